Source: an optimization exercise on an open RTL-to-GDS flow (aim: small area, a short achievable clock period and few clock cycles). Production flows keep margins and buffers that such runs may drop. The RTL was checked by simulation tests, not by an equivalence proof against the original design. Order is by start time. A run may have started before the one above it ended, and the first run may already hold edits. The series may have gaps, and a smaller design here may also do less where the tests do not look. Power figures rest on the tool's default switching activity, not on a simulated workload.

==> design/flow/design.v <==
package mem_pkg;
  localparam int DATA_W    = 32;
  localparam int NUM_BYTES = DATA_W / 8;  
  localparam logic MODE_FILL = 1'b0;  
  localparam logic MODE_COPY = 1'b1;  
  typedef union packed {
    logic [DATA_W-1:0]         word;   
    logic [NUM_BYTES-1:0][7:0] bytes;  
  } mem_word_u;
endpackage
module dp_ram_wbe #(
  parameter int ADDR_W = 6
) (
  input  logic                          clk,
  input  logic                          en_a,
  input  logic                          en_b,
  input  logic [mem_pkg::NUM_BYTES-1:0] wbe_a,
  input  logic [mem_pkg::NUM_BYTES-1:0] wbe_b,
  input  logic [ADDR_W-1:0]             addr_a,
  input  logic [ADDR_W-1:0]             addr_b,
  input  mem_pkg::mem_word_u            wdata_a,
  input  mem_pkg::mem_word_u            wdata_b,
  output mem_pkg::mem_word_u            rdata_a,
  output mem_pkg::mem_word_u            rdata_b
);
  localparam int DEPTH = 1 << ADDR_W;
  logic [mem_pkg::DATA_W-1:0] mem [DEPTH];  
  logic [mem_pkg::NUM_BYTES-1:0] we;
  logic [ADDR_W-1:0]             waddr;
  logic [mem_pkg::DATA_W-1:0]    wdata;
  always_comb begin
    if (en_b) begin
      we    = wbe_b;
      waddr = addr_b;
      wdata = wdata_b.word;
    end else if (en_a) begin
      we    = wbe_a;
      waddr = addr_a;
      wdata = wdata_a.word;
    end else begin
      we    = '0;
      waddr = addr_a;
      wdata = wdata_a.word;
    end
  end
  always_ff @(posedge clk) begin
    if (en_a) begin
      rdata_a.word <= mem[addr_a];  
    end
    if (en_b) begin
      rdata_b.word <= mem[addr_b];  
    end
    for (int i = 0; i < mem_pkg::NUM_BYTES; i++) begin
      if (we[i]) begin
        mem[waddr][8*i +: 8] <= wdata[8*i +: 8];
      end
    end
  end
endmodule
module word_counter #(
  parameter int ADDR_W = 6
) (
  input  logic              clk,
  input  logic              rst,
  input  logic              load,
  input  logic              step,
  input  logic [ADDR_W-1:0] src_base,
  input  logic [ADDR_W-1:0] dst_base,
  input  logic [ADDR_W:0]   length,
  output logic [ADDR_W-1:0] src_addr,
  output logic [ADDR_W-1:0] dst_addr,
  output logic              last,
  output logic              empty
);
  logic [ADDR_W:0] remain_q;  
  always_ff @(posedge clk) begin
    if (rst) begin
      src_addr <= '0;
      dst_addr <= '0;
      remain_q <= '0;
    end else if (load) begin
      src_addr <= src_base;
      dst_addr <= dst_base;
      remain_q <= length;
    end else if (step) begin
      src_addr <= src_addr + 1'b1;  
      dst_addr <= dst_addr + 1'b1;
      remain_q <= remain_q - 1'b1;
    end
  end
  assign last  = (remain_q == {{ADDR_W{1'b0}}, 1'b1});
  assign empty = (remain_q == '0);
endmodule
module move_fsm #(
  parameter int ADDR_W = 6
) (
  input  logic                          clk,
  input  logic                          rst,
  input  logic                          start,
  input  logic                          mode,
  input  mem_pkg::mem_word_u            pattern,
  input  logic [ADDR_W-1:0]             src_addr,
  input  logic [ADDR_W-1:0]             dst_addr,
  input  logic                          last,
  input  logic                          empty,
  input  mem_pkg::mem_word_u            rdata_b,
  output logic                          load,
  output logic                          step,
  output logic                          en_b,
  output logic [mem_pkg::NUM_BYTES-1:0] wbe_b,
  output logic [ADDR_W-1:0]             addr_b,
  output mem_pkg::mem_word_u            wdata_b,
  output logic                          busy,
  output logic                          done
);
  localparam logic [2:0] S_IDLE       = 3'd0;
  localparam logic [2:0] S_CHECK      = 3'd1;
  localparam logic [2:0] S_FILL       = 3'd2;
  localparam logic [2:0] S_COPY_READ  = 3'd3;
  localparam logic [2:0] S_COPY_WRITE = 3'd4;
  localparam logic [2:0] S_FINISH     = 3'd5;
  logic [2:0] state_q;
  logic [2:0] state_d;
  logic       mode_q;     
  mem_pkg::mem_word_u  pattern_q;  
  assign load = (state_q == S_IDLE) && start;
  always_ff @(posedge clk) begin
    if (rst) begin
      state_q <= S_IDLE;
      mode_q  <= mem_pkg::MODE_FILL;
      busy    <= 1'b0;
      done    <= 1'b0;
    end else begin
      state_q <= state_d;
      done    <= (state_d == S_FINISH);  
      if (load) begin
        mode_q <= mode;
        busy   <= 1'b1;  
      end else if (state_d == S_FINISH) begin
        busy <= 1'b0;
      end
    end
  end
  always_ff @(posedge clk) begin
    if (load) begin
      pattern_q <= pattern;
    end
  end
  always_comb begin
    state_d = state_q;
    case (state_q)
      S_IDLE:       if (start) state_d = S_CHECK;
      S_CHECK: begin
        if (empty) begin
          state_d = S_FINISH;  
        end else if (mode_q == mem_pkg::MODE_FILL) begin
          state_d = S_FILL;
        end else begin
          state_d = S_COPY_READ;
        end
      end
      S_FILL:       if (last) state_d = S_FINISH;
      S_COPY_READ:  state_d = S_COPY_WRITE;
      S_COPY_WRITE: state_d = last ? S_FINISH : S_COPY_READ;
      S_FINISH:     state_d = S_IDLE;
      default:      state_d = S_IDLE;
    endcase
  end
  always_comb begin
    en_b   = 1'b0;
    wbe_b  = '0;
    step   = 1'b0;
    addr_b = dst_addr;
    case (state_q)
      S_FILL, S_COPY_WRITE: begin
        en_b  = 1'b1;
        wbe_b = '1;  
        step  = 1'b1;
      end
      S_COPY_READ: begin
        en_b   = 1'b1;
        addr_b = src_addr;
      end
      default: ;
    endcase
    wdata_b.word = (mode_q == mem_pkg::MODE_COPY) ? rdata_b.word : pattern_q.word;
  end
endmodule
module mem_move_top #(
  parameter int ADDR_W = 6
) (
  input  logic                          clk,
  input  logic                          rst,
  input  logic                          host_en,
  input  logic [mem_pkg::NUM_BYTES-1:0] host_wbe,
  input  logic [ADDR_W-1:0]             host_addr,
  input  logic [mem_pkg::DATA_W-1:0]    host_wdata,
  output logic [mem_pkg::DATA_W-1:0]    host_rdata,
  input  logic                          start,
  input  logic                          mode,
  input  logic [ADDR_W-1:0]             src_base,
  input  logic [ADDR_W-1:0]             dst_base,
  input  logic [ADDR_W:0]               length,
  input  logic [mem_pkg::DATA_W-1:0]    pattern,
  output logic                          busy,
  output logic                          done
);
  logic                 en_b;
  logic [mem_pkg::NUM_BYTES-1:0] wbe_b;
  logic [ADDR_W-1:0]    addr_b;
  mem_pkg::mem_word_u            wdata_b;
  mem_pkg::mem_word_u            rdata_b;
  logic              load;
  logic              step;
  logic [ADDR_W-1:0] src_addr;
  logic [ADDR_W-1:0] dst_addr;
  logic              last;
  logic              empty;
  dp_ram_wbe #(.ADDR_W(ADDR_W)) i_ram (
    .clk     (clk),
    .en_a    (host_en),
    .en_b    (en_b),
    .wbe_a   (host_wbe),
    .wbe_b   (wbe_b),
    .addr_a  (host_addr),
    .addr_b  (addr_b),
    .wdata_a (host_wdata),
    .wdata_b (wdata_b),
    .rdata_a (host_rdata),
    .rdata_b (rdata_b)
  );
  word_counter #(.ADDR_W(ADDR_W)) i_counter (
    .clk      (clk),
    .rst      (rst),
    .load     (load),
    .step     (step),
    .src_base (src_base),
    .dst_base (dst_base),
    .length   (length),
    .src_addr (src_addr),
    .dst_addr (dst_addr),
    .last     (last),
    .empty    (empty)
  );
  move_fsm #(.ADDR_W(ADDR_W)) i_fsm (
    .clk      (clk),
    .rst      (rst),
    .start    (start),
    .mode     (mode),
    .pattern  (pattern),
    .src_addr (src_addr),
    .dst_addr (dst_addr),
    .last     (last),
    .empty    (empty),
    .rdata_b  (rdata_b),
    .load     (load),
    .step     (step),
    .en_b     (en_b),
    .wbe_b    (wbe_b),
    .addr_b   (addr_b),
    .wdata_b  (wdata_b),
    .busy     (busy),
    .done     (done)
  );
endmodule
==> design/flow/run.sh <==
#!/bin/bash
# synth_recipe.tcl (not shown) runs the flow's synth.tcl, then flattens the netlist and writes it again
# the make line also repeats each setting of config.mk as NAME=value (left out here)
make -C /OpenROAD-flow-scripts/flow DESIGN_CONFIG=/design/flow/config.mk WORK_HOME=/design/flow/orfs CLKGATE_MAP_FILE= SYNTH_SCRIPT=/design/flow/synth_recipe.tcl finish
==> design/flow/config.mk <==
export PLATFORM = sky130hd
export DESIGN_NAME = mem_move_top
export DESIGN_NICKNAME = mem_move_top
export VERILOG_FILES = /design/flow/design.v
export SDC_FILE = /design/flow/constraint.sdc
export NUM_CORES = 4
export LEC_CHECK = 0
export CAP_MARGIN = 20
export CORE_MARGIN = 2
export CORE_UTILIZATION = 30
export PLACE_DENSITY = 0.5
export SLEW_MARGIN = 20
==> design/flow/constraint.sdc <==
create_clock -name core_clock -period 5.0 [get_ports {clk}]
set_input_delay 1.0000 -clock core_clock [delete_from_list [all_inputs] [get_ports {clk}]]
set_output_delay 1.0000 -clock core_clock [all_outputs]
set_load 0.01 [all_outputs]
==> run summary, run 1 <==
Reg2Reg Setup Slack=about 0.18 ns; min-delay src=i_counter.remain_q[1]$_SDFFE_PP0P_; setup ws final=0.181 ns; clock skew=0.0674 ns; Tightest Pin Transition=around 1.2 ns; routability cong.=0.886; vias in the first global route=69,600; status=finished clean; port bufs=roughly 130; HPWL after detailed placement=approximately 270,000 um; warnings from Yosys=3; CTS tree=built; Total Power=60.3 mW; post-place setup slack=0.143 ns; Final Routed Wirelength=410,000 um; mapped cell area=0.104 mm^2; Overflow after GRT=0; DP Cell Count=11,400; CTS sink count=2,169; initial antenna violation count=28; Worst Path Required=~5.5 ns; Pint=38.3 mW; GRT Overall Usage=approximately 23%; RSZ-0062 raised after global routing=false; drt pass-1 iters=6; Total Nets Final=7,192; # IOs=132; CTS clock-pin slew for the worst setup and hold paths=0.06 ns; fin crit share=96.4%; H-tree depth=4; Max Fanout on Critical Path=21; drt via density=6.04; CP peak stage delay=0.80 ns; Hold Path Stages=2; Period minus WS final=4.82 ns; predominant post-synthesis flop cell=edfxtp_1; initial DRC count=10,100; most common cell after layout, fill and taps aside=edfxtp_1; WL per Instance=34.6 um; Hold WS=0.534 ns; CTS Buffer Depth=4; Worst Setup Path Type=flip-flop to flip-flop; number of enable flip-flop cells after synthesis=2,144; fin util=about a third; switching share of total power=36.5%; area of the multi-input gates=0.0369 mm^2; CP delay by family, top=simple AND/OR/NAND/NOR gates; combinational group share of total power=31.5%; Seq/Total Area, Yosys=62.4%; PD cells=498 mW/mm^2; crit-path cells=nand3b_1 > buf_12 > mux2_8 > a31oi_1 > nor2_2 > nand2_1 > buf_4 > nor2_1; final std cells w/o fill=between 10,000 and 15,000; slew margin rel.=20.1%; critical path endpoint category=flip-flop; first-pass GRT wire length=566,000 um; die height=593 um; FILL cells=32,500; commonest cells after routing, fill and taps aside=edfxtp_1, nor2b_1, a221oi_1; R2R depth=8; # rows=roughly 220; Max Fclk=208 MHz; Netlist cell types=49; Core Area=roughly 0.35 mm^2; Clk Latency, worst-skew pair=about 0.94 ns; Initial Util=about 30%; hold path endpoint=i_counter.remain_q[1]$_SDFFE_PP0P_; antenna-violating nets left=0; fin. max-slew vios=0; area grow syn2layout=16.6%; storage element area=0.0649 mm^2; syn nets=about 7,000; CP startpoint kind=flip-flop; Finish-stage setup viols=0; Max VDD drop=317 uV; Crit path buffers/inverters=2; final hold violation count=0; worst r2r src=i_fsm.state_q[0]$_SDFF_PP0_; Synth Register Bits=~2,200; number of remaining DRC errors=0; clock share of power=29.1%; largest net degree at the start of global routing=126; number of CTS-inserted buffers=240; post-CTS setup buffers=0; HP Class=flip-flop to flip-flop; Switch Pwr=22.0 mW; DIE AREA=0.351 mm^2; sequential power share=39.3%; Post-CTS Resized=0; Hold Buf Count CTS=0; Syn Area/Cell=approximately 15 um^2; die width=a little under 600 um; LEAKAGE=37.2 nW; R2R Path End=i_ram.mem[37][10]$_DFFE_PP_; Root Driver=clkbuf_16; max-cap viol count=0; Slowest-stage cell, CP=nor2_2; via count=around 72,000; Async SR Flop Fraction=0%; WP data arrival=5.36 ns; share of cells above drive strength 1=22.2%; Post-Synthesis Cells=6,889
[cell families (layout without fill, tap and decap cells)]
group | after synthesis | count (layout) | share of synthesized area, %
compound gates | 1768 | 1768 | 12.2
xor+xnor | 9 | 9 | 0.0758
fa+ha+maj | 5 | 5 | 0.0602
buf+inv | 690 | 1083 | 2.71
flops | 2169 | 2169 | 62.4
mux | 714 | 714 | 15.0
other cells | 0 | 9 | 0
simple gates | 1534 | 1534 | 7.61
[state kept, by name, indices dropped and copies added (netlist names)]
name,flops
i_counter.dst_addr,6
i_counter.remain_q,7
i_counter.src_addr,6
i_fsm.busy,1
i_fsm.done,1
i_fsm.mode_q,1
i_fsm.pattern_q,32
i_fsm.state_q,3
i_ram.mem,2048
i_ram.rdata_a,32
i_ram.rdata_b,32
[power by group through the flow]
stage | Combinational, mW | Clock, mW | Sequential, mW
6_report | 19.0 | 17.6 | 23.7
5_1_grt | 19.8 | 18.4 | 23.8
4_1_cts | 18.7 | 17.8 | 23.7
3_5_place_dp | 18.6 | 0 | 24.1
3_3_place_gp | 18.4 | 0 | 24.1
2_1_floorplan | 9.44 | 0 | 23.8
[worst min-delay path: cells and delay by family, from the launching register on]
| kind | cells | cell delay (ns) |
|---|---|---|
| flops | 1 | 0.32 |
| simple gates | 1 | 0.11 |
| compound gates | 1 | 0.06 |
[per-stage QoR]
stage                     instance area, um^2  TNS [ns]
after floorplan                        104000         0
after global placement                 114000    -20.14
after detailed placement               114000         0
after CTS                              121000         0
after global routing                   121000         0
final                                  121000         0
[routing by layer]
| layer | share of wire, % | vias to the layer above | track usage, % |
|---|---|---|---|
| li1 | - | 28800 | - |
| met1 | 40 | 37900 | 30.9 |
| met2 | 47 | 4305 | 36.4 |
| met3 | 8.9 | 695 | 3.76 |
| met4 | 4.5 | 8 | 9.15 |
| met5 | 0.013 | - | 0 |
[area by class of cell]
| cell class | count | share of cell area (%) |
|---|---|---|
| timing repair buffer | 638 | 5.00 |
| tap | 4578 | 4.73 |
| multi-input combinational | 4030 | 30.4 |
| inverter | 10 | 0.0330 |
| clock inverter | 152 | 1.14 |
| antenna | 9 | 0.0186 |
| sequential | 2169 | 53.5 |
| clock buffer | 283 | 5.14 |
[cell usage after synthesis (8+ instances only)]
library cell	n	area (um^2)
inv_1	8	30.0
dfxtp_1	25	500
nor2b_1	778	4870
edfxtp_1	2144	64400
a21oi_1	274	1370
buf_1	69	259
nand3_1	9	45.0
nor4_1	33	206
nor3_1	10	50.1
o21ai_0	429	2150
mux4_2	672	15100
buf_2	150	751
o2111ai_1	128	1120
mux2i_1	39	390
a211oi_1	8	60.1
a22oi_1	130	976
nand2_1	373	1400
nor2_1	300	1130
a221oi_1	771	6750
clkbuf_1	455	1710
[worst max-delay path by stage]
| stage | end | cells after the start | from | slack [ns] |
|---|---|---|---|---|
| after floorplan | i_ram.mem[0][23]$_DFFE_PP_ | 6 | i_fsm.state_q[2]$_SDFF_PP0_ | 0.05 |
| after global placement | i_ram.mem[37][10]$_DFFE_PP_ | 8 | host_addr[0] | -0.28 |
| after detailed placement | i_ram.mem[41][25]$_DFFE_PP_ | 7 | host_addr[0] | 0.14 |
| after CTS | i_ram.mem[40][25]$_DFFE_PP_ | 8 | i_fsm.state_q[0]$_SDFF_PP0_ | 0.36 |
| after global routing | i_ram.mem[40][25]$_DFFE_PP_ | 8 | i_fsm.state_q[0]$_SDFF_PP0_ | 0.13 |
| final | i_ram.mem[37][10]$_DFFE_PP_ | 8 | i_fsm.state_q[0]$_SDFF_PP0_ | 0.18 |
Testbench counts, summed over its fixed seeds: cycles 52,720.
==> inputs of run 2 (changes only) <==
==> design/flow/design.v (replaced) <==
package mem_pkg;
  localparam int DATA_W    = 32;
  localparam int NUM_BYTES = DATA_W / 8;  
  localparam logic MODE_FILL = 1'b0;  
  localparam logic MODE_COPY = 1'b1;  
  localparam int NBANK_W = 3;
  localparam int NBANK   = 1 << NBANK_W;
endpackage
module dp_ram_wbe #(
  parameter int ADDR_W = 6,
  parameter int BW     = 3,
  parameter int NBANK  = 1 << BW,
  parameter int ROW_W  = ADDR_W - BW
) (
  input  logic                                          clk,
  input  logic [NBANK-1:0][ROW_W-1:0]                   ridx,   
  output logic [NBANK-1:0][mem_pkg::DATA_W-1:0]         rdata,  
  input  logic [(1<<ADDR_W)-1:0][mem_pkg::NUM_BYTES-1:0] we,    
  input  logic [NBANK-1:0][mem_pkg::DATA_W-1:0]         wdata   
);
  localparam int DEPTH = 1 << ADDR_W;
  localparam int ROWS  = DEPTH / NBANK;
  logic [DEPTH-1:0][mem_pkg::DATA_W-1:0] mem_q;
  for (genvar w = 0; w < DEPTH; w++) begin : g_word
    for (genvar l = 0; l < mem_pkg::NUM_BYTES; l++) begin : g_lane
      always_ff @(posedge clk) begin
        if (we[w][l]) begin
          mem_q[w][8*l +: 8] <= wdata[w % NBANK][8*l +: 8];
        end
      end
    end
  end
  logic [NBANK-1:0][ROWS*mem_pkg::DATA_W-1:0] bank_rows;
  for (genvar b = 0; b < NBANK; b++) begin : g_bank
    for (genvar r = 0; r < ROWS; r++) begin : g_row
      assign bank_rows[b][r*mem_pkg::DATA_W +: mem_pkg::DATA_W] = mem_q[r*NBANK + b];
    end
    assign rdata[b] = bank_rows[b][ridx[b]*mem_pkg::DATA_W +: mem_pkg::DATA_W];
  end
endmodule
module word_counter #(
  parameter int ADDR_W = 6
) (
  input  logic [ADDR_W-1:0]        base,
  input  logic [ADDR_W:0]          count,
  output logic [(1<<ADDR_W)-1:0]   mask
);
  localparam int DEPTH = 1 << ADDR_W;
  logic [ADDR_W+1:0] last_q;  
  logic              full;
  assign last_q = {2'b00, base} + {1'b0, count};
  assign full   = count[ADDR_W];
  for (genvar w = 0; w < DEPTH; w++) begin : g_word
    logic ge_base;
    logic lt_end;
    assign ge_base = (w >= base);
    assign lt_end  = (w < last_q[ADDR_W-1:0]);
    assign mask[w] = full | (last_q[ADDR_W] ? (ge_base | lt_end) : (ge_base & lt_end));
  end
endmodule
module move_fsm #(
  parameter int ADDR_W = 6,
  parameter int BW     = 3,
  parameter int NBANK  = 1 << BW,
  parameter int ROW_W  = ADDR_W - BW
) (
  input  logic                        clk,
  input  logic                        rst,
  input  logic                        start,
  input  logic                        mode,
  input  logic [ADDR_W-1:0]           src_base,
  input  logic [ADDR_W-1:0]           dst_base,
  input  logic [ADDR_W:0]             length,
  output logic [NBANK-1:0][ROW_W-1:0] eng_ridx,   
  output logic [BW-1:0]               rot,        
  output logic [NBANK-1:0]            cwr_v,      
  output logic [NBANK-1:0][ROW_W-1:0] cwr_row,    
  output logic [(1<<ADDR_W)-1:0]      fill_we,    
  output logic                        fill_now,   
  output logic                        busy,
  output logic                        done
);
  localparam int DEPTH = 1 << ADDR_W;
  localparam logic [BW:0] STEP_MAX = NBANK;
  logic              fill_q;    
  logic [DEPTH-1:0]  fmask_q;   
  logic [ADDR_W-1:0] rptr_q;    
  logic [ADDR_W-1:0] wptr_q;    
  logic [ADDR_W:0]   rem_q;     
  logic [BW:0]       step_q;    
  logic [BW:0]       cnt_q;     
  logic              last_q;    
  logic [BW-1:0]     rot_q;
  logic              idle;
  logic              accept;
  logic [ADDR_W-1:0] delta;
  logic [BW:0]       step_d;
  logic [ADDR_W:0]   step_ext;
  logic [ADDR_W:0]   len_left;
  logic [ADDR_W:0]   rem_next;
  logic [DEPTH-1:0]  fmask_d;
  assign idle   = !busy && !done;
  assign accept = idle && start && !rst;
  assign delta    = dst_base - src_base;
  assign step_d   = (delta == '0 || delta >= NBANK) ? STEP_MAX : delta[BW:0];
  assign step_ext = {{(ADDR_W-BW){1'b0}}, step_q};
  assign len_left = idle ? length : rem_q;
  assign rem_next = rem_q - step_ext;
  always_ff @(posedge clk) begin
    if (rst) begin
      busy <= 1'b0;
      done <= 1'b0;
    end else if (accept) begin
      if (mode == mem_pkg::MODE_COPY && length != '0) begin
        busy <= 1'b1;
      end else begin
        done <= 1'b1;
      end
    end else if (busy) begin
      if (last_q) begin
        busy <= 1'b0;
        done <= 1'b1;
      end
    end else begin
      done <= 1'b0;
    end
  end
  word_counter #(.ADDR_W(ADDR_W)) i_range (
    .base  (dst_base),
    .count (length),
    .mask  (fmask_d)
  );
  always_ff @(posedge clk) begin
    fill_q <= accept && (mode == mem_pkg::MODE_FILL);
    if (idle) begin
      fmask_q <= fmask_d;
      rptr_q  <= src_base;
      wptr_q  <= dst_base;
      step_q  <= step_d;
      rot_q   <= delta[BW-1:0];
      if (length <= {{(ADDR_W-BW){1'b0}}, step_d}) begin
        last_q <= 1'b1;
        cnt_q  <= length[BW:0];
      end else begin
        last_q <= 1'b0;
        cnt_q  <= step_d;
      end
      rem_q   <= length - {{(ADDR_W-BW){1'b0}}, step_d};
    end else if (busy) begin
      rptr_q <= rptr_q + step_ext[ADDR_W-1:0];
      wptr_q <= wptr_q + step_ext[ADDR_W-1:0];
      rem_q  <= rem_next;
      if (rem_q <= step_ext) begin
        last_q <= 1'b1;
        cnt_q  <= rem_q[BW:0];
      end else begin
        last_q <= 1'b0;
        cnt_q  <= step_q;
      end
    end
  end
  for (genvar b = 0; b < NBANK; b++) begin : g_bank
    logic [BW-1:0] wk;
    assign wk          = b - wptr_q[BW-1:0];
    assign eng_ridx[b] = rptr_q[ADDR_W-1:BW] + ((b >= rptr_q[BW-1:0]) ? 1'b0 : 1'b1);
    assign cwr_row[b]  = wptr_q[ADDR_W-1:BW] + ((b >= wptr_q[BW-1:0]) ? 1'b0 : 1'b1);
    assign cwr_v[b]    = busy && ({1'b0, wk} < cnt_q);
  end
  assign rot      = rot_q;
  assign fill_now = done && fill_q;
  assign fill_we  = fmask_q & {DEPTH{fill_now}};
endmodule
module mem_move_top #(
  parameter int ADDR_W = 6
) (
  input  logic                          clk,
  input  logic                          rst,
  input  logic                          host_en,
  input  logic [mem_pkg::NUM_BYTES-1:0] host_wbe,
  input  logic [ADDR_W-1:0]             host_addr,
  input  logic [mem_pkg::DATA_W-1:0]    host_wdata,
  output logic [mem_pkg::DATA_W-1:0]    host_rdata,
  input  logic                          start,
  input  logic                          mode,
  input  logic [ADDR_W-1:0]             src_base,
  input  logic [ADDR_W-1:0]             dst_base,
  input  logic [ADDR_W:0]               length,
  input  logic [mem_pkg::DATA_W-1:0]    pattern,
  output logic                          busy,
  output logic                          done
);
  localparam int DEPTH = 1 << ADDR_W;
  localparam int BW    = mem_pkg::NBANK_W;
  localparam int NB    = 1 << BW;
  localparam int ROW_W = ADDR_W - BW;
  localparam int DW    = mem_pkg::DATA_W;
  localparam int NL    = mem_pkg::NUM_BYTES;
  logic [NB-1:0][ROW_W-1:0] eng_ridx;
  logic [BW-1:0]            rot;
  logic [NB-1:0]            cwr_v;
  logic [NB-1:0][ROW_W-1:0] cwr_row;
  logic [DEPTH-1:0]         fill_we;
  logic                     fill_now;
  move_fsm #(.ADDR_W(ADDR_W), .BW(BW)) i_fsm (
    .clk      (clk),
    .rst      (rst),
    .start    (start),
    .mode     (mode),
    .src_base (src_base),
    .dst_base (dst_base),
    .length   (length),
    .eng_ridx (eng_ridx),
    .rot      (rot),
    .cwr_v    (cwr_v),
    .cwr_row  (cwr_row),
    .fill_we  (fill_we),
    .fill_now (fill_now),
    .busy     (busy),
    .done     (done)
  );
  logic              hb_v_q;
  logic [ADDR_W-1:0] hb_addr_q;
  logic [NL-1:0]     hb_wbe_q;
  logic [DW-1:0]     hb_data_q;
  always_ff @(posedge clk) begin
    hb_v_q    <= host_en;
    hb_addr_q <= host_addr;
    hb_wbe_q  <= host_wbe;
    hb_data_q <= host_en ? host_wdata : pattern;
  end
  logic [NB-1:0][ROW_W-1:0]       ridx;
  logic [NB-1:0][DW-1:0]          rdata;
  logic [DEPTH-1:0][NL-1:0]       we;
  logic [NB-1:0][DW-1:0]          wdata;
  for (genvar b = 0; b < NB; b++) begin : g_bank
    logic [BW-1:0] sb;
    assign sb       = b - rot;
    assign ridx[b]  = busy ? eng_ridx[b] : host_addr[ADDR_W-1:BW];
    assign wdata[b] = busy ? rdata[sb] : hb_data_q;
  end
  for (genvar w = 0; w < DEPTH; w++) begin : g_word
    logic hb_sel;
    logic eng_sel;
    assign hb_sel  = hb_v_q && (hb_addr_q == w);
    assign eng_sel = fill_we[w] || (cwr_v[w % NB] && cwr_row[w % NB] == w / NB);
    for (genvar l = 0; l < NL; l++) begin : g_lane
      assign we[w][l] = eng_sel || (hb_sel && hb_wbe_q[l]);
    end
  end
  dp_ram_wbe #(.ADDR_W(ADDR_W), .BW(BW)) i_ram (
    .clk   (clk),
    .ridx  (ridx),
    .rdata (rdata),
    .we    (we),
    .wdata (wdata)
  );
  logic [DW-1:0] host_word;
  logic          hb_hit;
  logic          fill_hit;
  assign host_word = rdata[host_addr[BW-1:0]];
  assign hb_hit    = hb_v_q && (hb_addr_q == host_addr);
  assign fill_hit  = fill_we[host_addr];
  for (genvar l = 0; l < NL; l++) begin : g_lane
    always_ff @(posedge clk) begin
      host_rdata[8*l +: 8] <= (fill_hit || (hb_hit && hb_wbe_q[l])) ?
                              hb_data_q[8*l +: 8] : host_word[8*l +: 8];
    end
  end
endmodule
==> run summary, run 2 <==
mux cell area share after synthesis=7.97% (-7.0 points); first-pass GRT wire length=725,000 um (+28%); drt pass-1 iters=10 (+4); max-cap viol count=0 (unchanged); sequential power share=36.6% (-2.7 points); status=complete, but fails checks; Core Area=0.362 mm^2 (+4.8%); Total Nets Final=10,300 (+43%); post-CTS setup buffers=0 (unchanged); HPWL after detailed placement=403,000 um (+47%); Finish-stage setup viols=8 (+8); area leader, netlist=edfxtp_1; Failed Checks=negative setup slack; area of the multi-input gates=0.0406 mm^2 (+10%); Synth Register Bits=2,221 (+2.4%); CTS Buffer Depth=4 (unchanged); CP startpoint kind=flip-flop; Async SR Flop Fraction=0% (unchanged); Max Fanout on Critical Path=8 (-62%); post-synth top area share=58.9% (-3.0 points); Tightest Pin Transition=1.24 ns (+0.0433 ns); most instantiated library cell after synthesis=edfxtp_1; mapped cell area=0.109 mm^2 (+5.0%); antenna-violating nets left=0 (unchanged); Netlist cell types=80 (+63%); storage element area=0.0659 mm^2 (+1.6%); FILL cells=35,000 (+7.6%); Worst Path Required=5.84 ns (+0.30 ns); fin util=37.1% (+2.0 points); Max Fclk=196 MHz (-5.8%); post-place setup slack=-0.376 ns (-0.520 ns); warnings from Yosys=3 (unchanged); Worst Setup Path Type=flip-flop to flip-flop; critical path endpoint category=flip-flop; predominant post-synthesis flop cell=edfxtp_1; CTS tree=built; # IOs=132 (unchanged); WP data arrival=5.95 ns (+0.59 ns); share of cells above drive strength 1=18.3% (-3.9 points); Post-CTS Resized=1 (+1); GRT Overall Usage=28.3% (+5.5 points); Syn Area/Cell=11.8 um^2 (-22%); max reg flops=2,048 (unchanged); combinational group share of total power=35.1% (+3.6 points); number of enable flip-flop cells after synthesis=2,143 (-0.047%); fin. max-slew vios=0 (unchanged); WL per Instance=35.6 um (+2.9%); fin crit share=102% (+5.9 points); CTS sink count=2,221 (+2.4%); main combinational cell family by area after synthesis=compound AO/OA/AOI/OAI gates; final hold violation count=0 (unchanged); switching share of total power=36.7% (+0.14 points); routability cong.=1.02 (+15%); Seq/Total Area, Yosys=60.4% (-2.0 points); area grow syn2layout=23.1%; Adder-Cell Fraction of Synth Area=1.12% (+1.1 points); commonest cells after routing, fill and taps aside=edfxtp_1, nand2_1, buf_4; Largest Register=i_ram.mem_q; slew margin rel.=17.0% (-3.1 points); die width=607 um (+2.5%); CTS clock-pin slew for the worst setup and hold paths=0.06 ns (about the same); number of CTS-inserted buffers=242 (+0.83%); initial DRC count=12,600 (+25%); top post-synthesis cells by area=edfxtp_1, mux2i_1, nand2_1; vias in the first global route=85,200 (+22%); Initial Util=30.1% (+0.062 points); Compound-Gate Fraction of Synth Area=18.0% (+5.8 points); via count=89,200 (+24%); DIE AREA=0.369 mm^2 (+5.0%); PD cells=466 mW/mm^2 (-6.3%); Switch Pwr=23.0 mW (+4.3%); LEAKAGE=49.2 nW (+32%); Period minus WS final=5.11 ns (+0.294 ns); number of remaining DRC errors=0 (unchanged); drt via density=5.89 (-2.5%); port bufs=131 (unchanged); Final Routed Wirelength=539,000 um (+31%); # rows=221 (+2.3%); most common cell after layout, fill and taps aside=edfxtp_1; Hold Buf Count CTS=0 (unchanged); H-tree depth=4 (unchanged); XOR/XNOR Fraction of Synth Area=0.464% (+0.39 points); clock skew=0.0978 ns (+0.0304 ns); die height=607 um (+2.5%); Pint=39.7 mW (+3.6%); HP Class=input pin to flip-flop; initial antenna violation count=56 (+100%); Hold WS=0.399 ns (-0.135 ns); RSZ-0062 raised after global routing=false; simple-gate area share of the yosys netlist=9.01% (+1.4 points); Post-synth top cells=edfxtp_1, nand2_1, nor2_1; largest net degree at the start of global routing=122 (-3.2%); Overflow after GRT=0 (unchanged); Post-Synthesis Cells=9,227 (+34%); Clk Latency, worst-skew pair=1.00 ns (+0.06 ns); largest registers=i_ram.mem_q x2048, i_fsm.fmask_q x64; Root Driver=clkbuf_16; syn nets=9,411 (+35%); setup ws final=-0.114 ns (-0.294 ns); clock share of power=28.4% (-0.7 points); Max VDD drop=327 uV (+3.2%)
==> run 2: cell types whose count changed after synthesis, moves of 274 or more <==
cell      before   now
a21o_1         3   287
nor2b_1      778    39
nor2_1       300   723
mux4_2       672    26
a221oi_1     771    85
mux2i_1       39   676
nand2_1      373  1047
o22ai_1        5   279
==> run 2: final timing paths <==
path              slack [ns]                 startpoint  cells after the start                     endpoint
setup / recovery       -0.11  i_fsm.rptr_q[0]$_DFFE_PP_                     16  i_ram.mem_q[1279]$_DFFE_PP_
hold / removal          0.40               host_addr[4]                      1         hb_addr_q[4]$_DFF_P_
setup reg to reg       -0.11  i_fsm.rptr_q[0]$_DFFE_PP_                     16  i_ram.mem_q[1279]$_DFFE_PP_
hold reg to reg         0.59       hb_data_q[4]$_DFF_P_                      2        host_rdata[4]$_DFF_P_
==> run 2: worst max-delay path: stages (launching register included) <==
cell,delay (ns)
edfxtp_1,0.62
o21a_1,0.32
ha_1,0.20
ha_1,0.19
xnor2_1,0.41
buf_4,0.29
o21ai_2,0.12
buf_4,0.19
buf_4,0.17
a222oi_1,0.35
o21ai_0,0.28
buf_12,0.24
buf_4,0.16
a22oi_1,0.16
nand2_1,0.13
a221oi_1,0.85
buf_4,0.31
==> run 2: stage by stage <==
step	instance area (um^2)	cells	setup TNS [ns]	power, mW
final	134000	15100	-0.892	62.7
after global routing	134000	15100	0	64.2
after CTS	134000	15100	0	62.2
after detailed placement	126000	14700	-28.85	44.5
after global placement	126000	14600	-42.68	44.3
after floorplan	109000	9227	0	32.3
==> run 2: power groups by stage <==
stage / combinational, mW / clock, mW / sequential [mW]
global route: 22.5 / 18.8 / 23.0
floorplan: 9.32 / 0 / 23.0
CTS: 21.3 / 18.0 / 22.9
finish: 22.0 / 17.8 / 22.9
detailed placement: 21.2 / 0 / 23.3
global placement: 21.0 / 0 / 23.3
==> run 2: routing by layer <==
layer  wire length (um)  vias up  GRT usage [%]  part of all wire [%]
met5                200        -              0                 0.037
met4              34700       28           15.7                   6.4
met3              58200     1106           7.97                    11
met2             229000     5100           41.7                    42
met1             217000    45400           37.2                    40
li1                   -    37500              -                     -
==> run 2: cells by family after synthesis <==
logic type / Yosys count
buffers and inverters: 821
AND/OR/NAND/NOR: 2327
AO/OA/AOI/OAI: 2884
flip-flops: 2221
multiplexers: 821
XOR/XNOR: 57
adder cells (fa/ha/maj): 96
==> run 2: area by class of cell <==
| type | count | share of cell area (%) |
|---|---|---|
| Antenna cell | 36 | 0.0671 |
| Clock buffer | 311 | 4.84 |
| Clock inverter | 142 | 1.01 |
| Inverter | 112 | 0.320 |
| Multi-Input combinational cell | 6185 | 30.2 |
| Sequential cell | 2221 | 49.1 |
| Tap cell | 4794 | 4.47 |
| Timing Repair Buffer | 1339 | 10.0 |
Testbench counts for the RTL of run 2, summed over its fixed seeds: cycles 4,774.
==> inputs of run 3 (changes only) <==
==> design/flow/design.v (replaced) <==
package mem_pkg;
  localparam int DATA_W    = 32;
  localparam int NUM_BYTES = DATA_W / 8;  
  localparam logic MODE_FILL = 1'b0;  
  localparam logic MODE_COPY = 1'b1;  
  localparam int NBANK_W = 3;
  localparam int NBANK   = 1 << NBANK_W;
endpackage
module dp_ram_wbe #(
  parameter int ADDR_W = 6,
  parameter int BW     = 3,
  parameter int NBANK  = 1 << BW,
  parameter int ROWS   = (1 << ADDR_W) / NBANK
) (
  input  logic                                           clk,
  input  logic [NBANK-1:0][ROWS-1:0]                     rsel,   
  output logic [NBANK-1:0][mem_pkg::DATA_W-1:0]          rdata,  
  input  logic [(1<<ADDR_W)-1:0][mem_pkg::NUM_BYTES-1:0] we,     
  input  logic [NBANK-1:0][mem_pkg::DATA_W-1:0]          wdata   
);
  localparam int DEPTH = 1 << ADDR_W;
  localparam int DW    = mem_pkg::DATA_W;
  logic [DEPTH-1:0][DW-1:0] mem_q;
  for (genvar w = 0; w < DEPTH; w++) begin : g_word
    for (genvar l = 0; l < mem_pkg::NUM_BYTES; l++) begin : g_lane
      always_ff @(posedge clk) begin
        if (we[w][l]) begin
          mem_q[w][8*l +: 8] <= wdata[w % NBANK][8*l +: 8];
        end
      end
    end
  end
  logic [NBANK-1:0][(ROWS+1)*DW-1:0] acc;
  for (genvar b = 0; b < NBANK; b++) begin : g_bank
    assign acc[b][DW-1:0] = '0;
    for (genvar r = 0; r < ROWS; r++) begin : g_row
      assign acc[b][(r+1)*DW +: DW] = acc[b][r*DW +: DW] |
                                      (mem_q[r*NBANK + b] & {DW{rsel[b][r]}});
    end
    assign rdata[b] = acc[b][ROWS*DW +: DW];
  end
endmodule
module word_counter #(
  parameter int ADDR_W = 6
) (
  input  logic [ADDR_W-1:0]        base,
  input  logic [ADDR_W:0]          count,
  output logic [(1<<ADDR_W)-1:0]   mask
);
  localparam int DEPTH = 1 << ADDR_W;
  logic [ADDR_W+1:0] last_q;  
  logic              full;
  assign last_q = {2'b00, base} + {1'b0, count};
  assign full   = count[ADDR_W];
  for (genvar w = 0; w < DEPTH; w++) begin : g_word
    logic ge_base;
    logic lt_end;
    assign ge_base = (w >= base);
    assign lt_end  = (w < last_q[ADDR_W-1:0]);
    assign mask[w] = full | (last_q[ADDR_W] ? (ge_base | lt_end) : (ge_base & lt_end));
  end
endmodule
module move_fsm #(
  parameter int ADDR_W = 6,
  parameter int BW     = 3,
  parameter int NBANK  = 1 << BW,
  parameter int ROWS   = (1 << ADDR_W) / NBANK
) (
  input  logic                         clk,
  input  logic                         rst,
  input  logic                         start,
  input  logic                         mode,
  input  logic [ADDR_W-1:0]            src_base,
  input  logic [ADDR_W-1:0]            dst_base,
  input  logic [ADDR_W:0]              length,
  output logic [NBANK-1:0][ROWS-1:0]   eng_rsel,   
  output logic [NBANK-1:0]             rot_sel,    
  output logic [(1<<ADDR_W)-1:0]       eng_we,     
  output logic                         busy,
  output logic                         done
);
  localparam int DEPTH = 1 << ADDR_W;
  localparam int ROW_W = ADDR_W - BW;
  localparam logic [BW:0] STEP_MAX = NBANK;
  logic [ADDR_W-1:0] rptr_q;    
  logic [ADDR_W-1:0] wptr_q;    
  logic [ADDR_W:0]   rem_q;     
  logic [BW:0]       step_q;    
  logic              last_q;    
  logic              idle;
  logic              accept;
  logic [ADDR_W-1:0] delta;
  logic [BW:0]       step_d;
  logic [ADDR_W:0]   step_ext;
  logic [ADDR_W:0]   step_d_ext;
  assign idle   = !busy && !done;
  assign accept = idle && start && !rst;
  assign delta      = dst_base - src_base;
  assign step_d     = (delta == '0 || delta >= NBANK) ? STEP_MAX : delta[BW:0];
  assign step_ext   = {{(ADDR_W-BW){1'b0}}, step_q};
  assign step_d_ext = {{(ADDR_W-BW){1'b0}}, step_d};
  logic              busy_n;
  logic [ADDR_W-1:0] rptr_n;
  logic [ADDR_W-1:0] wptr_n;
  logic [ADDR_W:0]   cnt_n;
  logic              wr_n;      
  logic [DEPTH-1:0]  range_n;
  always_comb begin
    if (idle) begin
      rptr_n = src_base;
      wptr_n = dst_base;
      if (mode == mem_pkg::MODE_FILL || length <= step_d_ext) begin
        cnt_n = length;
      end else begin
        cnt_n = step_d_ext;
      end
    end else begin
      rptr_n = rptr_q + step_ext[ADDR_W-1:0];
      wptr_n = wptr_q + step_ext[ADDR_W-1:0];
      cnt_n  = (rem_q <= step_ext) ? rem_q : step_ext;
    end
    if (rst) begin
      busy_n = 1'b0;
    end else if (accept) begin
      busy_n = (mode == mem_pkg::MODE_COPY) && (length != '0);
    end else begin
      busy_n = busy && !last_q;
    end
    wr_n = accept || busy_n;
  end
  word_counter #(.ADDR_W(ADDR_W)) i_range (
    .base  (wptr_n),
    .count (cnt_n),
    .mask  (range_n)
  );
  always_ff @(posedge clk) begin
    busy <= busy_n;
    if (rst) begin
      done <= 1'b0;
    end else if (accept) begin
      done <= !busy_n;
    end else begin
      done <= busy && last_q;
    end
  end
  always_ff @(posedge clk) begin
    eng_we <= range_n & {DEPTH{wr_n}};
    if (idle) begin
      step_q  <= step_d;
      for (int r = 0; r < NBANK; r++) begin
        rot_sel[r] <= (delta[BW-1:0] == r);
      end
      last_q  <= (length <= step_d_ext);
      rem_q   <= length - step_d_ext;
    end else if (busy) begin
      last_q  <= (rem_q <= step_ext);
      rem_q   <= rem_q - step_ext;
    end
    if (idle || busy) begin
      rptr_q <= rptr_n;
      wptr_q <= wptr_n;
    end
  end
  for (genvar b = 0; b < NBANK; b++) begin : g_bank
    logic [ROW_W-1:0] row_n;
    assign row_n = rptr_n[ADDR_W-1:BW] + ((b >= rptr_n[BW-1:0]) ? 1'b0 : 1'b1);
    always_ff @(posedge clk) begin
      for (int r = 0; r < ROWS; r++) begin
        eng_rsel[b][r] <= (row_n == r);
      end
    end
  end
endmodule
module mem_move_top #(
  parameter int ADDR_W = 6
) (
  input  logic                          clk,
  input  logic                          rst,
  input  logic                          host_en,
  input  logic [mem_pkg::NUM_BYTES-1:0] host_wbe,
  input  logic [ADDR_W-1:0]             host_addr,
  input  logic [mem_pkg::DATA_W-1:0]    host_wdata,
  output logic [mem_pkg::DATA_W-1:0]    host_rdata,
  input  logic                          start,
  input  logic                          mode,
  input  logic [ADDR_W-1:0]             src_base,
  input  logic [ADDR_W-1:0]             dst_base,
  input  logic [ADDR_W:0]               length,
  input  logic [mem_pkg::DATA_W-1:0]    pattern,
  output logic                          busy,
  output logic                          done
);
  localparam int DEPTH = 1 << ADDR_W;
  localparam int BW    = mem_pkg::NBANK_W;
  localparam int NB    = 1 << BW;
  localparam int ROWS  = DEPTH / NB;
  localparam int DW    = mem_pkg::DATA_W;
  localparam int NL    = mem_pkg::NUM_BYTES;
  logic [NB-1:0][ROWS-1:0] eng_rsel;
  logic [NB-1:0]           rot_sel;
  logic [DEPTH-1:0]        eng_we;
  move_fsm #(.ADDR_W(ADDR_W), .BW(BW)) i_fsm (
    .clk      (clk),
    .rst      (rst),
    .start    (start),
    .mode     (mode),
    .src_base (src_base),
    .dst_base (dst_base),
    .length   (length),
    .eng_rsel (eng_rsel),
    .rot_sel  (rot_sel),
    .eng_we   (eng_we),
    .busy     (busy),
    .done     (done)
  );
  logic              hb_v_q;
  logic [ADDR_W-1:0] hb_addr_q;
  logic [NL-1:0]     hb_wbe_q;
  logic [DW-1:0]     hb_data_q;
  always_ff @(posedge clk) begin
    hb_v_q    <= host_en;
    hb_addr_q <= host_addr;
    hb_wbe_q  <= host_wbe;
    hb_data_q <= host_en ? host_wdata : pattern;
  end
  logic [NB-1:0][ROWS-1:0]  rsel;
  logic [NB-1:0][DW-1:0]    rdata;
  logic [DEPTH-1:0][NL-1:0] we;
  logic [NB-1:0][DW-1:0]    wdata;
  logic [ROWS-1:0]          host_row;
  logic [NB-1:0]            host_bank;
  for (genvar r = 0; r < ROWS; r++) begin : g_hrow
    assign host_row[r] = (host_addr[ADDR_W-1:BW] == r);
  end
  for (genvar b = 0; b < NB; b++) begin : g_hbank
    assign host_bank[b] = (host_addr[BW-1:0] == b);
  end
  logic [NB-1:0][(NB+1)*DW-1:0] wacc;
  for (genvar b = 0; b < NB; b++) begin : g_bank
    assign rsel[b] = busy ? eng_rsel[b] : host_row;
    assign wacc[b][DW-1:0] = hb_data_q & {DW{!busy}};
    for (genvar r = 0; r < NB; r++) begin : g_rot
      assign wacc[b][(r+1)*DW +: DW] = wacc[b][r*DW +: DW] |
                                       (rdata[(b + NB - r) % NB] & {DW{busy && rot_sel[r]}});
    end
    assign wdata[b] = wacc[b][NB*DW +: DW];
  end
  for (genvar w = 0; w < DEPTH; w++) begin : g_word
    logic hb_sel;
    assign hb_sel = hb_v_q && (hb_addr_q == w);
    for (genvar l = 0; l < NL; l++) begin : g_lane
      assign we[w][l] = eng_we[w] || (hb_sel && hb_wbe_q[l]);
    end
  end
  dp_ram_wbe #(.ADDR_W(ADDR_W), .BW(BW)) i_ram (
    .clk   (clk),
    .rsel  (rsel),
    .rdata (rdata),
    .we    (we),
    .wdata (wdata)
  );
  logic [DW-1:0] host_word;
  logic          hb_hit;
  logic          fill_hit;
  logic [(NB+1)*DW-1:0] hacc;
  assign hacc[DW-1:0] = '0;
  for (genvar b = 0; b < NB; b++) begin : g_hsel
    assign hacc[(b+1)*DW +: DW] = hacc[b*DW +: DW] | (rdata[b] & {DW{host_bank[b]}});
  end
  assign host_word = hacc[NB*DW +: DW];
  assign hb_hit   = hb_v_q && (hb_addr_q == host_addr);
  assign fill_hit = eng_we[host_addr];
  for (genvar l = 0; l < NL; l++) begin : g_lane
    always_ff @(posedge clk) begin
      host_rdata[8*l +: 8] <= (fill_hit || (hb_hit && hb_wbe_q[l])) ?
                              hb_data_q[8*l +: 8] : host_word[8*l +: 8];
    end
  end
endmodule
--- a/design/flow/config.mk
+++ b/design/flow/config.mk
@@ -5,8 +5,10 @@
 export SDC_FILE = /design/flow/constraint.sdc
 export NUM_CORES = 4
 export LEC_CHECK = 0
+export ABC_CLOCK_PERIOD_IN_PS = 2800
 export CAP_MARGIN = 20
 export CORE_MARGIN = 2
-export CORE_UTILIZATION = 30
-export PLACE_DENSITY = 0.5
+export CORE_UTILIZATION = 55
+export PLACE_DENSITY = 0.65
+export SETUP_SLACK_MARGIN = 2.2
 export SLEW_MARGIN = 20
==> run summary, run 3 <==
clock skew=0.0588 ns (-0.0390 ns); antenna-violating nets left=0 (unchanged); Max Fclk=182 MHz (-7.1%); LEAKAGE=44.6 nW (-9.3%); setup ws final=-0.506 ns (-0.393 ns); CP startpoint kind=input pin; routability cong.=1.07 (+5.1%); share of cells above drive strength 1=20.4% (+2.2 points); clock share of power=23.0% (-5.4 points); Syn Area/Cell=11.4 um^2 (-3.6%); Async SR Flop Fraction=0% (unchanged); max reg flops=2,048 (unchanged); drt pass-1 iters=9 (-1); die width=439 um (-28%); max-cap viol count=0 (unchanged); Period minus WS final=5.51 ns (+0.393 ns); Pint=45.4 mW (+14%); largest registers=i_ram.mem_q x2048, i_fsm.eng_rsel x64, i_fsm.eng_we x64; top post-synthesis cells by area=edfxtp_1, o21ai_0, o22ai_1; # IOs=132 (unchanged); Worst Path Required=5.80 ns (-0.04 ns); DIE AREA=0.193 mm^2 (-48%); CTS clock-pin slew for the worst setup and hold paths=0.06 ns (about the same); H-tree depth=4 (unchanged); Seq/Total Area, Yosys=63.9% (+3.5 points); Initial Util=55.4% (+25 points); fin util=67.8% (+31 points); sequential power share=38.3% (+1.7 points); Finish-stage setup viols=63 (+55); initial DRC count=17,300 (+38%); post-synth top area share=60.0% (+1.0 points); vias in the first global route=86,100 (+1.0%); syn nets=9,279 (-1.4%); switching share of total power=39.1% (+2.4 points); fin crit share=110% (+7.9 points); PD cells=585 mW/mm^2 (+25%); Largest Register=i_ram.mem_q; commonest cells after routing, fill and taps aside=edfxtp_1, o21ai_0, nor2_1; slew margin rel.=8.65% (-8.3 points); HPWL after detailed placement=329,000 um (-18%); Post-synth top cells=edfxtp_1, o21ai_0, nor2_1; RSZ-0062 raised after global routing=true; post-place setup slack=-2.14 ns (-1.77 ns); Total Nets Final=10,000 (-2.7%); CTS Buffer Depth=3 (-1); Hold Buf Count CTS=0 (unchanged); area leader, netlist=edfxtp_1; Overflow after GRT=0 (unchanged); Final Routed Wirelength=494,000 um (-8.3%); die height=439 um (-28%); HP Class=input pin to flip-flop; number of enable flip-flop cells after synthesis=2,080 (-2.9%); Core Area=0.188 mm^2 (-48%); CTS sink count=2,285 (+2.9%); area grow syn2layout=22.4%; Netlist cell types=73 (-8.8%); largest net degree at the start of global routing=187 (+53%); Max VDD drop=395 uV (+21%); most instantiated library cell after synthesis=edfxtp_1; Max Fanout on Critical Path=5 (-3); drt via density=7.43 (+26%); number of remaining DRC errors=0 (unchanged); Failed Checks=negative setup slack; warnings from Yosys=3 (unchanged); CTS tree=built; Tightest Pin Transition=1.37 ns (+0.126 ns); mapped cell area=0.104 mm^2 (-4.6%); critical path endpoint category=flip-flop; via count=93,500 (+4.9%); status=complete, but fails checks; Switch Pwr=29.1 mW (+27%); final hold violation count=0 (unchanged); Post-Synthesis Cells=9,134 (-1.0%); Worst Setup Path Type=input pin to flip-flop; port bufs=131 (unchanged); most common cell after layout, fill and taps aside=edfxtp_1; combinational group share of total power=38.7% (+3.6 points); WP data arrival=6.31 ns (+0.36 ns); number of CTS-inserted buffers=219 (-9.5%); GRT Overall Usage=49.4% (+21 points); Slowest-stage cell, CP=fa_2; predominant post-synthesis flop cell=edfxtp_1; CP peak stage delay=0.41 ns (-0.44 ns); Root Driver=clkbuf_16; Most common cell on crit path=buf_6; first-pass GRT wire length=668,000 um (-7.8%); WL per Instance=39.3 um (+10%); fin. max-slew vios=0 (unchanged); # rows=159 (-28%); Clk Latency, worst-skew pair=0.91 ns (-0.09 ns); Synth Register Bits=2,285 (+2.9%); initial antenna violation count=44 (-21%)
-- run 3: changes by cell type in the layout (fill, tap and decap cells not counted), moves of 101 or more --
cell       change
o22ai_1      +580
mux2i_1      -659
buf_6        +111
a211oi_1     -126
nand3_1      -152
a21oi_1      -367
nand4_1      +481
o2111ai_1    +144
o211ai_1     -114
nor2_1       +280
o21ai_0     +1380
nand2_1      -954
buf_4        -101
-- run 3: cell families (layout without fill, tap and decap cells) --
family / after synthesis / count (layout) / synth area share (%)
flops: 2285 / 2285 / 63.9
mux: 61 / 61 / 0.871
compound gates: 3786 / 3786 / 21.5
other cells: 0 / 36 / 0
buf+inv: 858 / 1778 / 3.19
fa+ha+maj: 53 / 53 / 0.666
simple gates: 2051 / 2051 / 9.54
xor+xnor: 40 / 40 / 0.336
-- run 3: timing repair --
item                       in CTS  in global routing
cloned                         18                 18
setup endpoints to repair    3166               3192
pin swaps                     100                106
setup buffers                  70                 78
resized for setup             344                364
-- run 3: worst max-delay path: cells and delay by family --
family	cells	cell delay [ns]
and+or+nand+nor	11	1.69
buffers and inverters	10	1.03
AOI/OAI and AO/OA	6	1.02
xor gates and xnor gates	1	0.19
adders and majority gates	5	1.36
-- run 3: final timing paths --
path                              from                  endpoint  slack [ns]  depth (start not counted)
max                        dst_base[0]  i_fsm.eng_we[40]$_DFF_P_       -0.51                         33
min                       host_addr[0]      hb_addr_q[0]$_DFF_P_        0.42                          1
max reg2reg  i_fsm.step_q[2]$_DFFE_PP_  i_fsm.eng_we[40]$_DFF_P_        0.27                         24
min reg2reg      hb_data_q[24]$_DFF_P_    host_rdata[24]$_DFF_P_        0.45                          2
-- run 3: cell type report --
type / instances / area, um^2
Clock buffer: 285 / 5990
Fill cell: 13500 / 60500
Sequential cell: 2285 / 66600
Clock inverter: 128 / 1440
Multi-Input combinational cell: 5991 / 36600
Timing Repair Buffer: 1318 / 13500
Tap cell: 2495 / 3120
Inverter: 47 / 198
Antenna cell: 36 / 90.1
-- run 3: power groups by stage --
stage,logic (mW),registers (mW),clock network (mW)
final,28.8,28.6,17.1
after global routing,28.9,28.8,17.8
after CTS,25.6,28.4,17.1
after detailed placement,24.2,28.7,0
after global placement,24.1,28.6,0
after floorplan,10.5,27.9,0
-- run 3: per-layer routing --
layer / global-route usage (%) / vias to the layer above / wire, um
met1: 61.3 / 45600 / 163000
met5: 0 / - / 724
met3: 23.6 / 1864 / 87400
li1: - / 37400 / -
met4: 36.8 / 30 / 45100
met2: 66.8 / 8668 / 198000
-- run 3: metrics by stage --
step	setup TNS [ns]	std cells	cell area, um^2	total power [mW]	hold WS [ns]
floorplan	-62.46	9134	105000	38.4	0.426
global placement	-120.36	12000	115000	52.7	0.444
detailed placement	-121.18	12000	115000	53.0	0.444
CTS	-18.55	12500	125000	71.1	0.395
global route	-39.81	12600	127000	75.4	0.424
finish	-24.16	12600	127000	74.5	0.421
Testbench counts for the RTL of run 3, summed over its fixed seeds: cycles 4,774.
==> inputs of run 4 (changes only) <==
--- a/design/flow/design.v
+++ b/design/flow/design.v
@@ -76,6 +76,7 @@
   output logic [NBANK-1:0][ROWS-1:0]   eng_rsel,   
   output logic [NBANK-1:0]             rot_sel,    
   output logic [(1<<ADDR_W)-1:0]       eng_we,     
+  output logic                         fill_now,   
   output logic                         busy,
   output logic                         done
 );
@@ -87,89 +88,114 @@
   logic [ADDR_W:0]   rem_q;     
   logic [BW:0]       step_q;    
   logic              last_q;    
+  logic [NBANK-1:0]  rot_q;     
   logic              idle;
   logic              accept;
+  logic              s_copy;    
+  logic              s_fill;    
   logic [ADDR_W-1:0] delta;
+  logic              wide;      
   logic [BW:0]       step_d;
+  logic [ADDR_W:0]   step_d_ext;
   logic [ADDR_W:0]   step_ext;
-  logic [ADDR_W:0]   step_d_ext;
   assign idle   = !busy && !done;
   assign accept = idle && start && !rst;
+  assign s_copy = accept && (mode == mem_pkg::MODE_COPY);
+  assign s_fill = accept && (mode == mem_pkg::MODE_FILL);
   assign delta      = dst_base - src_base;
-  assign step_d     = (delta == '0 || delta >= NBANK) ? STEP_MAX : delta[BW:0];
+  assign wide       = (delta == '0) || (delta >= NBANK);
+  assign step_d     = wide ? STEP_MAX : delta[BW:0];
+  assign step_d_ext = {{(ADDR_W-BW){1'b0}}, step_d};
   assign step_ext   = {{(ADDR_W-BW){1'b0}}, step_q};
-  assign step_d_ext = {{(ADDR_W-BW){1'b0}}, step_d};
-  logic              busy_n;
+  logic [ADDR_W:0] rem_n;
+  logic            s_more;      
+  logic            more;        
+  assign rem_n  = idle ? length - step_d_ext : rem_q - step_ext;
+  assign s_more = s_copy && (wide ? (length > NBANK) : (length > {1'b0, delta}));
+  assign more   = s_more || (busy && !last_q && !rst);
+  logic [BW:0]       s_cur;
+  logic [ADDR_W:0]   lim;
+  assign s_cur = idle ? step_d : step_q;
+  assign lim   = idle ? length : rem_q;
   logic [ADDR_W-1:0] rptr_n;
   logic [ADDR_W-1:0] wptr_n;
-  logic [ADDR_W:0]   cnt_n;
-  logic              wr_n;      
-  logic [DEPTH-1:0]  range_n;
-  always_comb begin
-    if (idle) begin
-      rptr_n = src_base;
-      wptr_n = dst_base;
-      if (mode == mem_pkg::MODE_FILL || length <= step_d_ext) begin
-        cnt_n = length;
-      end else begin
-        cnt_n = step_d_ext;
-      end
-    end else begin
-      rptr_n = rptr_q + step_ext[ADDR_W-1:0];
-      wptr_n = wptr_q + step_ext[ADDR_W-1:0];
-      cnt_n  = (rem_q <= step_ext) ? rem_q : step_ext;
-    end
-    if (rst) begin
-      busy_n = 1'b0;
-    end else if (accept) begin
-      busy_n = (mode == mem_pkg::MODE_COPY) && (length != '0);
-    end else begin
-      busy_n = busy && !last_q;
-    end
-    wr_n = accept || busy_n;
-  end
+  assign rptr_n = idle ? src_base + step_d_ext[ADDR_W-1:0] : rptr_q + step_ext[ADDR_W-1:0];
+  assign wptr_n = idle ? dst_base + step_d_ext[ADDR_W-1:0] : wptr_q + step_ext[ADDR_W-1:0];
+  always_ff @(posedge clk) begin
+    busy <= more;
+    done <= !rst && ((accept && !s_more) || (busy && last_q));
+  end
+  always_ff @(posedge clk) begin
+    step_q <= s_cur;
+    rptr_q <= rptr_n;
+    wptr_q <= wptr_n;
+    rem_q  <= rem_n;
+    last_q <= (lim <= {{(ADDR_W-BW-1){1'b0}}, s_cur, 1'b0});
+    for (int r = 0; r < NBANK; r++) begin
+      rot_q[r] <= more && (idle ? (delta[BW-1:0] == r) : rot_q[r]);
+    end
+  end
+  logic [DEPTH-1:0] fmask;
   word_counter #(.ADDR_W(ADDR_W)) i_range (
-    .base  (wptr_n),
-    .count (cnt_n),
-    .mask  (range_n)
+    .base  (dst_base),
+    .count (length),
+    .mask  (fmask)
   );
-  always_ff @(posedge clk) begin
-    busy <= busy_n;
-    if (rst) begin
-      done <= 1'b0;
-    end else if (accept) begin
-      done <= !busy_n;
-    end else begin
-      done <= busy && last_q;
-    end
-  end
-  always_ff @(posedge clk) begin
-    eng_we <= range_n & {DEPTH{wr_n}};
-    if (idle) begin
-      step_q  <= step_d;
-      for (int r = 0; r < NBANK; r++) begin
-        rot_sel[r] <= (delta[BW-1:0] == r);
-      end
-      last_q  <= (length <= step_d_ext);
-      rem_q   <= length - step_d_ext;
-    end else if (busy) begin
-      last_q  <= (rem_q <= step_ext);
-      rem_q   <= rem_q - step_ext;
-    end
-    if (idle || busy) begin
-      rptr_q <= rptr_n;
-      wptr_q <= wptr_n;
-    end
+  logic [ROWS-1:0] src_hi;
+  logic [ROWS-1:0] dst_hi;
+  for (genvar r = 0; r < ROWS; r++) begin : g_hi
+    assign src_hi[r] = (src_base[ADDR_W-1:BW] == r);
+    assign dst_hi[r] = (dst_base[ADDR_W-1:BW] == r);
   end
   for (genvar b = 0; b < NBANK; b++) begin : g_bank
-    logic [ROW_W-1:0] row_n;
-    assign row_n = rptr_n[ADDR_W-1:BW] + ((b >= rptr_n[BW-1:0]) ? 1'b0 : 1'b1);
+    logic [ROWS-1:0]  srow_s;   
+    logic [ROWS-1:0]  drow_s;
+    logic [BW-1:0]    sk_s;
+    logic [BW-1:0]    dk_s;
+    logic             dv_s;
+    logic [ROWS-1:0]  srow_q;   
+    logic [ROWS-1:0]  drow_q;
+    logic             dv_q;
+    logic [BW-1:0]    sk;       
+    logic [BW-1:0]    dk;
+    logic [BW+1:0]    j0;       
+    logic [BW+1:0]    j1;       
+    logic [ROWS-1:0]  srow_b;   
+    logic [ROWS-1:0]  drow_b;
+    logic             sinc;     
+    logic             dinc;
+    assign srow_s = (b >= src_base[BW-1:0]) ? src_hi : {src_hi[ROWS-2:0], src_hi[ROWS-1]};
+    assign drow_s = (b >= dst_base[BW-1:0]) ? dst_hi : {dst_hi[ROWS-2:0], dst_hi[ROWS-1]};
+    assign sk_s   = b - src_base[BW-1:0];
+    assign dk_s   = b - dst_base[BW-1:0];
+    assign dv_s   = ({{(ADDR_W-BW+1){1'b0}}, dk_s} < length) &&
+                    (wide || {{(ADDR_W-BW){1'b0}}, dk_s} < delta);
+    assign sk     = b - rptr_q[BW-1:0];
+    assign dk     = b - wptr_q[BW-1:0];
+    assign j0     = {2'b00, (busy ? dk : dk_s)};
+    assign j1     = j0 + NBANK;
+    assign srow_b = busy ? srow_q : srow_s;
+    assign drow_b = busy ? drow_q : drow_s;
+    assign sinc = busy ? ({1'b0, sk} < step_q) : (wide || {{(ADDR_W-BW){1'b0}}, sk_s} < delta);
+    assign dinc = busy ? ({1'b0, dk} < step_q) : (wide || {{(ADDR_W-BW){1'b0}}, dk_s} < delta);
     always_ff @(posedge clk) begin
-      for (int r = 0; r < ROWS; r++) begin
-        eng_rsel[b][r] <= (row_n == r);
-      end
-    end
-  end
+      srow_q <= !more ? '0 : sinc ? {srow_b[ROWS-2:0], srow_b[ROWS-1]} : srow_b;
+      drow_q <= dinc ? {drow_b[ROWS-2:0], drow_b[ROWS-1]} : drow_b;
+      dv_q <= more && (((j0 >= {1'b0, s_cur}) && (j0 < {s_cur, 1'b0}) &&
+                        ({{(ADDR_W-BW){1'b0}}, j0} < lim)) ||
+                       ((j1 < {s_cur, 1'b0}) && ({{(ADDR_W-BW){1'b0}}, j1} < lim)));
+    end
+    for (genvar r = 0; r < ROWS; r++) begin : g_row
+      assign eng_rsel[b][r]    = srow_q[r] || (s_copy && srow_s[r]);
+      assign eng_we[r*NBANK+b] = (dv_q && drow_q[r]) ||
+                                 (s_copy && dv_s && drow_s[r]) ||
+                                 (s_fill && fmask[r*NBANK+b]);
+    end
+  end
+  for (genvar r = 0; r < NBANK; r++) begin : g_rot
+    assign rot_sel[r] = rot_q[r] || (s_copy && delta[BW-1:0] == r);
+  end
+  assign fill_now = s_fill;
 endmodule
 module mem_move_top #(
   parameter int ADDR_W = 6
@@ -199,6 +225,7 @@
   logic [NB-1:0][ROWS-1:0] eng_rsel;
   logic [NB-1:0]           rot_sel;
   logic [DEPTH-1:0]        eng_we;
+  logic                    fill_now;
   move_fsm #(.ADDR_W(ADDR_W), .BW(BW)) i_fsm (
     .clk      (clk),
     .rst      (rst),
@@ -210,46 +237,41 @@
     .eng_rsel (eng_rsel),
     .rot_sel  (rot_sel),
     .eng_we   (eng_we),
+    .fill_now (fill_now),
     .busy     (busy),
     .done     (done)
   );
-  logic              hb_v_q;
-  logic [ADDR_W-1:0] hb_addr_q;
-  logic [NL-1:0]     hb_wbe_q;
-  logic [DW-1:0]     hb_data_q;
-  always_ff @(posedge clk) begin
-    hb_v_q    <= host_en;
-    hb_addr_q <= host_addr;
-    hb_wbe_q  <= host_wbe;
-    hb_data_q <= host_en ? host_wdata : pattern;
-  end
   logic [NB-1:0][ROWS-1:0]  rsel;
   logic [NB-1:0][DW-1:0]    rdata;
   logic [DEPTH-1:0][NL-1:0] we;
   logic [NB-1:0][DW-1:0]    wdata;
   logic [ROWS-1:0]          host_row;
   logic [NB-1:0]            host_bank;
+  logic [DW-1:0]            ext_word;   
+  logic                     ext_sel;
   for (genvar r = 0; r < ROWS; r++) begin : g_hrow
-    assign host_row[r] = (host_addr[ADDR_W-1:BW] == r);
+    assign host_row[r] = host_en && (host_addr[ADDR_W-1:BW] == r);
   end
   for (genvar b = 0; b < NB; b++) begin : g_hbank
     assign host_bank[b] = (host_addr[BW-1:0] == b);
   end
+  assign ext_word = host_en ? host_wdata : pattern;
+  assign ext_sel  = host_en || fill_now;
   logic [NB-1:0][(NB+1)*DW-1:0] wacc;
   for (genvar b = 0; b < NB; b++) begin : g_bank
-    assign rsel[b] = busy ? eng_rsel[b] : host_row;
-    assign wacc[b][DW-1:0] = hb_data_q & {DW{!busy}};
+    assign rsel[b] = eng_rsel[b] | host_row;
+    assign wacc[b][DW-1:0] = ext_word & {DW{ext_sel}};
     for (genvar r = 0; r < NB; r++) begin : g_rot
       assign wacc[b][(r+1)*DW +: DW] = wacc[b][r*DW +: DW] |
-                                       (rdata[(b + NB - r) % NB] & {DW{busy && rot_sel[r]}});
+                                       (rdata[(b + NB - r) % NB] & {DW{rot_sel[r]}});
     end
     assign wdata[b] = wacc[b][NB*DW +: DW];
   end
   for (genvar w = 0; w < DEPTH; w++) begin : g_word
-    logic hb_sel;
-    assign hb_sel = hb_v_q && (hb_addr_q == w);
+    logic host_sel;
+    assign host_sel = host_en && (host_addr == w);
     for (genvar l = 0; l < NL; l++) begin : g_lane
-      assign we[w][l] = eng_we[w] || (hb_sel && hb_wbe_q[l]);
+      assign we[w][l] = eng_we[w] || (host_sel && host_wbe[l]);
     end
   end
   dp_ram_wbe #(.ADDR_W(ADDR_W), .BW(BW)) i_ram (
@@ -259,21 +281,12 @@
     .we    (we),
     .wdata (wdata)
   );
-  logic [DW-1:0] host_word;
-  logic          hb_hit;
-  logic          fill_hit;
   logic [(NB+1)*DW-1:0] hacc;
   assign hacc[DW-1:0] = '0;
   for (genvar b = 0; b < NB; b++) begin : g_hsel
     assign hacc[(b+1)*DW +: DW] = hacc[b*DW +: DW] | (rdata[b] & {DW{host_bank[b]}});
   end
-  assign host_word = hacc[NB*DW +: DW];
-  assign hb_hit   = hb_v_q && (hb_addr_q == host_addr);
-  assign fill_hit = eng_we[host_addr];
-  for (genvar l = 0; l < NL; l++) begin : g_lane
-    always_ff @(posedge clk) begin
-      host_rdata[8*l +: 8] <= (fill_hit || (hb_hit && hb_wbe_q[l])) ?
-                              hb_data_q[8*l +: 8] : host_word[8*l +: 8];
-    end
-  end
-endmodule
+  always_ff @(posedge clk) begin
+    host_rdata <= hacc[NB*DW +: DW];
+  end
+endmodule
==> design/flow/config.mk (replaced) <==
export PLATFORM = sky130hd
export DESIGN_NAME = mem_move_top
export DESIGN_NICKNAME = mem_move_top
export VERILOG_FILES = /design/flow/design.v
export SDC_FILE = /design/flow/constraint.sdc
export NUM_CORES = 4
export LEC_CHECK = 0
export ABC_CLOCK_PERIOD_IN_PS = 2500
export CAP_MARGIN = 10
export CORE_MARGIN = 2
export CORE_UTILIZATION = 55
export CTS_CLUSTER_DIAMETER = 60
export CTS_CLUSTER_SIZE = 30
export PLACE_DENSITY = 0.65
export SETUP_SLACK_MARGIN = 2.0
export SLEW_MARGIN = 10
export SYNTH_HIERARCHICAL = 1
export TNS_END_PERCENT = 5
==> run summary, run 4 <==
status=complete, but fails checks; Failed Checks=max-capacitance violations, max-slew violations; predominant post-synthesis flop cell=edfxtp_1; post-synth top area share=58.0% (-2.0 points); CTS Buffer Depth=3 (unchanged); Synth Register Bits=2,244 (-1.8%); met1 usage in global routing=55.0% (-6.3 points); Hold Buf Count CTS=0 (unchanged); most instantiated library cell after synthesis=edfxtp_1; vias in the first global route=81,000 (-5.9%); warnings from Yosys=9 (+6); LEAKAGE=45.4 nW (+1.7%); Finish-stage setup viols=0 (-100%); initial antenna violation count=36 (-18%); area grow syn2layout=23.8%; Period minus WS final=3.83 ns (-1.68 ns); Total Power=52.5 mW (-30%); drt via density=7.41 (-0.22%); Final TNS setup=0 ns (+24.16 ns); # rows=161 (+1.3%); GRT Overall Usage=43.8% (-5.7 points); Post-Synthesis Cells=8,012 (-12%); top post-synthesis cells by area=edfxtp_1, a22oi_1, dfxtp_1; largest registers=i_ram.mem_q x2048, i_fsm.g_bank.drow_q x64, i_fsm.g_bank.srow_q x64; CTS tree=built; critical path endpoint category=flip-flop; commonest cells after routing, fill and taps aside=edfxtp_1, a22oi_1, buf_4; Largest Register=i_ram.mem_q; syn nets=8,258 (-11%); Worst Path Required=5.49 ns (-0.31 ns); share of cells above drive strength 1=28.1% (+7.6 points); number of CTS-inserted buffers=151 (-31%); Syn Area/Cell=13.2 um^2 (+16%); Overflow after GRT=0 (unchanged); Max Fclk=261 MHz (+44%); CP startpoint kind=input pin; critical path launch point=host_en; H-tree depth=4 (unchanged); Core Area=0.192 mm^2 (+2.1%); post-place setup slack=-0.523 ns (+1.62 ns); Max VDD drop=315 uV (-20%); antenna-violating nets left=0 (unchanged); DIE AREA=0.196 mm^2 (+1.8%); Crit path buffers/inverters=2 (-8); PD cells=400 mW/mm^2 (-32%); Post-synth top cells=edfxtp_1, a22oi_1, nand4_1; first-pass GRT wire length=608,000 um (-9.0%); Slowest-stage cell, CP=nand2_1; final hold violation count=0 (unchanged); RSZ-0062 raised after global routing=true; CP delay by family, top=simple AND/OR/NAND/NOR gates; WL per Instance=37.9 um (-3.5%); most common cell after layout, fill and taps aside=edfxtp_1; Root Driver=clkbuf_16; mapped cell area=0.106 mm^2 (+1.8%); routability cong.=1.01 (-6.3%); # IOs=132 (unchanged); crit-path cells=buf_2 > buf_4 > and4b_1 > nand2_1 > o21bai_2; Final Routed Wirelength=439,000 um (-11%); CTS sink count=2,244 (-1.8%); Netlist cell types=108 (+48%); setup ws final=1.17 ns (+1.68 ns); number of enable flip-flop cells after synthesis=2,048 (-1.5%); Initial Util=55.2% (-0.15 points); number of remaining DRC errors=0 (unchanged); max-cap viol count=1 (+1); area leader, netlist=edfxtp_1; met2 Use GR=62.9% (-3.9 points); fin. max-slew vios=9 (+9); CP peak stage delay=0.95 ns (+0.54 ns); worst r2r src=i_fsm.done$_DFF_P_; Max Fanout on Critical Path=24 (+19); Seq/Total Area, Yosys=61.7% (-2.2 points); die width=443 um (+0.91%); WP data arrival=4.32 ns (-1.99 ns); fin crit share=76.5% (-34 points); Total Nets Final=9,144 (-8.6%); slew margin rel.=-5.02% (-14 points); Worst Setup Path Type=input pin to flip-flop; HP Class=flip-flop to flip-flop; initial DRC count=13,700 (-21%); CTS clock-pin slew for the worst setup and hold paths=0.08 ns (+0.02 ns); clock skew=0.0531 ns (-0.00573 ns); HPWL after detailed placement=302,000 um (-8.3%); GRT Max-Usage Layer=met2; die height=443 um (+0.91%); largest net degree at the start of global routing=74 (-60%); drt pass-1 iters=10 (+1); min-delay src=i_fsm.rot_q[4]$_DFF_P_; grt met3 use=15.7% (-7.8 points); via count=85,900 (-8.1%); Clk Latency, worst-skew pair=0.89 ns (-0.02 ns); Async SR Flop Fraction=0% (unchanged); Tightest Pin Transition=1.57 ns (+0.205 ns); port bufs=131 (unchanged); max reg flops=2,048 (unchanged)
## run 4: changes by cell type after synthesis, sizes merged, moves of 106 or more
cell | previous run | this run
a21o | 266 | 77
a221oi | 15 | 260
a22o | 41 | 262
a22oi | 0 | 1649
buf | 66 | 487
clkbuf | 745 | 404
mux2i | 7 | 113
nor2 | 1087 | 223
o2111ai | 201 | 1
o21ai | 2058 | 151
o21bai | 1 | 305
o22ai | 873 | 28
## run 4: cell families after synthesis
kind of cell	share of synthesized area [%]
adder cells (fa/ha/maj)	1.91
AO/OA/AOI/OAI	22.1
buffers and inverters	4.29
AND/OR/NAND/NOR	6.16
flip-flops	61.7
XOR/XNOR	0.518
multiplexers	3.30
## run 4: layer usage
metal | vias to the layer above | routed length (um)
met1 | 42700 | 153000
met3 | 1493 | 61700
met2 | 6779 | 188000
met4 | 30 | 36300
li1 | 34900 | -
met5 | - | 215
## run 4: worst paths after layout
path                            cells past startpoint                          end  slack, ns
worst max-delay path                                5  i_ram.mem_q[1772]$_DFFE_PP_       1.17
worst min-delay path                                2       i_fsm.rot_q[4]$_DFF_P_       0.47
worst max register to register                     13   i_ram.mem_q[102]$_DFFE_PP_       1.35
worst min register to register                      2       i_fsm.rot_q[4]$_DFF_P_       0.47
## run 4: repair_timing
| item | 4_1_cts | 5_1_grt |
|---|---|---|
| resized for setup | 506 | 184 |
| pin swaps | 156 | 101 |
| endpoints found under the setup margin | 4293 | 4268 |
| gates cloned | 29 | 4 |
| setup buffers | 94 | 34 |
## run 4: cell type report
cell class | instances | area, um^2
Fill cell | 13500 | 60600
Sequential cell | 2244 | 65400
Multi-Input combinational cell | 4771 | 39500
Antenna cell | 33 | 82.6
Timing Repair Buffer | 1621 | 17100
Inverter | 109 | 459
Clock buffer | 165 | 3990
Tap cell | 2526 | 3160
Clock inverter | 116 | 1660
## run 4: where the power goes
part	switching [mW]	leakage, nW	internal (mW)
logic	9.39	22.1	5.55
registers	0.604	20.6	22.9
clock network	7.55	2.69	6.52
## run 4: stage by stage
step | hold WS (ns) | instance area [um^2] | instances | utilization (%)
final | 0.471 | 131000 | 11600 | 68.4
after global routing | 0.489 | 131000 | 11600 | 68.4
after CTS | 0.470 | 130000 | 11500 | 67.8
after detailed placement | 0.463 | 121000 | 11100 | 62.9
after global placement | 0.448 | 121000 | 11100 | 62.9
after floorplan | 0.429 | 107000 | 8012 | -
## run 4: tightest hold or removal path: stages, from the launching register on
cell     delay, ns
dfxtp_1       0.32
nand2_1       0.05
a21oi_1       0.05
Testbench counts for the RTL of run 4, summed over its fixed seeds: cycles 4,275.
==> inputs of run 5 (changes only) <==
--- a/design/flow/design.v
+++ b/design/flow/design.v
@@ -107,30 +107,27 @@
   assign step_d     = wide ? STEP_MAX : delta[BW:0];
   assign step_d_ext = {{(ADDR_W-BW){1'b0}}, step_d};
   assign step_ext   = {{(ADDR_W-BW){1'b0}}, step_q};
-  logic [ADDR_W:0] rem_n;
-  logic            s_more;      
+  logic            s_go;
   logic            more;        
-  assign rem_n  = idle ? length - step_d_ext : rem_q - step_ext;
-  assign s_more = s_copy && (wide ? (length > NBANK) : (length > {1'b0, delta}));
-  assign more   = s_more || (busy && !last_q && !rst);
-  logic [BW:0]       s_cur;
-  logic [ADDR_W:0]   lim;
-  assign s_cur = idle ? step_d : step_q;
-  assign lim   = idle ? length : rem_q;
-  logic [ADDR_W-1:0] rptr_n;
-  logic [ADDR_W-1:0] wptr_n;
-  assign rptr_n = idle ? src_base + step_d_ext[ADDR_W-1:0] : rptr_q + step_ext[ADDR_W-1:0];
-  assign wptr_n = idle ? dst_base + step_d_ext[ADDR_W-1:0] : wptr_q + step_ext[ADDR_W-1:0];
+  assign s_go = s_copy && (length != '0);
+  assign more = s_go || (busy && !last_q && !rst);
   always_ff @(posedge clk) begin
     busy <= more;
-    done <= !rst && ((accept && !s_more) || (busy && last_q));
+    done <= !rst && ((accept && !s_go) || (busy && last_q));
   end
   always_ff @(posedge clk) begin
-    step_q <= s_cur;
-    rptr_q <= rptr_n;
-    wptr_q <= wptr_n;
-    rem_q  <= rem_n;
-    last_q <= (lim <= {{(ADDR_W-BW-1){1'b0}}, s_cur, 1'b0});
+    if (idle) begin
+      step_q <= step_d;
+      rptr_q <= src_base;
+      wptr_q <= dst_base;
+      rem_q  <= length;
+      last_q <= wide ? (length <= NBANK) : (length <= {1'b0, delta});
+    end else begin
+      rptr_q <= rptr_q + step_ext[ADDR_W-1:0];
+      wptr_q <= wptr_q + step_ext[ADDR_W-1:0];
+      rem_q  <= rem_q - step_ext;
+      last_q <= (rem_q <= {step_ext[ADDR_W-1:0], 1'b0});
+    end
     for (int r = 0; r < NBANK; r++) begin
       rot_q[r] <= more && (idle ? (delta[BW-1:0] == r) : rot_q[r]);
     end
@@ -150,51 +147,46 @@
   for (genvar b = 0; b < NBANK; b++) begin : g_bank
     logic [ROWS-1:0]  srow_s;   
     logic [ROWS-1:0]  drow_s;
-    logic [BW-1:0]    sk_s;
     logic [BW-1:0]    dk_s;
     logic             dv_s;
     logic [ROWS-1:0]  srow_q;   
     logic [ROWS-1:0]  drow_q;
-    logic             dv_q;
+    logic             dv_q;     
     logic [BW-1:0]    sk;       
     logic [BW-1:0]    dk;
     logic [BW+1:0]    j0;       
     logic [BW+1:0]    j1;       
-    logic [ROWS-1:0]  srow_b;   
-    logic [ROWS-1:0]  drow_b;
-    logic             sinc;     
-    logic             dinc;
+    logic [BW+1:0]    s2;       
     assign srow_s = (b >= src_base[BW-1:0]) ? src_hi : {src_hi[ROWS-2:0], src_hi[ROWS-1]};
     assign drow_s = (b >= dst_base[BW-1:0]) ? dst_hi : {dst_hi[ROWS-2:0], dst_hi[ROWS-1]};
-    assign sk_s   = b - src_base[BW-1:0];
     assign dk_s   = b - dst_base[BW-1:0];
     assign dv_s   = ({{(ADDR_W-BW+1){1'b0}}, dk_s} < length) &&
                     (wide || {{(ADDR_W-BW){1'b0}}, dk_s} < delta);
-    assign sk     = b - rptr_q[BW-1:0];
-    assign dk     = b - wptr_q[BW-1:0];
-    assign j0     = {2'b00, (busy ? dk : dk_s)};
-    assign j1     = j0 + NBANK;
-    assign srow_b = busy ? srow_q : srow_s;
-    assign drow_b = busy ? drow_q : drow_s;
-    assign sinc = busy ? ({1'b0, sk} < step_q) : (wide || {{(ADDR_W-BW){1'b0}}, sk_s} < delta);
-    assign dinc = busy ? ({1'b0, dk} < step_q) : (wide || {{(ADDR_W-BW){1'b0}}, dk_s} < delta);
+    assign sk = b - rptr_q[BW-1:0];
+    assign dk = b - wptr_q[BW-1:0];
+    assign j0 = {2'b00, dk};
+    assign j1 = j0 + NBANK;
+    assign s2 = {step_q, 1'b0};
     always_ff @(posedge clk) begin
-      srow_q <= !more ? '0 : sinc ? {srow_b[ROWS-2:0], srow_b[ROWS-1]} : srow_b;
-      drow_q <= dinc ? {drow_b[ROWS-2:0], drow_b[ROWS-1]} : drow_b;
-      dv_q <= more && (((j0 >= {1'b0, s_cur}) && (j0 < {s_cur, 1'b0}) &&
-                        ({{(ADDR_W-BW){1'b0}}, j0} < lim)) ||
-                       ((j1 < {s_cur, 1'b0}) && ({{(ADDR_W-BW){1'b0}}, j1} < lim)));
+      if (idle) begin
+        srow_q <= more ? srow_s : '0;
+        drow_q <= drow_s;
+        dv_q   <= more && dv_s;
+      end else begin
+        srow_q <= !more ? '0 :
+                  ({1'b0, sk} < step_q) ? {srow_q[ROWS-2:0], srow_q[ROWS-1]} : srow_q;
+        drow_q <= ({1'b0, dk} < step_q) ? {drow_q[ROWS-2:0], drow_q[ROWS-1]} : drow_q;
+        dv_q   <= more && (((j0 >= {1'b0, step_q}) && (j0 < s2) &&
+                            ({{(ADDR_W-BW){1'b0}}, j0} < rem_q)) ||
+                           ((j1 < s2) && ({{(ADDR_W-BW){1'b0}}, j1} < rem_q)));
+      end
     end
     for (genvar r = 0; r < ROWS; r++) begin : g_row
-      assign eng_rsel[b][r]    = srow_q[r] || (s_copy && srow_s[r]);
-      assign eng_we[r*NBANK+b] = (dv_q && drow_q[r]) ||
-                                 (s_copy && dv_s && drow_s[r]) ||
-                                 (s_fill && fmask[r*NBANK+b]);
-    end
-  end
-  for (genvar r = 0; r < NBANK; r++) begin : g_rot
-    assign rot_sel[r] = rot_q[r] || (s_copy && delta[BW-1:0] == r);
-  end
+      assign eng_rsel[b][r]    = srow_q[r];
+      assign eng_we[r*NBANK+b] = (dv_q && drow_q[r]) || (s_fill && fmask[r*NBANK+b]);
+    end
+  end
+  assign rot_sel  = rot_q;
   assign fill_now = s_fill;
 endmodule
 module mem_move_top #(
--- a/design/flow/config.mk
+++ b/design/flow/config.mk
@@ -6,13 +6,13 @@
 export NUM_CORES = 4
 export LEC_CHECK = 0
 export ABC_CLOCK_PERIOD_IN_PS = 2500
-export CAP_MARGIN = 10
+export CAP_MARGIN = 20
 export CORE_MARGIN = 2
 export CORE_UTILIZATION = 55
 export CTS_CLUSTER_DIAMETER = 60
 export CTS_CLUSTER_SIZE = 30
 export PLACE_DENSITY = 0.65
 export SETUP_SLACK_MARGIN = 2.0
-export SLEW_MARGIN = 10
+export SLEW_MARGIN = 20
 export SYNTH_HIERARCHICAL = 1
 export TNS_END_PERCENT = 5
==> run summary, run 5 <==
CTS Buffer Depth=3 (unchanged); Async SR Flop Fraction=0% (unchanged); clock share of power=28.6% (+1.8 points); post-place setup slack=-0.101 ns (+0.422 ns); # IOs=132 (unchanged); DIE AREA=0.191 mm^2 (-2.8%); critical path endpoint category=flip-flop; Slowest-stage cell, CP=nand2_1; WP data arrival=3.96 ns (-0.36 ns); placed cell area=0.116 mm^2 (-4.0%); number of CTS-inserted buffers=144 (-4.6%); CTS sink count=2,244 (unchanged); Max Fanout on Critical Path=22 (-8.3%); share of cells above drive strength 1=23.0% (-5.1 points); Seq/Total Area, Yosys=64.8% (+3.1 points); fin. max-slew vios=0 (-9); slew margin rel.=16.7% (+22 points); antenna-violating nets left=0 (unchanged); HPWL after detailed placement=283,000 um (-6.3%); number of remaining DRC errors=0 (unchanged); Final Routed Wirelength=404,000 um (-8.0%); Hold Buf Count CTS=0 (unchanged); CP delay by family, top=simple AND/OR/NAND/NOR gates; CTS clock-pin slew for the worst setup and hold paths=0.09 ns (about the same); Total Power=47.1 mW (-10%); first-pass GRT wire length=558,000 um (-8.2%); Hold WS=0.547 ns (+0.0760 ns); post-synth top area share=63.5% (+5.6 points); Tightest Pin Transition=1.25 ns (-0.325 ns); setup ws final=1.50 ns (+0.328 ns); cell area after layout=0.124 mm^2 (-5.4%); PD cells=379 mW/mm^2 (-5.3%); drt via density=7.53 (+1.5%); CTS tree=built; area leader, netlist=edfxtp_1; max reg flops=2,048 (unchanged); initial DRC count=15,300 (+12%); Worst Setup Path Type=input pin to flip-flop; most common cell after layout, fill and taps aside=edfxtp_1; HP Class=flip-flop to flip-flop; RSZ-0062 raised after global routing=true; Switch Pwr=14.4 mW (-18%); Post-synth top cells=edfxtp_1, a22oi_1, nand4_1; Largest Register=i_ram.mem_q; CP peak stage delay=0.88 ns (-0.07 ns); Total Nets Final=8,119 (-11%); sequential power share=48.5% (+3.7 points); routability cong.=1.01 (+0.57%); max-cap viol count=0 (-1); # rows=158 (-1.9%); port bufs=131 (unchanged); area grow syn2layout=20.6%; warnings from Yosys=9 (unchanged); GRT Overall Usage=41.4% (-2.3 points); Core Area=0.186 mm^2 (-3.2%); Clk Latency, worst-skew pair=0.88 ns (about the same); CP startpoint kind=input pin; Synth Register Bits=2,244 (unchanged); status=finished clean; Pint=32.6 mW (-6.7%); Worst Path Required=5.46 ns (-0.03 ns); Initial Util=55.4% (+0.19 points); largest registers=i_ram.mem_q x2048, i_fsm.g_bank.drow_q x64, i_fsm.g_bank.srow_q x64; commonest cells after routing, fill and taps aside=edfxtp_1, a22oi_1, buf_4; largest net degree at the start of global routing=109 (+47%); syn nets=7,658 (-7.3%); Syn Area/Cell=13.8 um^2 (+4.6%); combinational group share of total power=22.9% (-5.5 points); Crit path buffers/inverters=2 (unchanged); Post-Synthesis Cells=7,444 (-7.1%); drt pass-1 iters=10 (unchanged); predominant post-synthesis flop cell=edfxtp_1; mapped cell area=0.103 mm^2 (-2.9%); number of enable flip-flop cells after synthesis=2,180 (+6.4%); Max Fclk=286 MHz (+9.4%); Netlist cell types=96 (-11%); vias in the first global route=73,600 (-9.2%); FILL cells=13,000 (-3.6%); clock skew=0.0590 ns (+0.00589 ns); die height=437 um (-1.4%); initial antenna violation count=33 (-8.3%); crit-path cells=buf_2 > buf_6 > and4b_1 > nand2_1 > o21bai_2; top post-synthesis cells by area=edfxtp_1, a22oi_1, nand4_1; die width=437 um (-1.4%); fin crit share=70.0% (-6.6 points); Overflow after GRT=0 (unchanged); Finish-stage setup viols=0 (unchanged); LEAKAGE=41.3 nW (-8.9%); via count=79,200 (-7.8%); final hold violation count=0 (unchanged); WL per Instance=38.4 um (+1.3%); Period minus WS final=3.50 ns (-0.328 ns); Root Driver=clkbuf_16; H-tree depth=4 (unchanged); switching share of total power=30.7% (-2.7 points); most instantiated library cell after synthesis=edfxtp_1; Max VDD drop=463 uV (+47%)
## run 5: changes by cell type in the layout (fill, tap and decap cells not counted), sizes merged, moves of 48 or more
| cell | previous run | this run |
|---|---|---|
| dfxtp | 196 | 64 |
| mux2i | 113 | 18 |
| a22oi | 1649 | 1586 |
| buf | 1488 | 1037 |
| edfxtp | 2048 | 2180 |
| a22o | 262 | 353 |
| a21o | 77 | 29 |
| a21oi | 205 | 150 |
## run 5: through the flow
stage	utilization, %	cells	TNS, ns
floorplan	-	7444	0
global placement	62.4	10100	-5.60
detailed placement	62.4	10100	-5.38
CTS	66.4	10500	0
global route	66.8	10500	0
finish	66.9	10500	0
## run 5: layer usage
layer  global-route usage (%)  up-vias  share of wire [%]
met1                     57.4    39800                 37
met3                     13.8      996                 15
li1                         -    32000                  -
met2                     58.0     6439                 42
met5                        0        -              0.012
met4                     22.0        8                6.1
## run 5: cell type report
| type | count | area (um^2) | share of cell area [%] |
|---|---|---|---|
| repair buffers | 1160 | 13800 | 11.1 |
| inverters | 61 | 251 | 0.202 |
| clock buffers | 151 | 3710 | 2.99 |
| flip-flops and latches | 2244 | 66800 | 53.7 |
| diodes | 22 | 55.1 | 0.0443 |
| multi-input cells | 4294 | 35000 | 28.2 |
| clock inverters | 114 | 1520 | 1.22 |
| well taps | 2480 | 3100 | 2.50 |
## run 5: what timing repair did
item                                    in CTS  in global routing
endpoints found under the hold margin        0                  0
setup buffers                              133                 15
pin swaps                                   91                 27
gates cloned                                 7                  0
gates resized for setup                    226                129
endpoints found under the setup margin    4216               4216
## run 5: power groups by stage
stage	Combinational, mW	Clock (mW)	Sequential, mW
2_1_floorplan	4.56	0	23.0
3_3_place_gp	9.57	0	23.2
3_5_place_dp	9.73	0	23.2
4_1_cts	10.2	13.5	22.8
5_1_grt	11.0	14.1	22.9
6_report	10.8	13.5	22.8
## run 5: final timing paths
kind / from / endpoint / slack [ns] / cells after the start
hold / removal: i_fsm.g_bank[2].drow_q[7]$_DFFE_PP_ / i_fsm.g_bank[2].drow_q[0]$_DFFE_PP_ / 0.55 / 2
setup reg to reg: i_fsm.g_bank[2].srow_q[2]$_DFFE_PP_ / i_ram.mem_q[682]$_DFFE_PP_ / 1.58 / 7
setup / recovery: host_en / i_ram.mem_q[1489]$_DFFE_PP_ / 1.50 / 5
hold reg to reg: i_fsm.g_bank[2].drow_q[7]$_DFFE_PP_ / i_fsm.g_bank[2].drow_q[0]$_DFFE_PP_ / 0.55 / 2
## run 5: logic make-up (layout without fill, tap and decap cells)
| kind of cell | Yosys count | in the layout | synth area share, % |
|---|---|---|---|
| AO/OA/AOI/OAI | 2894 | 2894 | 21.3 |
| flip-flops | 2244 | 2244 | 64.8 |
| AND/OR/NAND/NOR | 1118 | 1121 | 5.96 |
| buffers and inverters | 910 | 1486 | 4.05 |
| adder cells (fa/ha/maj) | 129 | 129 | 1.59 |
| multiplexers | 114 | 114 | 2.01 |
| XOR/XNOR | 35 | 36 | 0.323 |
| other | 0 | 22 | 0 |
## run 5: worst reg2reg max path: cells and delay by family, from the launching register on
| family | cells | cell delay, ns |
|---|---|---|
| simple gates | 3 | 1.26 |
| flops | 1 | 0.71 |
| buf+inv | 2 | 0.43 |
| compound gates | 2 | 0.75 |
Testbench counts for the RTL of run 5, summed over its fixed seeds: cycles 4,774.
==> inputs of run 6 (changes only) <==
==> design/flow/design.v: back to that of run 4 <==
==> run summary, run 6 <==
slew margin rel.=21.2% (+4.5 points); die width=443 um (+1.4%); die height=443 um (+1.4%); syn nets=8,258 (+7.8%); CP peak stage delay=0.34 ns (-0.54 ns); CTS Buffer Depth=3 (unchanged); GRT Overall Usage=44.2% (+2.7 points); Crit path buffers/inverters=9 (+7); CP delay by family, top=buffers and inverters; final std cells w/o fill=11,600 (+10%); warnings from Yosys=9 (unchanged); LEAKAGE=45.6 nW (+10%); # IOs=132 (unchanged); Seq/Total Area, Yosys=61.7% (-3.1 points); first-pass GRT wire length=612,000 um (+9.7%); initial antenna violation count=40 (+21%); WL per Instance=38.2 um (-0.54%); port bufs=131 (unchanged); Largest Register=i_ram.mem_q; initial DRC count=13,600 (-11%); Syn Area/Cell=13.2 um^2 (-4.4%); cell area after layout=0.132 mm^2 (+6.2%); H-tree depth=4 (unchanged); fin util=68.7% (+1.9 points); HPWL after detailed placement=302,000 um (+6.8%); WP data arrival=4.40 ns (+0.44 ns); RSZ-0062 raised after global routing=true; Post-Synthesis Cells=8,012 (+7.6%); CP startpoint kind=input pin; Final TNS setup=0 ns (unchanged); status=finished clean; most common cell after layout, fill and taps aside=edfxtp_1; PD cells=401 mW/mm^2 (+5.8%); DIE AREA=0.196 mm^2 (+2.9%); area grow syn2layout=24.4%; Total Nets Final=9,160 (+13%); fin. max-slew vios=0 (unchanged); Core Area=0.192 mm^2 (+3.3%); Slowest-stage cell, CP=or2_4; vias in the first global route=81,100 (+10%); Max Fclk=264 MHz (-7.6%); Async SR Flop Fraction=0% (unchanged); DP Cell Count=11,100 (+10%); HP Class=input pin to flip-flop; mapped cell area=0.106 mm^2 (+2.9%); Final Routed Wirelength=443,000 um (+9.7%); Max Fanout on Critical Path=16 (-27%); number of enable flip-flop cells after synthesis=2,048 (-6.1%); Worst Path Required=5.62 ns (+0.16 ns); post-synth top area share=58.0% (-5.6 points); Finish-stage setup viols=0 (unchanged); # rows=161 (+1.9%); Overflow after GRT=0 (unchanged); routability cong.=1.01 (-0.56%); critical path endpoint category=flip-flop; Clk Latency, worst-skew pair=0.90 ns (+0.02 ns); Root Driver=clkbuf_16; Post-synth top cells=edfxtp_1, a22oi_1, nand4_1; Max VDD drop=454 uV (-1.9%); min-delay src=rst; Worst Setup Path Type=input pin to flip-flop; predominant post-synthesis flop cell=edfxtp_1; largest registers=i_ram.mem_q x2048, i_fsm.g_bank.drow_q x64, i_fsm.g_bank.srow_q x64; fin crit share=75.7% (+5.7 points); top post-synthesis cells by area=edfxtp_1, a22oi_1, dfxtp_1; clock skew=0.0600 ns (+0.00106 ns); Synth Register Bits=2,244 (unchanged); max-cap viol count=0 (unchanged); Period minus WS final=3.78 ns (+0.287 ns); via count=86,500 (+9.1%); Hold Buf Count CTS=0 (unchanged); number of CTS-inserted buffers=152 (+5.6%); antenna-violating nets left=0 (unchanged); crit-path cells=buf_8 > buf_6 > ha_1 > inv_2 > a221o_2 > buf_12 > buf_8 > nor2_1 > a21oi_4 > o21bai_1 > or2_4 > bufbuf_16 > a22oi_1 > nand4_1 > buf_4 > buf_4 > a22oi_1 > nand4_1 > buf_6; CTS clock-pin slew for the worst setup and hold paths=0.08 ns (about the same); share of cells above drive strength 1=28.4% (+5.4 points); number of remaining DRC errors=0 (unchanged); Netlist cell types=108 (+13%); critical path launch point=src_base[1]; FILL cells=13,300 (+2.4%); drt pass-1 iters=9 (-1); CTS sink count=2,244 (unchanged); area leader, netlist=edfxtp_1; Tightest Pin Transition=1.18 ns (-0.0651 ns); placed cell area=0.121 mm^2 (+4.2%); largest net degree at the start of global routing=74 (-32%); commonest cells after routing, fill and taps aside=edfxtp_1, a22oi_1, buf_4; drt via density=7.45 (-1.1%); final hold violation count=0 (unchanged); CTS tree=built; Initial Util=55.2% (-0.19 points); max reg flops=2,048 (unchanged); worst r2r src=i_fsm.done$_DFF_P_; most instantiated library cell after synthesis=edfxtp_1; Hold WS=0.417 ns (-0.130 ns)
## run 6: cell types whose count changed in the layout (fill, tap and decap cells not counted), moves of 69 or more
cell	delta
buf_4	+390
buf_6	+151
edfxtp_1	-132
o21bai_1	+82
mux2i_1	+92
a22o_1	-82
dfxtp_1	+138
buf_12	-102
o21bai_4	-69
a22oi_2	+75
## run 6: worst reg2reg max path, stage by stage (launching register included)
cell and delay (ns):
dfxtp_2 0.38, nor2_2 0.07, and4b_2 0.25, buf_12 0.17
nand2_2 0.12, buf_6 0.16, o21bai_1 0.09, nand2b_2 0.22
buf_12 0.18, a22oi_1 0.28, nand4_1 0.12, buf_4 0.22
a22o_1 0.25, a221oi_1 0.22, nand4_1 0.33, buf_6 0.30
## run 6: final timing paths
kind | endpoint | slack [ns] | depth (start not counted)
min | i_fsm.done$_DFF_P_ | 0.42 | 2
max | i_ram.mem_q[631]$_DFFE_PP_ | 1.22 | 19
max reg2reg | i_ram.mem_q[1718]$_DFFE_PP_ | 1.40 | 15
min reg2reg | i_fsm.rot_q[4]$_DFF_P_ | 0.47 | 2
## run 6: metal layers
metal | routed length (um) | vias up | global-route usage [%]
met5 | 451 | - | 0.855
met4 | 37300 | 36 | 31.3
met3 | 61800 | 1612 | 16.5
met2 | 190000 | 6936 | 63.5
met1 | 154000 | 42900 | 54.9
li1 | - | 34900 | -
## run 6: area by class of cell
| cell class | count | area (um^2) | share of cell area [%] |
|---|---|---|---|
| Sequential cell | 2244 | 65400 | 49.6 |
| Multi-Input combinational cell | 4771 | 39600 | 30.0 |
| Timing Repair Buffer | 1636 | 17400 | 13.2 |
| Clock buffer | 161 | 3940 | 2.99 |
| Tap cell | 2526 | 3160 | 2.39 |
| Clock inverter | 121 | 1840 | 1.39 |
| Inverter | 109 | 457 | 0.346 |
| Antenna cell | 43 | 108 | 0.0815 |
## run 6: per-stage QoR
step | power [mW] | setup slack, ns
2_1_floorplan | 30.2 | 0.928
3_3_place_gp | 36.9 | -0.458
3_5_place_dp | 37.2 | -0.553
4_1_cts | 52.0 | 1.29
5_1_grt | 54.1 | 1.19
6_report | 52.9 | 1.22
## run 6: report_power, final
group | internal, mW | leakage [nW] | switching [mW] | total [mW]
Sequential | 22.9 | 20.6 | 0.608 | 23.5
Clock | 6.67 | 2.75 | 7.63 | 14.3
Combinational | 5.62 | 22.2 | 9.47 | 15.1
## run 6: logic make-up (layout without fill, tap and decap cells)
group	after synthesis	in the layout	share of synthesized area, %
other	0	43	0
AO/OA/AOI/OAI	3114	3116	22.1
multiplexers	243	243	3.30
buffers and inverters	1000	2027	4.29
XOR/XNOR	58	58	0.518
flip-flops	2244	2244	61.7
adder cells (fa/ha/maj)	158	158	1.91
AND/OR/NAND/NOR	1195	1196	6.16
## run 6: repair_timing
item	4_1_cts	5_1_grt
resized for setup	518	222
setup endpoints to repair	4294	4273
pin swaps	156	102
setup buffers	108	33
gates cloned	34	1
Testbench counts for the RTL of run 6, summed over its fixed seeds: cycles 4,275.

## port drivers added, routing unchanged
No port has a modelled driver above. Below, the same layouts with a new extraction and two added sets of constraints. Step 1: set_driving_cell puts a clkbuf_16 on clk and a buf_2 on each other input, an assumption about the parent block. Step 2 moves the port delays by t, midway between the first and last clock arrival at a register: inputs arrive t later, outputs are due t later. That takes back most of the time a late clock gives input paths. a / b / c = ideal ports / drivers / drivers and shift; a / b = the first two.
run | t (ns) | setup slack, ns | hold WS [ns] | slew at the worst register clock pin (ns)
run 1 | 0.999 | 0.181 / 0.181 / -0.066 | 0.534 / 0.534 / 0.534 | 0.07 / 0.07
run 2 | 1.057 | -0.114 / -0.114 / -0.744 | 0.399 / 0.314 / 0.590 | 0.07 / 0.07
run 3 | 0.982 | -0.506 / -0.441 / -1.423 | 0.421 / 0.353 / 0.452 | 0.09 / 0.09
run 4 | 0.961 | 1.174 / 1.250 / 0.290 | 0.471 / 0.471 / 0.471 | 0.11 / 0.11
run 5 | 0.939 | 1.502 / 1.573 / 0.635 | 0.547 / 0.547 / 0.547 | 0.11 / 0.11
run 6 | 0.963 | 1.215 / 1.267 / 0.304 | 0.417 / 0.345 / 0.472 | 0.11 / 0.11
Met with ideal ports but missed after step 2: setup timing in run 1. The setup slack of run 3, which loses most, moves by +0.065 ns with the drivers and by -0.917 ns with both steps.
